Context: an optimization exercise on an open-source flow, tuned for small area and a short achievable clock period. The choices shown serve that exercise and are no tape-out recipe.
At most, simulation tests tie the RTL to the original design; equivalence was not proved.
Order is by start time. A run may have started before the one above it ended, and the first run may already hold edits.
Not every run is shown, and edits may drop behaviour that the tests do not exercise.
Function not checked in runs 2 and 3: the RTL went through the layout flow alone.
Power and IR drop assume default switching activity.

## design/flow/run.sh

```bash
#!/bin/bash
# synth_recipe.tcl (not shown) runs the flow's synth.tcl, then flattens the netlist and writes it again
# the make line also repeats each setting of config.mk as NAME=value (left out here)
make -C /OpenROAD-flow-scripts/flow DESIGN_CONFIG=/design/flow/config.mk WORK_HOME=/design/flow/orfs CLKGATE_MAP_FILE= SYNTH_SCRIPT=/design/flow/synth_recipe.tcl finish
```

## design/flow/constraint.sdc

```tcl
create_clock -name core_clock -period 9.0 [get_ports {glb_clk}]
set_input_delay 1.8000 -clock core_clock [delete_from_list [all_inputs] [get_ports {glb_clk}]]
set_output_delay 1.8000 -clock core_clock [all_outputs]
set_load 0.01 [all_outputs]
```

## design/flow/config.mk

```make
export PLATFORM = sky130hd
export DESIGN_NAME = mem_model_top
export DESIGN_NICKNAME = mem_model_top
export VERILOG_FILES = /design/flow/design.v
export SDC_FILE = /design/flow/constraint.sdc
export NUM_CORES = 4
export LEC_CHECK = 0
export CAP_MARGIN = 20
export CORE_MARGIN = 2
export CORE_UTILIZATION = 40
export SLEW_MARGIN = 20
```

## design/flow/design.v

```verilog
`timescale 1ns/10ps
`default_nettype none
package mem_model_pkg;
  localparam int data_width     = 64;
  localparam int ram_items      = 2 ** 28;              
  localparam int index_width    = $clog2(ram_items);
  localparam int addr_width     = index_width + 3;      
  localparam int cache_lines    = 16;
  localparam int line_sel_width = $clog2(cache_lines);
  localparam logic [data_width-1:0] lfsr_taps = 64'hd800_0000_0000_0000;
  localparam logic [data_width-1:0] fill_seed = 64'h9e37_79b9_7f4a_7c15;
  typedef logic [1:0] access_size_t;
  localparam access_size_t size_byte  = 2'd0;
  localparam access_size_t size_half  = 2'd1;
  localparam access_size_t size_word  = 2'd2;
  localparam access_size_t size_dword = 2'd3;
  typedef struct packed {
    logic                  write;
    logic [addr_width-1:0] addr;
    access_size_t          size;
    logic                  sign_ext;
    logic [data_width-1:0] wdata;
  } mem_req_t;
  typedef struct packed {
    logic [index_width-1:0] index;
    logic [data_width-1:0]  mask;    
    logic [data_width-1:0]  data;    
  } word_access_t;
  typedef struct packed {
    logic [2:0]   offset;
    access_size_t size;
    logic         sign_ext;
  } load_tag_t;
endpackage
`default_nettype wire
`timescale 1ns/10ps
`default_nettype none
module lfsr_fill_source (
  input  wire                                  glb_clk,
  input  wire                                  reset,
  output logic [mem_model_pkg::data_width-1:0] fill_value
);
  logic [mem_model_pkg::data_width-1:0] next_value;
  logic [mem_model_pkg::data_width-1:0] feedback;
  assign feedback   = fill_value[0] ? mem_model_pkg::lfsr_taps : '0;
  assign next_value = (fill_value >> 1) ^ feedback;
  always_ff @(posedge glb_clk) begin
    if (reset) begin
      fill_value <= mem_model_pkg::fill_seed;
    end else begin
      fill_value <= next_value;
    end
  end
endmodule
`default_nettype wire
`timescale 1ns/10ps
`default_nettype none
module lsu_request_align (
  input  wire mem_model_pkg::mem_req_t    req,
  output mem_model_pkg::word_access_t     access
);
  logic [2:0]            offset;
  logic [7:0]            size_lanes;    
  logic [7:0]            byte_lanes;
  logic [mem_model_pkg::data_width-1:0] size_data;
  logic [5:0]            bit_shift;
  assign offset    = req.addr[2:0];
  assign bit_shift = {offset, 3'b000};
  always_comb begin
    unique case (req.size)
      mem_model_pkg::size_byte: begin
        size_lanes = 8'h01;
        size_data  = {56'b0, req.wdata[7:0]};
      end
      mem_model_pkg::size_half: begin
        size_lanes = 8'h03;
        size_data  = {48'b0, req.wdata[15:0]};
      end
      mem_model_pkg::size_word: begin
        size_lanes = 8'h0f;
        size_data  = {32'b0, req.wdata[31:0]};
      end
      mem_model_pkg::size_dword: begin
        size_lanes = 8'hff;
        size_data  = req.wdata;
      end
    endcase
  end
  assign byte_lanes = size_lanes << offset;
  always_comb begin
    access.index = req.addr[mem_model_pkg::addr_width-1:3];
    access.data  = size_data << bit_shift;
    for (int b = 0; b < 8; b++) begin
      access.mask[b*8 +: 8] = {8{byte_lanes[b]}};    
    end
  end
endmodule
`default_nettype wire
`timescale 1ns/10ps
`default_nettype none
module mem_rw_helper (
  input  wire                                  glb_clk,
  input  wire                                  reset,
  input  wire                                  r_enable,
  input  wire                                  w_enable,
  input  wire mem_model_pkg::word_access_t     access,
  input  wire [mem_model_pkg::data_width-1:0]  fill_value,
  output logic [mem_model_pkg::data_width-1:0] r_data
);
  logic [mem_model_pkg::cache_lines-1:0]    line_valid;
  logic [mem_model_pkg::index_width-1:0]    line_tag  [mem_model_pkg::cache_lines];
  logic [mem_model_pkg::data_width-1:0]     line_data [mem_model_pkg::cache_lines];
  logic [mem_model_pkg::line_sel_width-1:0] fill_ptr;         
  logic [mem_model_pkg::cache_lines-1:0]    line_hit;
  logic                      hit;
  logic [mem_model_pkg::line_sel_width-1:0] hit_line;
  logic [mem_model_pkg::data_width-1:0]     hit_word;
  logic [mem_model_pkg::data_width-1:0]     merge_base;
  logic [mem_model_pkg::data_width-1:0]     merged_word;
  logic [mem_model_pkg::line_sel_width-1:0] target_line;
  always_comb begin
    for (int i = 0; i < mem_model_pkg::cache_lines; i++) begin
      line_hit[i] = line_valid[i] && (line_tag[i] == access.index);
    end
  end
  assign hit = |line_hit;
  always_comb begin
    hit_line = '0;
    for (int i = mem_model_pkg::cache_lines - 1; i >= 0; i--) begin
      if (line_hit[i]) begin
        hit_line = mem_model_pkg::line_sel_width'(i);
      end
    end
  end
  assign hit_word    = line_data[hit_line];
  assign merge_base  = hit ? hit_word : fill_value;    
  assign merged_word = (access.data & access.mask) | (merge_base & ~access.mask);
  assign target_line = hit ? hit_line : fill_ptr;
  always_ff @(posedge glb_clk) begin
    if (r_enable) begin
      r_data <= hit ? hit_word : fill_value;
      if (!hit) begin
        line_tag[fill_ptr]  <= access.index;
        line_data[fill_ptr] <= fill_value;    
      end
    end
    if (w_enable) begin
      line_tag[target_line]  <= access.index;
      line_data[target_line] <= merged_word;
    end
  end
  always_ff @(posedge glb_clk) begin
    if (reset) begin
      line_valid <= '0;
      fill_ptr   <= '0;
    end else if (r_enable || w_enable) begin
      if (!hit) begin
        line_valid[fill_ptr] <= 1'b1;
      end
      fill_ptr <= fill_ptr + 1'b1;    
    end
  end
endmodule
`default_nettype wire
`timescale 1ns/10ps
`default_nettype none
module load_data_extract (
  input  wire                                  glb_clk,
  input  wire                                  reset,
  input  wire                                  r_enable,
  input  wire mem_model_pkg::load_tag_t        access_tag,
  input  wire [mem_model_pkg::data_width-1:0]  r_data,
  output logic                                 rsp_valid,
  output logic [mem_model_pkg::data_width-1:0] rsp_data
);
  mem_model_pkg::load_tag_t             tag_q;        
  logic [mem_model_pkg::data_width-1:0] lane_data;
  logic                  sign;
  always_ff @(posedge glb_clk) begin
    if (reset) begin
      rsp_valid <= 1'b0;
    end else begin
      rsp_valid <= r_enable;
    end
  end
  always_ff @(posedge glb_clk) begin
    if (r_enable) begin
      tag_q <= access_tag;
    end
  end
  assign lane_data = r_data >> {tag_q.offset, 3'b000};
  assign sign      = tag_q.sign_ext;
  always_comb begin
    unique case (tag_q.size)
      mem_model_pkg::size_byte:  rsp_data = {{56{sign & lane_data[7]}}, lane_data[7:0]};
      mem_model_pkg::size_half:  rsp_data = {{48{sign & lane_data[15]}}, lane_data[15:0]};
      mem_model_pkg::size_word:  rsp_data = {{32{sign & lane_data[31]}}, lane_data[31:0]};
      mem_model_pkg::size_dword: rsp_data = lane_data;    
    endcase
  end
endmodule
`default_nettype wire
`timescale 1ns/10ps
`default_nettype none
module mem_model_top (
  input  wire                                 glb_clk,
  input  wire                                 reset,
  input  wire                                 req_valid,
  input  wire                                 req_write,
  input  wire [mem_model_pkg::addr_width-1:0] req_addr,
  input  wire [1:0]                           req_size,
  input  wire                                 req_sign_ext,
  input  wire [mem_model_pkg::data_width-1:0] req_wdata,
  output wire                                 rsp_valid,
  output wire [mem_model_pkg::data_width-1:0] rsp_data
);
  mem_model_pkg::mem_req_t              req;
  mem_model_pkg::word_access_t          access;
  mem_model_pkg::load_tag_t             load_tag;
  logic                  r_enable;
  logic                  w_enable;
  logic [mem_model_pkg::data_width-1:0] fill_value;
  logic [mem_model_pkg::data_width-1:0] r_data;
  assign req.write    = req_write;
  assign req.addr     = req_addr;
  assign req.size     = req_size;
  assign req.sign_ext = req_sign_ext;
  assign req.wdata    = req_wdata;
  assign r_enable = req_valid && !req.write;
  assign w_enable = req_valid && req.write;
  assign load_tag.offset   = req.addr[2:0];
  assign load_tag.size     = req.size;
  assign load_tag.sign_ext = req.sign_ext;
  lsu_request_align u_align (
    .req    (req),
    .access (access)
  );
  lfsr_fill_source u_fill (
    .glb_clk    (glb_clk),
    .reset      (reset),
    .fill_value (fill_value)
  );
  mem_rw_helper u_store (
    .glb_clk    (glb_clk),
    .reset      (reset),
    .r_enable   (r_enable),
    .w_enable   (w_enable),
    .access     (access),
    .fill_value (fill_value),
    .r_data     (r_data)
  );
  load_data_extract u_extract (
    .glb_clk    (glb_clk),
    .reset      (reset),
    .r_enable   (r_enable),
    .access_tag (load_tag),
    .r_data     (r_data),
    .rsp_valid  (rsp_valid),
    .rsp_data   (rsp_data)
  );
endmodule
`default_nettype wire
```

==> results.yml, run 1 <==
global_routing:
  gr-max-usage-layer: "met2"
  grt_util_met3_pct: 3.946
  grt_pass1_wl_microns: 319900
  grt_max_degree: 71
  grt.met2_usage_pct: 38.07
  antenna_found_initial: 15
  globalRouteTotalUtil_pct: 24.49
  grt_overflow: 0
  met1_usage_pct: 34.05
  grt_pass1_vias: 43480
status:
  run_status: "finished clean"
clocking:
  cts-buffers-inserted: 168
  root_buffer: "clkbuf_16"
  holdBufCountCts: 0
  cts.clk_slew.worst_paths_ns: 0.06
  post_cts_resized: 0
  cts_htree_levels: 4
  clk_latency_ns: 0.84
  postCtsSetupBuffers: 0
  cts_buffer_depth: 3
  cts_tree: "built"
  clkSinkCount: 1627
yosys:
  netlist_area_sq_um: 71350
  synth_seq_cells: 1627
  synth_flop_cell: "edfxtp_1"
  yosysSeqAreaShare_pct: 67.28
  synth.distinct_cells: 94
  synth_edf_count: 1542
  yosysWarnings: 4
  synth-async-reset-ratio_pct: 0
  syn_inst: 5003
  synth.avg_cell_area_sq_um: 14.26
  syn_nets: 5110
timing:
  setup_viol: 0
  timing.fmax_mhz: 141.8
  fin_skew_ns: 0.05556
  min_period_ns: 7.053
  worstMarginPinSlew_ns: 1.158
  min_period_over_period_pct: 78.37
  drv_slew: 0
  slew_headroom_pct: 22.28
  finalHoldViolCount: 0
  rsz0062_at_grt: "no"
final_layout:
  synthToLayoutAreaGrowth_pct: 14.97
  final_common_cell: "edfxtp_1"
  drive_gt1_share_pct: 13.96
  fin_nets: 5379
  fillers: 15560
  final_cell_mix: "edfxtp_1, mux2i_1, xnor2_1"
  design_area_sq_um: 82030
detailed_routing:
  ant_nets: 0
  routed_wl_microns: 227100
  drcViolationCount: 0
  avgViaCountPerCell: 5.900
  first_pass_iters: 6
  wl_per_cell_microns: 29.23
  vias: 45840
  initialDrtViolationCount: 6101
placement:
  numPortBuffers: 166
  post_dp_cell_area_sq_um: 76560
  gp_congestion: 0.9013
  dp_hpwl_microns: 147000
worst_setup_path:
  crit_top_cell: "buf_4"
  max_stage_delay_ns: 0.94
  slowest_stage: "nor3_4"
  path_cells: "buf_2 -> buf_4 -> xnor2_1 -> nand2_1 -> nor4_1 -> nand4_1 -> a2111oi_0 -> buf_4 -> a2111o_1 -> a31oi_1 -> nor3_1 -> a21oi_1 -> nor3_4 -> buf_12"
  critPathMaxFanout: 21
  path_buf_inv: 4
  rr_startpoint: "u_store.line_tag[10][26]"
  end_kind: "register"
  rr_worst_depth: 13
  cp-start-kind: "primary input"
  crit_arrival_ns: 7.55
  crit_family: "simple AND/OR/NAND/NOR gates"
  critPathKind: "primary input to register"
  r2r_end: "u_store.line_data[15][57]"
  reg2reg_slack_ns: 3.19
  crit_required_ns: 9.50
pwr:
  peakVddDrop_mv: 0.2021
  power_density_nw_per_um2: 200.9
  leakagePower_nw: 27.39
  total_power_mw: 16.48
floorplanning:
  die_x_microns: 426.3
  rows: 155
  core_region_area_sq_um: 177800
  die_area_sq_um: 181800
  start_util_pct: 40.12
  die_h_microns: 426.3
  design.portCount: 167
min_path:
  worstHoldStart: "u_fill.fill_value[43]"
  min_path_type: "register to register"
  min_to: "u_fill.fill_value[42]"
  holdPathStages: 2
flow_run:
  cap_violations: 0
-- cell families after synthesis --
group,after synthesis,synth area share [%]
XOR/XNOR,436,5.352
buffers and inverters,327,2.281
AO/OA/AOI/OAI,775,7.186
adder cells (fa/ha/maj),5,0.08768
AND/OR/NAND/NOR,1216,8.633
multiplexers,617,9.175
flip-flops,1627,67.28
-- stage by stage --
stage	util [%]	hold WS, ns	instances	worst slack [ns]	TNS, ns
final	46.13	0.4589	7770	1.947	0
after global routing	46.12	0.4536	7768	1.812	0
after CTS	46.08	0.4372	7763	2.010	0
after detailed placement	43.05	0.4537	7455	1.173	0
after global placement	43.05	0.4488	7455	1.291	0
after floorplan	-	0.4171	5003	-0.1375	-59.39
-- report_power, final --
part	leakage (nW)	switching (mW)	total, mW	internal, mW
clock network	2.62	3.01	6.85	3.84
logic	10.2	0.735	1.11	0.379
registers	14.6	0.0677	8.51	8.45
-- metal layers --
metal	up-vias	share of wire, %
li1	19820	-
met2	2301	46
met1	23290	42
met4	4	4.2
met3	431	8.2
met5	-	0.024
-- Yosys cell counts (all sizes together), types with 82 or more instances --
cell type	n	share of area, %
a21oi	158	1.1
a22oi	82	0.88
buf	154	1.4
clkbuf	129	0.69
dfxtp	85	2.4
edfxtp	1542	65
mux2	136	2.1
mux2i	465	6.5
nand2	290	1.5
nand4	184	1.6
nor2	247	1.3
nor3	118	0.83
o21ai	177	1.2
xnor2	337	4.1
xor2	99	1.2
-- how the worst max path moves through the flow --
stage	from	endpoint	slack, ns	depth (start not counted)
after global placement	req_addr[27]	u_store.line_data[7][24]	1.29	14
after detailed placement	req_addr[27]	u_store.line_data[11][31]	1.17	15
after floorplan	req_addr[25]	u_store.line_data[0][0]	-0.14	15
after CTS	u_extract.tag_q[3]	rsp_data[55]	2.01	10
after global routing	req_addr[3]	u_store.line_data[10][56]	1.81	12
final	req_addr[27]	u_store.line_data[7][50]	1.95	14
-- sequential cells by signal, summed over array words and instances (netlist names) --
signal / count
u_extract.rsp_valid: 1
u_extract.tag_q: 6
u_fill.fill_value: 64
u_store.fill_ptr: 4
u_store.line_data: 1024
u_store.line_tag: 448
u_store.line_valid: 16
u_store.r_data: 64
-- tightest hold or removal path: stages, from the launching register on --
cell and delay (ns):
dfxtp_1 0.34, inv_1 0.06, nor2_1 0.04
-- cell type report --
cell class	instances	area, sq um	share of cell area (%)
clock buffer	217	4458	5.435
antenna	5	12.51	0.01525
multi-input combinational	3049	22060	26.90
timing repair buffer	382	3443	4.198
tap	2355	2947	3.592
clock inverter	91	934.6	1.139
sequential	1627	48010	58.52
inverter	44	165.2	0.2013
==> run 2: changes to the inputs <==
==> design/flow/design.v (replaced) <==
`timescale 1ns/10ps
`default_nettype none
package mem_model_pkg;
  localparam int data_width     = 64;
  localparam int ram_items      = 2 ** 28;              
  localparam int index_width    = $clog2(ram_items);
  localparam int addr_width     = index_width + 3;      
  localparam int cache_lines    = 16;
  localparam int line_sel_width = $clog2(cache_lines);
  localparam logic [data_width-1:0] lfsr_taps = 64'hd800_0000_0000_0000;
  localparam logic [data_width-1:0] fill_seed = 64'h9e37_79b9_7f4a_7c15;
  typedef logic [1:0] access_size_t;
  localparam access_size_t size_byte  = 2'd0;
  localparam access_size_t size_half  = 2'd1;
  localparam access_size_t size_word  = 2'd2;
  localparam access_size_t size_dword = 2'd3;
  typedef struct packed {
    logic                  write;
    logic [addr_width-1:0] addr;
    access_size_t          size;
    logic                  sign_ext;
    logic [data_width-1:0] wdata;
  } mem_req_t;
  typedef struct packed {
    logic [index_width-1:0] index;
    logic [data_width-1:0]  mask;    
    logic [data_width-1:0]  data;    
  } word_access_t;
  typedef struct packed {
    logic [2:0]   offset;
    access_size_t size;
    logic         sign_ext;
  } load_tag_t;
endpackage
`default_nettype wire
`timescale 1ns/10ps
`default_nettype none
module mem_model_top (
  input  wire         glb_clk,
  input  wire         reset,
  input  wire         req_valid,
  input  wire         req_write,
  input  wire [30:0]  req_addr,
  input  wire [1:0]   req_size,
  input  wire         req_sign_ext,
  input  wire [63:0]  req_wdata,
  output wire         rsp_valid,
  output wire [63:0]  rsp_data
);
  localparam logic [63:0] lfsr_taps = mem_model_pkg::lfsr_taps;
  localparam logic [63:0] fill_seed = mem_model_pkg::fill_seed;
  logic [15:0] line_valid;
  logic [27:0] line_tag  [16];
  logic [63:0] line_data [16];
  logic [3:0]  fill_ptr;
  logic [63:0] fill_value;
  logic        rsp_valid_q;
  logic [63:0] rsp_data_q;
  logic        req;
  logic        store;
  logic [27:0] index;
  logic [2:0]  offset;
  logic [15:0] line_hit;
  logic        hit;
  logic [15:0] ptr_dec;
  logic [15:0] alloc;
  logic [63:0] read_word;
  assign req    = req_valid & ~reset;
  assign store  = req_write;
  assign index  = req_addr[30:3];
  assign offset = req_addr[2:0];
  always_comb begin
    for (int i = 0; i < 16; i++) begin
      line_hit[i] = line_valid[i] && (line_tag[i] == index);
      ptr_dec[i]  = (fill_ptr == 4'(i));
    end
  end
  assign hit = |line_hit;
  always_comb begin
    read_word = fill_value & {64{~hit}};
    for (int i = 0; i < 16; i++) begin
      read_word = read_word | (line_data[i] & {64{line_hit[i]}});
    end
  end
  logic [7:0]  size_lanes;
  logic [7:0]  byte_lanes;
  logic [63:0] wdata_rep;     
  logic [63:0] write_word;
  always_comb begin
    unique case (req_size)
      2'd0:    size_lanes = 8'h01;
      2'd1:    size_lanes = 8'h03;
      2'd2:    size_lanes = 8'h0f;
      default: size_lanes = 8'hff;
    endcase
    byte_lanes = size_lanes << offset;
    unique case (req_size)
      2'd0:    wdata_rep = {8{req_wdata[7:0]}};
      2'd1:    wdata_rep = {4{req_wdata[15:0]}};
      2'd2:    wdata_rep = {2{req_wdata[31:0]}};
      default: wdata_rep = req_wdata;
    endcase
    for (int b = 0; b < 8; b++) begin
      write_word[b*8 +: 8] = (store && byte_lanes[b]) ? wdata_rep[b*8 +: 8] : fill_value[b*8 +: 8];
    end
  end
  assign alloc = ptr_dec & {16{req & ~hit}};
  always_ff @(posedge glb_clk) begin
    for (int i = 0; i < 16; i++) begin
      if (alloc[i]) begin
        line_tag[i] <= index;
      end
      for (int b = 0; b < 8; b++) begin
        if (alloc[i] || (req && store && line_hit[i] && byte_lanes[b])) begin
          line_data[i][b*8 +: 8] <= write_word[b*8 +: 8];
        end
      end
    end
  end
  always_ff @(posedge glb_clk) begin
    if (reset) begin
      line_valid <= '0;
      fill_ptr   <= '0;
    end else begin
      line_valid <= line_valid | alloc;
      if (req_valid) begin
        fill_ptr <= fill_ptr + 4'd1;
      end
    end
  end
  always_ff @(posedge glb_clk) begin
    if (reset) begin
      fill_value <= fill_seed;
    end else begin
      fill_value <= (fill_value >> 1) ^ (fill_value[0] ? lfsr_taps : 64'd0);
    end
  end
  logic [7:0]  rbyte [8];
  logic [7:0]  lane0;
  logic [7:0]  lane1;
  logic [15:0] lane23;
  logic        sign;
  logic [7:0]  ext;
  logic [63:0] load_result;
  always_comb begin
    for (int b = 0; b < 8; b++) begin
      rbyte[b] = read_word[b*8 +: 8];
    end
    lane0  = rbyte[offset];
    lane1  = rbyte[{offset[2:1], 1'b1}];
    lane23 = {rbyte[{offset[2], 2'b11}], rbyte[{offset[2], 2'b10}]};
    unique case (req_size)
      2'd0:    sign = lane0[7];
      2'd1:    sign = lane1[7];
      default: sign = lane23[15];
    endcase
    ext = {8{req_sign_ext & sign}};
    unique case (req_size)
      2'd0:    load_result = {{7{ext}}, lane0};
      2'd1:    load_result = {{6{ext}}, lane1, lane0};
      2'd2:    load_result = {{4{ext}}, lane23, lane1, lane0};
      default: load_result = read_word;
    endcase
  end
  always_ff @(posedge glb_clk) begin
    if (reset) begin
      rsp_valid_q <= 1'b0;
    end else begin
      rsp_valid_q <= req_valid & ~req_write;
    end
    rsp_data_q <= load_result;
  end
  assign rsp_valid = rsp_valid_q;
  assign rsp_data  = rsp_data_q;
endmodule
`default_nettype wire
--- a/design/flow/config.mk
+++ b/design/flow/config.mk
@@ -8,4 +8,5 @@
 export CAP_MARGIN = 20
 export CORE_MARGIN = 2
 export CORE_UTILIZATION = 40
+export SETUP_SLACK_MARGIN = 5
 export SLEW_MARGIN = 20
==> results.yml, run 2 <==
global_routing:
  grt_pass1_vias: 45960
  grt_pass1_wl_microns: 369800
  globalRouteTotalUtil_pct: 31.44
  antenna_found_initial: 17
  grt_max_degree: 60
  grt_overflow: 0
worst_setup_path:
  critPathMaxFanout: 11
  cp-start-kind: "primary input"
  slowest_stage: "or4_4"
  end_kind: "register"
  path_buf_inv: 6
  max_stage_delay_ns: 0.65
  crit_required_ns: 9.70
  path_cells: "buf_16 -> buf_12 -> xnor2_2 -> nand4_1 -> nor4_4 -> buf_4 -> buf_6 -> and3_4 -> buf_12 -> or4_4 -> or4_4 -> o21ai_2 -> o211ai_1 -> a211o_4 -> buf_12 -> a21boi_1 -> a32oi_2"
  crit_top_cell: "buf_12"
  crit_arrival_ns: 5.53
  critPathKind: "primary input to register"
  crit_family: "simple AND/OR/NAND/NOR gates"
yosys:
  synth_flop_cell: "edfxtp_1"
  synth_top_area_share_pct: 67.19
  synth.distinct_cells: 82
  synth_common_cells: "edfxtp_1, xnor2_1, nand4_1"
  synth.avg_cell_area_sq_um: 14.96
  netlist_area_sq_um: 65790
  syn_nets: 4503
  syn_inst: 4397
  yosysSeqAreaShare_pct: 71.72
  synthTopCellsByArea: "edfxtp_1, xnor2_1, dfxtp_1, nand4_1, a221oi_1"
  synth_seq_cells: 1621
  yosys.cell_count.top_type: "edfxtp_1"
  synth-async-reset-ratio_pct: 0
  synth_edf_count: 1472
  yosysWarnings: 4
  synth.largest_area_cell: "edfxtp_1"
final_layout:
  reg_top3: "line_data: 1024 flops, line_tag: 448 flops"
  top_register: "line_data"
  final_cell_mix: "edfxtp_1, buf_4, xnor2_1"
  fillers: 12530
  drive_gt1_share_pct: 31.77
  final_common_cell: "edfxtp_1"
  design_area_sq_um: 90700
  synthToLayoutAreaGrowth_pct: 37.87
  largest_reg_flops: 1024
  fin_nets: 5448
clocking:
  clk_latency_ns: 0.82
  clkSinkCount: 1621
  cts_tree: "built"
  cts.clk_slew.worst_paths_ns: 0.06
  cts_buffer_depth: 3
  cts-buffers-inserted: 165
  root_buffer: "clkbuf_16"
  cts_htree_levels: 4
pwr:
  leakagePower_nw: 30.63
  power_density_nw_per_um2: 185.1
  peakVddDrop_mv: 0.1978
detailed_routing:
  ant_nets: 0
  initialDrtViolationCount: 8996
  drcViolationCount: 0
  vias: 49200
  wl_per_cell_microns: 36.27
  routed_wl_microns: 277700
  avgViaCountPerCell: 6.428
  first_pass_iters: 9
timing:
  finalSetupTns_ns: 0
  min_period_ns: 4.831
  setup_viol: 0
  slew_headroom_pct: 29.04
  fin_skew_ns: 0.04941
  worstMarginPinSlew_ns: 1.061
  drv_slew: 0
  rsz0062_at_grt: "yes"
  timing.fmax_mhz: 207.0
  min_period_over_period_pct: 53.67
  finalHoldViolCount: 0
placement:
  dp_hpwl_microns: 154600
  post_dp_cell_area_sq_um: 71570
  numPortBuffers: 166
  gp_congestion: 0.9560
floorplanning:
  die_x_microns: 409.6
  rows: 148
  start_util_pct: 40.37
  core_region_area_sq_um: 163000
  die_area_sq_um: 167700
  design.portCount: 167
  die_h_microns: 409.6
min_path:
  min_path_type: "register to register"
flow_run:
  cap_violations: 0
status:
  run_status: "finished clean"
-- run 2: worst paths after layout --
path,cells past startpoint,start,end,slack [ns]
max,17,req_addr[15],rsp_data_q[21],4.17
min,1,fill_value[20],fill_value[19],0.47
max reg2reg,14,line_tag[5][1],rsp_data_q[21],4.91
min reg2reg,1,fill_value[20],fill_value[19],0.47
-- run 2: metrics by stage --
stage               power, mW  std cells  hold WS [ns]  setup slack, ns  util, %
floorplan               9.070       4397        0.4308            3.905        -
global placement        9.500       6656        0.4448            1.642    43.90
detailed placement      9.513       6657        0.4566            1.534    43.92
CTS                     16.64       7470        0.4709            4.384    53.63
global route            17.12       7650        0.4914            4.195    55.65
finish                  16.79       7655        0.4748            4.170    55.66
-- run 2: power breakdown --
| part | switching [mW] | internal [mW] | total (mW) |
|---|---|---|---|
| Combinational | 0.821 | 0.554 | 1.37 |
| Sequential | 0.0549 | 8.36 | 8.42 |
| Clock | 3.01 | 3.99 | 6.99 |
-- run 2: cells by family after synthesis --
group | after synthesis | synth area share [%]
mux | 64 | 1.071
flops | 1621 | 71.72
simple gates | 1060 | 8.925
fa+ha+maj | 4 | 0.07608
xor+xnor | 417 | 5.552
compound gates | 905 | 10.24
buf+inv | 326 | 2.410
-- run 2: repair_timing --
item / in CTS / in global routing
cloned: 81 / 19
setup buffers: 433 / 156
hold buffers: 0 / 0
gates resized for setup: 872 / 268
pin swaps: 124 / 131
endpoints found under the setup margin: 2480 / 2480
-- run 2: layout make-up --
cell class	instances	area [sq um]	share of cell area (%)
Tap cell	2175	2721	3.000
Multi-Input combinational cell	2472	21840	24.08
Antenna cell	6	15.01	0.01655
Timing Repair inverter	17	125.1	0.1379
Timing Repair Buffer	987	13050	14.38
Inverter	78	372.9	0.4111
Sequential cell	1621	47190	52.02
Clock inverter	87	945.9	1.043
Clock buffer	212	4451	4.907
-- run 2: worst register-to-register path, stage by stage (launching register included) --
cell      delay [ns]
edfxtp_1        0.47
xnor2_4         0.19
nand4_1         0.21
nor4_4          0.08
buf_4           0.17
and2_4          0.18
buf_6           0.14
or4_4           0.55
or4_4           0.65
o21ai_2         0.21
o211ai_1        0.19
a211o_4         0.43
buf_12          0.16
a21boi_1        0.13
a32oi_2         0.26
-- run 2: layer usage --
layer	GRT usage [%]	share of wire, %	vias up
li1	-	-	19430
met1	41.94	37	24750
met2	47.82	44	4055
met3	8.444	13	955
met4	14.69	6.4	16
met5	0	0.049	-
==> run 3: changes to the inputs <==
--- a/design/flow/config.mk
+++ b/design/flow/config.mk
@@ -8,5 +8,4 @@
 export CAP_MARGIN = 20
 export CORE_MARGIN = 2
 export CORE_UTILIZATION = 40
-export SETUP_SLACK_MARGIN = 5
 export SLEW_MARGIN = 20
==> results.yml, run 3 <==
timing:
  timing.fmax_mhz: 143.2
  drv_slew: 0
  setup_viol: 0
  fin_skew_ns: 0.04407
  slew_headroom_pct: 12.17
  finalSetupTns_ns: 0
  min_period_ns: 6.981
  finalHoldViolCount: 0
  rsz0062_at_grt: "no"
  min_period_over_period_pct: 77.57
  worstMarginPinSlew_ns: 1.307
clocking:
  cts_tree: "built"
  cts_htree_levels: 4
  cts_buffer_depth: 3
  root_buffer: "clkbuf_16"
  clkSinkCount: 1621
  cts-buffers-inserted: 164
  post_cts_resized: 0
  cts.clk_slew.worst_paths_ns: 0.06
  postCtsSetupBuffers: 0
  clk_latency_ns: 0.82
  holdBufCountCts: 0
yosys:
  synth.avg_cell_area_sq_um: 14.96
  synth.largest_area_cell: "edfxtp_1"
  yosys.cell_count.top_type: "edfxtp_1"
  synth.distinct_cells: 82
  netlist_area_sq_um: 65790
  synth_top_area_share_pct: 67.19
  synth_flop_cell: "edfxtp_1"
  synth_common_cells: "edfxtp_1, xnor2_1, nand4_1"
  yosysSeqAreaShare_pct: 71.72
  synthTopCellsByArea: "edfxtp_1, xnor2_1, dfxtp_1, nand4_1, a221oi_1"
  syn_inst: 4397
  synth_seq_cells: 1621
  synth-async-reset-ratio_pct: 0
  synth_edf_count: 1472
  syn_nets: 4503
  yosysWarnings: 4
floorplanning:
  rows: 148
  core_region_area_sq_um: 163000
  design.portCount: 167
  die_h_microns: 409.6
  start_util_pct: 40.37
  die_area_sq_um: 167700
  die_x_microns: 409.6
final_layout:
  multi_input_area_sq_um: 17310
  fin_nets: 4848
  drive_gt1_share_pct: 13.86
  final_cell_mix: "edfxtp_1, xnor2_1, nand4_1"
  final_util_pct: 46.83
  seq_area_sq_um: 47190
  final_common_cell: "edfxtp_1"
  synthToLayoutAreaGrowth_pct: 15.99
  fillers: 14180
  reg_top3: "line_data: 1024 flops, line_tag: 448 flops"
  top_register: "line_data"
  largest_reg_flops: 1024
detailed_routing:
  vias: 43600
  first_pass_iters: 8
  ant_nets: 0
  avgViaCountPerCell: 6.181
  initialDrtViolationCount: 6620
  wl_per_cell_microns: 32.34
  drcViolationCount: 0
  routed_wl_microns: 228100
worst_setup_path:
  cp-start-kind: "primary input"
  path_buf_inv: 4
  end_kind: "register"
  max_stage_delay_ns: 1.04
  crit_top_cell: "buf_4"
  crit_arrival_ns: 7.63
  crit_required_ns: 9.65
  critPathMaxFanout: 58
  slowest_stage: "nor3_1"
  crit_family: "simple AND/OR/NAND/NOR gates"
  path_cells: "buf_2 -> buf_4 -> inv_1 -> a2111o_1 -> nor4_2 -> nand4_1 -> and3_1 -> and4_2 -> buf_4 -> and2_1 -> nor3_1 -> mux4_2 -> a211o_1 -> o311ai_0"
  critPathKind: "primary input to register"
pwr:
  netSwitchingFraction_pct: 22.83
  power.switching_mw: 3.666
  p_seq_share_pct: 52.4
  leakagePower_nw: 24.51
  pwr-share-comb_pct: 5.8
  power_density_nw_per_um2: 210.4
  p_int_mw: 12.39
  peakVddDrop_mv: 0.1911
  power.clock.fraction_pct: 41.8
global_routing:
  grt_max_degree: 86
  grt_overflow: 0
  grt_pass1_wl_microns: 318800
  grt_pass1_vias: 40850
  antenna_found_initial: 5
  globalRouteTotalUtil_pct: 26.65
status:
  run_status: "finished clean"
min_path:
  min_path_type: "register to register"
placement:
  numPortBuffers: 166
  gp_congestion: 0.9639
  dp_hpwl_microns: 149900
flow_run:
  cap_violations: 0
run 3: cell counts after synthesis:
Identical to the previous run, type by type.
run 3: worst paths after layout:
kind | start | to | slack, ns | depth (start not counted)
max reg2reg | line_tag[6][10] | rsp_data_q[14] | 3.36 | 12
min reg2reg | line_valid[8] | line_valid[8] | 0.47 | 2
min | line_valid[8] | line_valid[8] | 0.47 | 2
max | req_addr[24] | rsp_data_q[14] | 2.02 | 14
run 3: area by class of cell:
class                           count  share of cell area (%)
Sequential cell                  1621                   61.83
Clock inverter                     90                   1.094
Tap cell                         2175                   3.566
Antenna cell                        1                0.003279
Inverter                           78                  0.3837
Clock buffer                      212                   5.709
Timing Repair Buffer              427                   4.729
Multi-Input combinational cell   2450                   22.68
run 3: worst reg2reg max path, delay by kind of cell (launching register included):
kind | cells | cell delay, ns
simple gates | 7 | 3.66
compound gates | 3 | 0.67
buf+inv | 1 | 0.34
mux | 1 | 0.45
flops | 1 | 0.36
run 3: metrics by stage:
step | cell area (sq um) | instances | power, mW | setup slack, ns | hold WS [ns]
final | 76310 | 7054 | 16.06 | 2.019 | 0.4665
after global routing | 76310 | 7053 | 16.47 | 2.000 | 0.4837
after CTS | 76100 | 7046 | 16.10 | 2.327 | 0.4661
after detailed placement | 70910 | 6744 | 9.488 | 1.467 | 0.4565
after global placement | 70860 | 6743 | 9.477 | 1.509 | 0.4498
after floorplan | 65790 | 4397 | 9.023 | 3.529 | 0.4308
run 3: power groups by stage:
stage	Sequential, mW	Combinational [mW]	Clock, mW
2_1_floorplan	8.57	0.450	0
3_3_place_gp	8.57	0.903	0
3_5_place_dp	8.58	0.913	0
4_1_cts	8.42	0.916	6.77
5_1_grt	8.42	0.984	7.07
6_report	8.42	0.935	6.71
run 3: kinds of logic after synthesis:
group | Yosys count | synth area share [%]
flip-flops | 1621 | 71.72
AND/OR/NAND/NOR | 1060 | 8.925
AO/OA/AOI/OAI | 905 | 10.24
XOR/XNOR | 417 | 5.552
buffers and inverters | 326 | 2.410
multiplexers | 64 | 1.071
adder cells (fa/ha/maj) | 4 | 0.07608
run 3: per-layer routing:
metal	share of wire (%)	global-route usage [%]	up-vias
met5	0.017	0	-
li1	-	-	18120
met2	43	39.44	2889
met1	41	38.36	22140
met3	11	6.021	442
met4	3.9	9.698	6
==> run 4: changes to the inputs <==
--- a/design/flow/design.v
+++ b/design/flow/design.v
@@ -55,7 +55,6 @@
   logic [3:0]  fill_ptr;
   logic [63:0] fill_value;
   logic        rsp_valid_q;
-  logic [63:0] rsp_data_q;
   logic        req;
   logic        store;
   logic [27:0] index;
@@ -135,32 +134,65 @@
       fill_value <= (fill_value >> 1) ^ (fill_value[0] ? lfsr_taps : 64'd0);
     end
   end
-  logic [7:0]  rbyte [8];
-  logic [7:0]  lane0;
-  logic [7:0]  lane1;
-  logic [15:0] lane23;
+  logic [7:0]  msb_lane;      
+  logic [15:0] sign_cand;     
+  logic        fill_cand;
   logic        sign;
-  logic [7:0]  ext;
-  logic [63:0] load_result;
+  logic [63:0] word_q;
+  logic [7:0]  sel0_q;        
+  logic [3:0]  sel1_q;        
+  logic        ext1_q;        
+  logic [1:0]  sel23_q;       
+  logic        ext23_q;       
+  logic        dword_q;       
+  logic        ext47_q;       
+  always_comb begin
+    unique case (req_size)
+      2'd0:    msb_lane = 8'b1 << offset;
+      2'd1:    msb_lane = 8'b1 << {offset[2:1], 1'b1};
+      default: msb_lane = 8'b1 << {offset[2], 2'b11};
+    endcase
+    for (int i = 0; i < 16; i++) begin
+      sign_cand[i] = 1'b0;
+      for (int m = 0; m < 8; m++) begin
+        sign_cand[i] = sign_cand[i] | (msb_lane[m] & line_data[i][m*8+7]);
+      end
+    end
+    fill_cand = 1'b0;
+    for (int m = 0; m < 8; m++) begin
+      fill_cand = fill_cand | (msb_lane[m] & fill_value[m*8+7]);
+    end
+    sign = (fill_cand & ~hit) | |(sign_cand & line_hit);
+  end
+  always_ff @(posedge glb_clk) begin
+    word_q  <= read_word;
+    sel0_q  <= 8'b1 << offset;
+    sel1_q  <= (req_size == 2'd0) ? 4'b0 : (4'b1 << offset[2:1]);
+    ext1_q  <= (req_size == 2'd0) & req_sign_ext & sign;
+    sel23_q <= req_size[1] ? (2'b1 << offset[2]) : 2'b0;
+    ext23_q <= ~req_size[1] & req_sign_ext & sign;
+    dword_q <= (req_size == 2'd3);
+    ext47_q <= (req_size != 2'd3) & req_sign_ext & sign;
+  end
+  logic [7:0] wbyte [8];
+  logic [7:0] out0;
+  logic [7:0] out1;
+  logic [15:0] out23;
   always_comb begin
     for (int b = 0; b < 8; b++) begin
-      rbyte[b] = read_word[b*8 +: 8];
-    end
-    lane0  = rbyte[offset];
-    lane1  = rbyte[{offset[2:1], 1'b1}];
-    lane23 = {rbyte[{offset[2], 2'b11}], rbyte[{offset[2], 2'b10}]};
-    unique case (req_size)
-      2'd0:    sign = lane0[7];
-      2'd1:    sign = lane1[7];
-      default: sign = lane23[15];
-    endcase
-    ext = {8{req_sign_ext & sign}};
-    unique case (req_size)
-      2'd0:    load_result = {{7{ext}}, lane0};
-      2'd1:    load_result = {{6{ext}}, lane1, lane0};
-      2'd2:    load_result = {{4{ext}}, lane23, lane1, lane0};
-      default: load_result = read_word;
-    endcase
+      wbyte[b] = word_q[b*8 +: 8];
+    end
+    out0 = '0;
+    for (int b = 0; b < 8; b++) begin
+      out0 = out0 | (wbyte[b] & {8{sel0_q[b]}});
+    end
+    out1 = {8{ext1_q}};
+    for (int j = 0; j < 4; j++) begin
+      out1 = out1 | (wbyte[2*j+1] & {8{sel1_q[j]}});
+    end
+    out23 = ({wbyte[3], wbyte[2]} & {16{sel23_q[0]}})
+          | ({wbyte[7], wbyte[6]} & {16{sel23_q[1]}})
+          | {16{ext23_q}};
   end
   always_ff @(posedge glb_clk) begin
     if (reset) begin
@@ -168,9 +200,8 @@
     end else begin
       rsp_valid_q <= req_valid & ~req_write;
     end
-    rsp_data_q <= load_result;
-  end
+  end
+  assign rsp_data = {(word_q[63:32] & {32{dword_q}}) | {32{ext47_q}}, out23, out1, out0};
   assign rsp_valid = rsp_valid_q;
-  assign rsp_data  = rsp_data_q;
 endmodule
 `default_nettype wire
--- a/design/flow/config.mk
+++ b/design/flow/config.mk
@@ -8,4 +8,5 @@
 export CAP_MARGIN = 20
 export CORE_MARGIN = 2
 export CORE_UTILIZATION = 40
+export SETUP_SLACK_MARGIN = 5
 export SLEW_MARGIN = 20
==> results.yml, run 4 <==
status:
  run_status: "finished clean"
final_layout:
  largest_reg_flops: 1024
  top_register: "line_data"
  final_cell_mix: "edfxtp_1, xor2_1, a22oi_1"
  design_area_sq_um: 84250
  drive_gt1_share_pct: 25.46
  final_common_cell: "edfxtp_1"
  synthToLayoutAreaGrowth_pct: 30.98
  fin_nets: 4790
  reg_top3: "line_data: 1024 flops, line_tag: 448 flops"
floorplanning:
  core_region_area_sq_um: 160200
  rows: 147
  die_area_sq_um: 164000
  die_h_microns: 405.0
  start_util_pct: 40.15
  design.portCount: 167
  die_x_microns: 405.0
timing:
  worstMarginPinSlew_ns: 1.062
  timing.fmax_mhz: 233.9
  setup_viol: 0
  min_period_over_period_pct: 47.51
  finalHoldViolCount: 0
  finalSetupTns_ns: 0
  rsz0062_at_grt: "yes"
  worst_hold_slack_ns: 0.4570
  min_period_ns: 4.276
  timing.final.ws_setup_ns: 4.724
  fin_skew_ns: 0.04432
  slew_headroom_pct: 29.20
  drv_slew: 0
worst_setup_path:
  crit_arrival_ns: 4.71
  critPathKind: "primary input to register"
  crit_required_ns: 9.43
  end_kind: "register"
  critPathMaxFanout: 16
  cp-start-kind: "primary input"
detailed_routing:
  vias: 43950
  drcViolationCount: 0
  first_pass_iters: 9
  wl_per_cell_microns: 35.68
  avgViaCountPerCell: 6.290
  initialDrtViolationCount: 7234
  ant_nets: 0
  routed_wl_microns: 249300
yosys:
  synth.avg_cell_area_sq_um: 15.72
  yosys.cell_count.top_type: "edfxtp_1"
  synthTopCellsByArea: "edfxtp_1, dfxtp_1, xor2_1, a22oi_1, xnor2_1"
  netlist_area_sq_um: 64320
  yosysWarnings: 4
  synth-async-reset-ratio_pct: 0
  yosysSeqAreaShare_pct: 73.92
  synth.distinct_cells: 56
  syn_inst: 4091
  synth_common_cells: "edfxtp_1, xor2_1, a22oi_1"
  synth_flop_cell: "edfxtp_1"
  synth_top_area_share_pct: 68.72
  syn_nets: 4197
  synth_seq_cells: 1639
  synth_edf_count: 1472
  synth.largest_area_cell: "edfxtp_1"
clocking:
  cts-buffers-inserted: 165
  clkSinkCount: 1639
  cts_buffer_depth: 3
  clk_latency_ns: 0.82
  cts_tree: "built"
  root_buffer: "clkbuf_16"
  holdBufCountCts: 0
  cts.clk_slew.worst_paths_ns: 0.06
  cts_htree_levels: 4
global_routing:
  grt_pass1_wl_microns: 334600
  antenna_found_initial: 15
  globalRouteTotalUtil_pct: 29.28
  grt_max_degree: 59
  grt_overflow: 0
  grt_pass1_vias: 41220
placement:
  post_dp_cell_area_sq_um: 69180
  place_ws_ns: 2.184
  gp_congestion: 0.9816
  numPortBuffers: 166
  dp_hpwl_microns: 141400
pwr:
  leakagePower_nw: 28.71
  peakVddDrop_mv: 0.1782
  power_density_nw_per_um2: 198.6
flow_run:
  cap_violations: 0
min_path:
  min_path_type: "register to register"
==> run 4: path summary, 6_finish.rpt <==
check / from / endpoint / slack (ns) / depth (start not counted)
worst max-delay path: req_write / line_data[15][51] / 4.72 / 6
worst min-delay path: fill_value[49] / fill_value[48] / 0.46 / 1
worst min register to register: fill_value[49] / fill_value[48] / 0.46 / 1
worst max register to register: line_tag[13][4] / line_tag[12][22] / 5.61 / 14
==> run 4: cell families after synthesis <==
kind of cell	share of synthesized area [%]
flops	73.92
simple gates	5.880
xor+xnor	6.100
compound gates	10.77
mux	1.043
fa+ha+maj	0.07781
buf+inv	2.208
==> run 4: critical path: stages <==
cell and delay [ns]:
clkdlybuf4s50_1 0.67, inv_1 0.44, nor3b_2 0.27, buf_4 0.44, nand2_2 0.46, o21ai_4 0.58
==> run 4: layout make-up <==
type | instances | area, sq um
Sequential cell | 1639 | 47570
Fill cell | 12610 | 75950
Clock inverter | 79 | 955.9
Inverter | 41 | 216.5
Tap cell | 2160 | 2703
Clock buffer | 224 | 4631
Antenna cell | 7 | 17.52
Timing Repair Buffer | 675 | 9684
Multi-Input combinational cell | 2146 | 18350
Timing Repair inverter | 16 | 120.1
==> run 4: what timing repair did <==
item	CTS	global route
setup endpoints to repair	2563	2078
endpoints found under the hold margin	0	0
gates resized for setup	689	138
cloned	57	13
setup buffers	304	43
pin swaps	118	44
==> run 4: stage by stage <==
stage | utilization (%) | cells | power (mW)
floorplan | - | 4091 | 9.080
global placement | 43.17 | 6260 | 9.504
detailed placement | 43.18 | 6260 | 9.512
CTS | 51.68 | 6924 | 16.68
global route | 52.58 | 6983 | 17.07
finish | 52.59 | 6987 | 16.73
==> run 4: power by group <==
part / switching (mW) / total (mW) / internal, mW
registers: 0.0834 / 8.52 / 8.43
logic: 0.682 / 1.10 / 0.420
clock network: 3.02 / 7.11 / 4.09
total: 3.78 / 16.7 / 12.9
==> run 4: per-layer routing <==
metal  track usage (%)  up-vias  wire, microns
li1                  -    17400              -
met1             39.45    22440          93190
met2             44.65     3438         111100
met3             7.844      662          31750
met4             12.61       18          12980
met5                 0        -            315
==> run 5: changes to the inputs <==
==> design/flow/flow/run.sh (new file) <==
#!/bin/bash
# Standard ORFS layout, except that the port buffers are plain buf_2 cells
# (ORFS otherwise picks a slow delay buffer for them and never swaps it out).
set -euo pipefail
export BUFFER_PORTS_ARGS="-buffer_cell sky130_fd_sc_hd__buf_2"
bash standard.sh > standard.log 2>&1
==> design/flow/standard.sh (new file) <==
#!/bin/bash
# synth_recipe.tcl (not shown) runs the flow's synth.tcl, then flattens the netlist and writes it again
# the make line also repeats each setting of config.mk as NAME=value (left out here)
make -C /OpenROAD-flow-scripts/flow DESIGN_CONFIG=/design/flow/config.mk WORK_HOME=/design/flow/orfs CLKGATE_MAP_FILE= SYNTH_SCRIPT=/design/flow/synth_recipe.tcl "${@:-finish}"
removed: design/flow/run.sh
==> results.yml, run 5 <==
detailed_routing:
  avgViaCountPerCell: 6.336
  initialDrtViolationCount: 7578
  routed_wl_microns: 255200
  ant_nets: 0
  first_pass_iters: 11
  wl_per_cell_microns: 36.37
  drcViolationCount: 0
  vias: 44470
timing:
  drv_slew: 0
  finalHoldViolCount: 0
  min_period_over_period_pct: 48.93
  setup_viol: 0
  timing.fmax_mhz: 227.1
  slew_headroom_pct: 33.50
  finalSetupTns_ns: 0
  worst_hold_slack_ns: 0.4644
  rsz0062_at_grt: "yes"
  worstMarginPinSlew_ns: 0.9975
  min_period_ns: 4.404
  fin_skew_ns: 0.1023
clocking:
  cts-buffers-inserted: 167
  clkSinkCount: 1639
  cts_tree: "built"
  clk_latency_ns: 0.85
  cts.clk_slew.worst_paths_ns: 0.06
  holdBufCountCts: 0
  cts_buffer_depth: 3
  cts_htree_levels: 4
  root_buffer: "clkbuf_16"
final_layout:
  drive_gt1_share_pct: 28.11
  synthToLayoutAreaGrowth_pct: 29.80
  fin_nets: 4820
  reg_top3: "line_data: 1024 flops, line_tag: 448 flops"
  final_cell_mix: "edfxtp_1, xor2_1, a22oi_1"
  top_register: "line_data"
  design_area_sq_um: 83490
  largest_reg_flops: 1024
  final_common_cell: "edfxtp_1"
  final_util_pct: 52.12
  fin_cells: 7018
pwr:
  power_density_nw_per_um2: 195.5
  peakVddDrop_mv: 0.1729
  leakagePower_nw: 28.62
yosys:
  synth_seq_cells: 1639
  yosys.cell_count.top_type: "edfxtp_1"
  synth_top_area_share_pct: 68.72
  netlist_area_sq_um: 64320
  synth.distinct_cells: 56
  synth.avg_cell_area_sq_um: 15.72
  synth-async-reset-ratio_pct: 0
  syn_inst: 4091
  yosysWarnings: 4
  synth_common_cells: "edfxtp_1, xor2_1, a22oi_1"
  synth.largest_area_cell: "edfxtp_1"
  synthTopCellsByArea: "edfxtp_1, dfxtp_1, xor2_1, a22oi_1, xnor2_1"
  yosysSeqAreaShare_pct: 73.92
  synth_edf_count: 1472
  syn_nets: 4197
  synth_flop_cell: "edfxtp_1"
floorplanning:
  die_area_sq_um: 164000
  design.portCount: 167
  die_h_microns: 405.0
  die_x_microns: 405.0
  start_util_pct: 40.15
  core_region_area_sq_um: 160200
  rows: 147
global_routing:
  globalRouteTotalUtil_pct: 29.88
  grt_pass1_vias: 41460
  grt_pass1_wl_microns: 339400
  grt_overflow: 0
  antenna_found_initial: 16
  grt_max_degree: 51
worst_setup_path:
  crit_arrival_ns: 4.92
  cp-start-kind: "primary input"
  end_kind: "register"
  rr_worst_depth: 16
  r2r_end: "line_data[11][47]"
  reg2reg_slack_ns: 5.45
  critPathKind: "primary input to register"
  critPathMaxFanout: 8
  rr_startpoint: "line_tag[15][17]"
  critPathLaunch: "req_addr[9]"
  crit_required_ns: 9.52
placement:
  post_dp_cell_area_sq_um: 68440
  gp_congestion: 0.9710
  dp_hpwl_microns: 140500
  numPortBuffers: 166
  placedCellCount: 6254
min_path:
  min_to: "line_valid[1]"
  worstHoldStart: "line_valid[1]"
  min_path_type: "register to register"
  holdPathStages: 2
flow_run:
  cap_violations: 0
status:
  run_status: "finished clean"
## run 5: logic make-up after synthesis
family / share of synthesized area (%)
AND/OR/NAND/NOR: 5.880
AO/OA/AOI/OAI: 10.77
flip-flops: 73.92
buffers and inverters: 2.208
adder cells (fa/ha/maj): 0.07781
XOR/XNOR: 6.100
multiplexers: 1.043
## run 5: worst max path at each step
stage                             end  slack, ns  cells past startpoint
floorplan             line_tag[11][0]       4.63                     11
global placement       line_tag[2][4]       2.48                     10
detailed placement    line_tag[2][19]       2.46                     11
CTS                 line_data[10][36]       4.58                     11
global route        line_data[11][47]       4.59                     20
finish              line_data[11][47]       4.60                     20
## run 5: layer usage
metal / vias to the layer above / wire (microns) / GRT usage [%]
li1: 17470 / - / -
met1: 22540 / 93950 / 40.08
met2: 3674 / 112200 / 45.08
met3: 767 / 34520 / 8.819
met4: 16 / 14370 / 12.98
met5: - / 222 / 0
## run 5: final cells by class
class	instances	area (sq um)
repair buffers	703	9228
fillers	12600	76710
repair inverters	16	120.1
clock inverters	95	899.6
multi-input cells	2146	18360
diodes	5	12.51
well taps	2160	2703
inverters	41	215.2
clock buffers	213	4403
flip-flops and latches	1639	47550
## run 5: timing repair
| item | in CTS | in global routing |
|---|---|---|
| setup buffers | 333 | 60 |
| hold endpoints to repair | 0 | 0 |
| endpoints found under the setup margin | 2319 | 1955 |
| pin swaps | 112 | 50 |
| gates resized for setup | 595 | 296 |
| cloned | 49 | 9 |
## run 5: power by group
part | switching, mW | leakage, nW | internal (mW)
clock | 3.09 | 2.56 | 3.71
combinational | 0.669 | 11.4 | 0.333
sequential | 0.0879 | 14.6 | 8.43
total | 3.85 | 28.6 | 12.5
## run 5: stage by stage
stage | setup slack, ns | power, mW
floorplan | 4.628 | 9.080
global placement | 2.478 | 9.452
detailed placement | 2.464 | 9.459
CTS | 4.584 | 16.24
global route | 4.587 | 16.66
finish | 4.596 | 16.32
## run 5: critical path, cell delays in order
cell and delay [ns]:
buf_16 0.11, buf_12 0.12, buf_8 0.12, buf_6 0.11, buf_12 0.12, xnor2_4 0.12
nand4_1 0.28, nor4_4 0.09, buf_4 0.16, nor4_4 0.27, and4_4 0.30, buf_12 0.12
buf_6 0.11, buf_8 0.10, buf_6 0.13, nand4_4 0.19, buf_12 0.22, buf_16 0.14
o21ai_4 0.08, buf_12 0.19
==> run 6: changes to the inputs <==
==> design/flow/run.sh (new file) <==
#!/bin/bash
# synth_recipe.tcl (not shown) runs the flow's synth.tcl, then flattens the netlist and writes it again
# the make line also repeats each setting of config.mk as NAME=value (left out here)
make -C /OpenROAD-flow-scripts/flow DESIGN_CONFIG=/design/flow/config.mk WORK_HOME=/design/flow/orfs CLKGATE_MAP_FILE= SYNTH_SCRIPT=/design/flow/synth_recipe.tcl finish
--- a/design/flow/config.mk
+++ b/design/flow/config.mk
@@ -8,5 +8,5 @@
 export CAP_MARGIN = 20
 export CORE_MARGIN = 2
 export CORE_UTILIZATION = 40
-export SETUP_SLACK_MARGIN = 5
+export SETUP_SLACK_MARGIN = 4.5
 export SLEW_MARGIN = 20
removed: design/flow/flow/run.sh
removed: design/flow/standard.sh
==> results.yml, run 6 <==
status:
  run_status: "finished clean"
yosys:
  synthTopCellsByArea: "edfxtp_1, dfxtp_1, xor2_1, a22oi_1, xnor2_1"
  synth.largest_area_cell: "edfxtp_1"
  syn_nets: 4197
  synth_top_area_share_pct: 68.72
  synth_common_cells: "edfxtp_1, xor2_1, a22oi_1"
  yosys.cell_count.top_type: "edfxtp_1"
  netlist_area_sq_um: 64320
  synth_edf_count: 1472
  synth_seq_cells: 1639
  synth.distinct_cells: 56
  syn_inst: 4091
  yosysWarnings: 4
  synth_flop_cell: "edfxtp_1"
  synth.avg_cell_area_sq_um: 15.72
  synth-async-reset-ratio_pct: 0
  yosysSeqAreaShare_pct: 73.92
pwr:
  p_int_mw: 12.72
  total_power_mw: 16.44
  pwr-share-comb_pct: 5.4
  netSwitchingFraction_pct: 22.63
  p_seq_share_pct: 51.8
  power.clock.fraction_pct: 42.8
  power_density_nw_per_um2: 212.6
  power.switching_mw: 3.721
  peakVddDrop_mv: 0.1847
  leakagePower_nw: 25.70
detailed_routing:
  wl_per_cell_microns: 32.40
  drcViolationCount: 0
  vias: 40630
  avgViaCountPerCell: 6.036
  ant_nets: 0
  initialDrtViolationCount: 5937
  routed_wl_microns: 218100
  first_pass_iters: 7
min_path:
  worstHoldStart: "fill_value[12]"
  min_to: "word_q[12]"
  min_path_type: "register to register"
  holdPathStages: 2
floorplanning:
  start_util_pct: 40.15
  core_region_area_sq_um: 160200
  die_h_microns: 405.0
  design.portCount: 167
  die_area_sq_um: 164000
  die_x_microns: 405.0
  rows: 147
global_routing:
  antenna_found_initial: 5
  grt_pass1_wl_microns: 301300
  grt_overflow: 0
  globalRouteTotalUtil_pct: 26.01
  grt_pass1_vias: 38570
  grt_max_degree: 72
worst_setup_path:
  r2r_end: "line_data[7][1]"
  path_cells: "clkdlybuf4s50_1 -> inv_1 -> nor3b_1 -> buf_4 -> nand2_1 -> o21ai_2"
  max_stage_delay_ns: 0.78
  crit_required_ns: 9.44
  crit_arrival_ns: 5.00
  critPathMaxFanout: 16
  reg2reg_slack_ns: 5.43
  end_kind: "register"
  critPathKind: "primary input to register"
  rr_worst_depth: 7
  cp-start-kind: "primary input"
  slowest_stage: "o21ai_2"
  rr_startpoint: "line_tag[7][17]"
clocking:
  cts_htree_levels: 4
  holdBufCountCts: 0
  cts.clk_slew.worst_paths_ns: 0.06
  root_buffer: "clkbuf_16"
  clk_latency_ns: 0.82
  cts_buffer_depth: 3
  cts_tree: "built"
  cts-buffers-inserted: 168
  clkSinkCount: 1639
placement:
  numPortBuffers: 166
  gp_congestion: 0.9401
  place_ws_ns: 1.992
  dp_hpwl_microns: 131400
final_layout:
  fin_nets: 4529
  final_cell_mix: "edfxtp_1, xor2_1, a22oi_1"
  top_register: "line_data"
  drive_gt1_share_pct: 17.63
  synthToLayoutAreaGrowth_pct: 20.23
  reg_top3: "line_data: 1024 flops, line_tag: 448 flops"
  final_common_cell: "edfxtp_1"
  multi_input_area_sq_um: 16840
  seq_area_sq_um: 47550
  largest_reg_flops: 1024
  fillers: 13430
timing:
  slew_headroom_pct: 21.73
  drv_slew: 0
  min_period_over_period_pct: 50.68
  finalHoldViolCount: 0
  finalSetupTns_ns: 0
  fin_skew_ns: 0.03563
  setup_viol: 0
  worstMarginPinSlew_ns: 1.167
  min_period_ns: 4.561
  timing.fmax_mhz: 219.2
  timing.final.ws_setup_ns: 4.439
  rsz0062_at_grt: "yes"
flow_run:
  cap_violations: 0
==> run 6: cell counts after synthesis <==
Identical to the previous run, type by type.
==> run 6: worst max-delay path, delay by kind of cell <==
| family | cells | cell delay [ns] |
|---|---|---|
| buf+inv | 3 | 1.45 |
| simple gates | 2 | 0.95 |
| compound gates | 1 | 0.78 |
==> run 6: layout make-up <==
class,instances,area share (%)
Timing Repair Buffer,417,5.608
Timing Repair inverter,11,0.1068
Multi-Input combinational cell,2145,21.78
Sequential cell,1639,61.48
Inverter,41,0.2702
Clock buffer,222,5.996
Clock inverter,91,1.251
Antenna cell,4,0.01294
Tap cell,2160,3.495
==> run 6: how the worst max path moves through the flow <==
stage / startpoint / endpoint / slack, ns / cells past startpoint
2_1_floorplan: req_addr[30] / line_data[7][24] / 4.37 / 10
3_3_place_gp: req_addr[12] / line_data[9][42] / 1.92 / 9
6_report: req_write / line_data[12][16] / 4.44 / 6
5_1_grt: req_write / line_data[12][23] / 4.39 / 6
4_1_cts: req_addr[0] / line_data[6][45] / 4.28 / 7
3_5_place_dp: req_addr[12] / line_tag[1][19] / 1.99 / 10
==> run 6: logic make-up after synthesis <==
group,count (synthesis),synth area share [%]
xor gates and xnor gates,448,6.100
muxes,66,1.043
buffers and inverters,310,2.208
adders and majority gates,4,0.07781
and+or+nand+nor,700,5.880
DFF,1639,73.92
AOI/OAI and AO/OA,924,10.77
==> run 6: metal layers <==
layer	vias up	GRT usage, %	share of wire (%)
met3	492	7.350	12
met1	20590	36.10	40
met5	-	0	0.0060
met2	2696	39.12	44
li1	16850	-	-
met4	2	9.106	3.8
==> run 6: metrics by stage <==
step	utilization, %	hold slack [ns]	instance area [sq um]	std cells
floorplan	-	0.4241	64440	4091
CTS	47.87	0.4592	76690	6707
detailed placement	42.92	0.4507	68760	6294
global route	48.27	0.4767	77320	6726
finish	48.27	0.4643	77330	6730
global placement	42.83	0.4506	68620	6291
==> run 6: what timing repair did <==
item / in CTS / in global routing
cloned: 15 / 3
setup endpoints to repair: 1747 / 1366
resized for setup: 286 / 79
setup buffers: 85 / 14
pin swaps: 17 / 6
==> run 6: power by group through the flow <==
stage	sequential, mW	combinational (mW)	clock [mW]
2_1_floorplan	8.63	0.415	0
3_3_place_gp	8.67	0.793	0
3_5_place_dp	8.67	0.806	0
4_1_cts	8.51	0.855	7.08
5_1_grt	8.51	0.941	7.38
6_report	8.51	0.895	7.04
==> run 7: changes to the inputs <==
==> design/flow/flow/run.sh (new file) <==
#!/bin/bash
# Standard ORFS layout, except that the port buffers are plain buf_2 cells
# (ORFS otherwise picks a slow delay buffer for them and never swaps it out).
set -euo pipefail
export BUFFER_PORTS_ARGS="-buffer_cell sky130_fd_sc_hd__buf_2"
bash standard.sh > standard.log 2>&1
==> design/flow/standard.sh (new file) <==
#!/bin/bash
# synth_recipe.tcl (not shown) runs the flow's synth.tcl, then flattens the netlist and writes it again
# the make line also repeats each setting of config.mk as NAME=value (left out here)
make -C /OpenROAD-flow-scripts/flow DESIGN_CONFIG=/design/flow/config.mk WORK_HOME=/design/flow/orfs CLKGATE_MAP_FILE= SYNTH_SCRIPT=/design/flow/synth_recipe.tcl "${@:-finish}"
--- a/design/flow/config.mk
+++ b/design/flow/config.mk
@@ -7,6 +7,7 @@
 export LEC_CHECK = 0
 export CAP_MARGIN = 20
 export CORE_MARGIN = 2
-export CORE_UTILIZATION = 40
-export SETUP_SLACK_MARGIN = 4.5
+export CORE_UTILIZATION = 60
+export CTS_BUF_LIST = sky130_fd_sc_hd__clkbuf_8
+export SETUP_SLACK_MARGIN = 5
 export SLEW_MARGIN = 20
removed: design/flow/run.sh
==> results.yml, run 7 <==
status:
  run_status: "finished clean"
floorplanning:
  rows: 120
  start_util_pct: 60.25
  die_h_microns: 331.4
  design.portCount: 167
  core_region_area_sq_um: 106800
  die_area_sq_um: 109800
  die_x_microns: 331.4
yosys:
  synth_top_area_share_pct: 68.72
  synth_common_cells: "edfxtp_1, xor2_1, a22oi_1"
  netlist_area_sq_um: 64320
  synthTopCellsByArea: "edfxtp_1, dfxtp_1, xor2_1, a22oi_1, xnor2_1"
  synth-async-reset-ratio_pct: 0
  synth_flop_cell: "edfxtp_1"
  syn_inst: 4091
  yosys.area_share.simple_pct: 5.880
  synth_seq_cells: 1639
  synthMuxAreaShare_pct: 1.043
  synth.avg_cell_area_sq_um: 15.72
  yosysWarnings: 4
  synthAdderAreaFrac_pct: 0.07781
  syn_nets: 4197
  yosys.area_share.xor_xnor_pct: 6.100
  yosysSeqAreaShare_pct: 73.92
  yosys.cell_count.top_type: "edfxtp_1"
  synth.distinct_cells: 56
  synth.largest_area_cell: "edfxtp_1"
  synth_comb_area_leader: "compound AO/OA/AOI/OAI gates"
  synth_edf_count: 1472
  synth_compound_area_share_pct: 10.77
placement:
  dp_hpwl_microns: 137000
  numPortBuffers: 166
  post_dp_cell_area_sq_um: 67560
  gp_congestion: 1.018
final_layout:
  drive_gt1_share_pct: 24.55
  final_common_cell: "edfxtp_1"
  final_cell_mix: "edfxtp_1, clkbuf_8, xor2_1"
  design_area_sq_um: 77660
  multi_input_area_sq_um: 17540
  reg_top3: "line_data: 1024 flops, line_tag: 448 flops"
  synthToLayoutAreaGrowth_pct: 20.74
  seq_area_sq_um: 47550
  top_register: "line_data"
  fillers: 6667
  final_util_pct: 72.75
  largest_reg_flops: 1024
  fin_nets: 4716
clocking:
  cts_tree: "built"
  cts.clk_slew.worst_paths_ns: 0.06
  clkSinkCount: 1639
  cts-buffers-inserted: 276
  root_buffer: "clkbuf_8"
  holdBufCountCts: 0
  clk_latency_ns: 0.97
  cts_htree_levels: 5
  cts_buffer_depth: 4
global_routing:
  grt_overflow: 0
  antenna_found_initial: 11
  grt_pass1_wl_microns: 312500
  globalRouteTotalUtil_pct: 40.55
  grt_max_degree: 85
  grt_pass1_vias: 41870
timing:
  timing.fmax_mhz: 243.2
  worstMarginPinSlew_ns: 1.095
  finalSetupTns_ns: 0
  setup_viol: 0
  min_period_ns: 4.112
  finalHoldViolCount: 0
  fin_skew_ns: 0.07517
  slew_headroom_pct: 27.00
  drv_slew: 0
  rsz0062_at_grt: "yes"
  min_period_over_period_pct: 45.69
detailed_routing:
  first_pass_iters: 6
  drcViolationCount: 0
  vias: 43230
  ant_nets: 0
  avgViaCountPerCell: 6.958
  routed_wl_microns: 230100
  wl_per_cell_microns: 37.04
  initialDrtViolationCount: 7006
worst_setup_path:
  cp-start-kind: "primary input"
  end_kind: "register"
  max_stage_delay_ns: 0.51
  crit_family: "simple AND/OR/NAND/NOR gates"
  crit_arrival_ns: 4.92
  path_cells: "buf_8 -> xor2_1 -> nor4_2 -> nand4_1 -> nor4_4 -> buf_4 -> buf_12 -> buf_16 -> a222oi_1 -> a21boi_0 -> nand4_1 -> a21o_1"
  slowest_stage: "nand4_1"
  crit_top_cell: "nand4_1"
  path_buf_inv: 4
  critPathKind: "primary input to register"
  critPathMaxFanout: 34
  crit_required_ns: 9.81
pwr:
  leakagePower_nw: 26.94
  total_power_mw: 15.48
  power_density_nw_per_um2: 199.3
  peakVddDrop_mv: 0.1682
flow_run:
  cap_violations: 0
min_path:
  min_path_type: "register to register"
==> run 7: repair_timing <==
| action | 4_1_cts | 5_1_grt |
|---|---|---|
| setup buffers | 150 | 44 |
| endpoints found under the setup margin | 2147 | 1595 |
| gates cloned | 25 | 13 |
| pin swaps | 72 | 27 |
| gates resized for setup | 365 | 106 |
==> run 7: worst paths after layout <==
check,slack [ns],endpoint,start,cells past startpoint
hold reg to reg,0.45,fill_value[37],fill_value[38],1
hold / removal,0.45,fill_value[37],fill_value[38],1
setup reg to reg,5.49,word_q[49],line_tag[6][0],11
setup / recovery,4.89,word_q[49],req_addr[23],12
==> run 7: area by class of cell <==
class	count	area share [%]
Sequential cell	1639	61.22
Antenna cell	7	0.02255
Timing Repair Buffer	494	7.155
Tap cell	1403	2.260
Multi-Input combinational cell	2142	22.58
Inverter	41	0.2755
Clock inverter	176	1.100
Timing Repair inverter	16	0.1547
Clock buffer	295	5.228
==> run 7: where the power goes <==
part           total (mW)  leakage [nW]  switching [mW]  internal (mW)
clock network        6.07          2.83            2.92           3.15
registers            8.52          14.6          0.0855           8.44
logic               0.892          9.50           0.616          0.275
==> run 7: metrics by stage <==
step	hold WS, ns	instances	worst slack [ns]
6_report	0.4512	6213	4.888
5_1_grt	0.4778	6210	4.927
4_1_cts	0.4484	6149	4.931
3_5_place_dp	0.4465	5503	1.685
3_3_place_gp	0.4412	5503	1.758
2_1_floorplan	0.4241	4091	4.628
==> run 7: per-layer routing <==
| layer | vias to the layer above | track usage, % | routed length [microns] |
|---|---|---|---|
| met5 | - | 0 | 14 |
| met4 | 2 | 22.13 | 15300 |
| met3 | 801 | 11.05 | 30950 |
| met2 | 3628 | 61.98 | 103600 |
| met1 | 21550 | 53.29 | 80270 |
| li1 | 17250 | - | - |
==> run 7: cell families after synthesis <==
logic type,Yosys count
flops,1639
fa+ha+maj,4
mux,66
simple gates,700
buf+inv,310
xor+xnor,448
compound gates,924
==> run 8: changes to the inputs <==
--- a/design/flow/config.mk
+++ b/design/flow/config.mk
@@ -7,7 +7,9 @@
 export LEC_CHECK = 0
 export CAP_MARGIN = 20
 export CORE_MARGIN = 2
-export CORE_UTILIZATION = 60
-export CTS_BUF_LIST = sky130_fd_sc_hd__clkbuf_8
+export CORE_UTILIZATION = 40
+export CTS_BUF_LIST = sky130_fd_sc_hd__clkbuf_16
+export CTS_CLUSTER_DIAMETER = 80
+export CTS_CLUSTER_SIZE = 24
 export SETUP_SLACK_MARGIN = 5
 export SLEW_MARGIN = 20
==> results.yml, run 8 <==
yosys:
  yosys.cell_count.top_type: "edfxtp_1"
  synth-async-reset-ratio_pct: 0
  synth.distinct_cells: 56
  synth_top_area_share_pct: 68.72
  synth_edf_count: 1472
  synthTopCellsByArea: "edfxtp_1, dfxtp_1, xor2_1, a22oi_1, xnor2_1"
  synth_seq_cells: 1639
  synth_common_cells: "edfxtp_1, xor2_1, a22oi_1"
  syn_inst: 4091
  yosysWarnings: 4
  synth_flop_cell: "edfxtp_1"
  syn_nets: 4197
  synth.avg_cell_area_sq_um: 15.72
  synth.largest_area_cell: "edfxtp_1"
  yosysSeqAreaShare_pct: 73.92
  netlist_area_sq_um: 64320
worst_setup_path:
  critPathLaunch: "req_addr[19]"
  crit_arrival_ns: 5.22
  critPathKind: "primary input to register"
  reg2reg_slack_ns: 5.42
  r2r_end: "word_q[53]"
  worstSetupEndpoint: "word_q[53]"
  end_kind: "register"
  rr_startpoint: "line_tag[12][10]"
  crit_required_ns: 9.61
  critPathMaxFanout: 5
  cp-start-kind: "primary input"
  rr_worst_depth: 17
clocking:
  clk_latency_ns: 0.76
  clkSinkCount: 1639
  holdBufCountCts: 0
  cts.clk_slew.worst_paths_ns: 0.09
  cts_htree_levels: 3
  cts_buffer_depth: 3
  root_buffer: "clkbuf_16"
  cts_tree: "built"
  cts-buffers-inserted: 89
global_routing:
  grt_max_degree: 55
  antenna_found_initial: 19
  grt_pass1_vias: 41050
  grt_overflow: 0
  globalRouteTotalUtil_pct: 29.90
  grt_pass1_wl_microns: 339700
timing:
  timing.final.ws_setup_ns: 4.391
  min_period_over_period_pct: 51.21
  worstMarginPinSlew_ns: 1.072
  min_period_ns: 4.609
  setup_viol: 0
  finalSetupTns_ns: 0
  rsz0062_at_grt: "yes"
  finalHoldViolCount: 0
  timing.fmax_mhz: 217.0
  fin_skew_ns: 0.05936
  drv_slew: 0
  slew_headroom_pct: 28.54
min_path:
  min_path_type: "register to register"
floorplanning:
  rows: 147
  die_h_microns: 405.0
  die_x_microns: 405.0
  start_util_pct: 40.15
  core_region_area_sq_um: 160200
  die_area_sq_um: 164000
  design.portCount: 167
detailed_routing:
  avgViaCountPerCell: 6.368
  routed_wl_microns: 253500
  initialDrtViolationCount: 7370
  vias: 44040
  ant_nets: 0
  wl_per_cell_microns: 36.66
  drcViolationCount: 0
  first_pass_iters: 8
final_layout:
  final_common_cell: "edfxtp_1"
  reg_top3: "line_data: 1024 flops, line_tag: 448 flops"
  drive_gt1_share_pct: 28.76
  fin_cells: 6915
  design_area_sq_um: 82420
  fin_nets: 4779
  largest_reg_flops: 1024
  final_cell_mix: "edfxtp_1, a22oi_1, xor2_1"
  synthToLayoutAreaGrowth_pct: 28.14
  top_register: "line_data"
placement:
  gp_congestion: 0.9710
  place_ws_ns: 2.464
  placedCellCount: 6254
  numPortBuffers: 166
  dp_hpwl_microns: 140500
  post_dp_cell_area_sq_um: 68440
pwr:
  peakVddDrop_mv: 0.1617
  leakagePower_nw: 28.06
  power_density_nw_per_um2: 173.2
  total_power_mw: 14.27
flow_run:
  cap_violations: 0
status:
  run_status: "finished clean"
run 8: changes by cell type in the layout (fill, tap and decap cells not counted), sizes merged:
cell and change:
and3 +3, bufinv -3, bufbuf +9, clkinvlp -5
and4 +1, inv -35, clkbuf -209, buf +243
diode +6, nand2b +1, clkinv -66
run 8: critical path: stages:
cell and delay (ns):
buf_4 0.15, bufbuf_16 0.29, xnor2_1 0.51, nand4_1 0.28
nor4_4 0.39, buf_4 0.21, nor4_4 0.05, buf_4 0.13
buf_6 0.11, buf_6 0.10, buf_6 0.10, buf_6 0.11
buf_6 0.11, buf_8 0.14, and4_4 0.21, buf_12 0.14
buf_6 0.11, a21o_4 0.26
run 8: how the worst min path moves through the flow:
stage	end	depth (start not counted)	start	slack (ns)
3_5_place_dp	fill_value[32]	1	fill_value[33]	0.45
4_1_cts	word_q[50]	2	line_data[7][50]	0.47
2_1_floorplan	word_q[2]	2	fill_value[2]	0.42
6_report	line_valid[1]	2	line_valid[1]	0.48
5_1_grt	line_valid[1]	2	line_valid[1]	0.50
3_3_place_gp	fill_value[0]	1	fill_value[1]	0.45
run 8: final cells by class:
cell class                 instances  area, sq um
antenna                           13        32.53
tap                             2160         2703
clock inverter                    67        588.1
clock buffer                      93         2327
inverter                          41        216.5
multi-input combinational       2147        19140
fill                           12720        77780
timing repair buffer             739         9747
timing repair inverter            16        120.1
sequential                      1639        47550
run 8: logic make-up (layout without fill, tap and decap cells):
group | after synthesis | count (layout) | synth area share [%]
buffers and inverters | 310 | 956 | 2.208
AND/OR/NAND/NOR | 700 | 705 | 5.880
other | 0 | 13 | 0
AO/OA/AOI/OAI | 924 | 924 | 10.77
multiplexers | 66 | 66 | 1.043
XOR/XNOR | 448 | 448 | 6.100
adder cells (fa/ha/maj) | 4 | 4 | 0.07781
flip-flops | 1639 | 1639 | 73.92
run 8: through the flow:
stage | hold slack [ns] | utilization [%]
finish | 0.4766 | 51.45
global placement | 0.4459 | 42.72
CTS | 0.4720 | 50.29
global route | 0.4978 | 51.43
floorplan | 0.4241 | -
detailed placement | 0.4492 | 42.72
run 8: per-layer routing:
layer  track usage, %  wire length (microns)  vias to the layer above
met4            14.32                  14840                       20
met3            8.128                  32050                      693
met2            45.14                 112700                     3515
met1            40.01                  93420                    22520
met5                0                    458                        -
li1                 -                      -                    17290
run 8: timing repair:
action                                  in CTS  in global routing
setup buffers                              371                 60
cloned                                      51                  6
pin swaps                                  164                 34
endpoints found under the setup margin    2387               1990
gates resized for setup                    854                230
run 8: report_power, final:
part           switching, mW  total (mW)  internal, mW
Combinational          0.692        1.08         0.386
Clock                   2.66        4.68          2.02
Sequential            0.0933        8.51          8.42
Total                   3.44        14.3          10.8
==> run 9: changes to the inputs <==
--- a/design/flow/config.mk
+++ b/design/flow/config.mk
@@ -8,8 +8,6 @@
 export CAP_MARGIN = 20
 export CORE_MARGIN = 2
 export CORE_UTILIZATION = 40
-export CTS_BUF_LIST = sky130_fd_sc_hd__clkbuf_16
-export CTS_CLUSTER_DIAMETER = 80
-export CTS_CLUSTER_SIZE = 24
+export CTS_BUF_LIST = sky130_fd_sc_hd__clkbuf_8
 export SETUP_SLACK_MARGIN = 5
 export SLEW_MARGIN = 20
==> results.yml, run 9 <==
status:
  run_status: "finished clean"
clocking:
  cts-buffers-inserted: 284
  cts_tree: "built"
  cts_buffer_depth: 4
  cts.clk_slew.worst_paths_ns: 0.06
  clk_latency_ns: 1.02
  clkSinkCount: 1639
  root_buffer: "clkbuf_8"
  cts_htree_levels: 5
detailed_routing:
  avgViaCountPerCell: 6.098
  routed_wl_microns: 234100
  vias: 42520
  first_pass_iters: 9
  wl_per_cell_microns: 33.58
  drcViolationCount: 0
  initialDrtViolationCount: 6242
  ant_nets: 0
final_layout:
  fin_nets: 4711
  fillers: 13400
  final_common_cell: "edfxtp_1"
  reg_top3: "line_data: 1024 flops, line_tag: 448 flops"
  final_cell_mix: "edfxtp_1, clkbuf_8, xor2_1"
  top_register: "line_data"
  largest_reg_flops: 1024
  fin_cells: 6972
  synthToLayoutAreaGrowth_pct: 22.23
  drive_gt1_share_pct: 24.50
timing:
  finalSetupTns_ns: 0
  finalHoldViolCount: 0
  worstMarginPinSlew_ns: 1.072
  timing.fmax_mhz: 244.5
  setup_viol: 0
  fin_skew_ns: 0.09463
  drv_slew: 0
  min_period_over_period_pct: 45.44
  rsz0062_at_grt: "yes"
  min_period_ns: 4.090
  slew_headroom_pct: 28.51
worst_setup_path:
  critPathKind: "primary input to register"
  cp-start-kind: "primary input"
  crit_arrival_ns: 4.96
  crit_required_ns: 9.87
  critPathMaxFanout: 36
  end_kind: "register"
  rr_startpoint: "line_tag[0][27]"
  critPathLaunch: "req_addr[9]"
yosys:
  yosysSeqAreaShare_pct: 73.92
  synth_common_cells: "edfxtp_1, xor2_1, a22oi_1"
  syn_inst: 4091
  synth_edf_count: 1472
  synth.distinct_cells: 56
  netlist_area_sq_um: 64320
  yosys.cell_count.top_type: "edfxtp_1"
  synthTopCellsByArea: "edfxtp_1, dfxtp_1, xor2_1, a22oi_1, xnor2_1"
  synth_seq_cells: 1639
  synth.avg_cell_area_sq_um: 15.72
  synth-async-reset-ratio_pct: 0
  synth_flop_cell: "edfxtp_1"
  synth.largest_area_cell: "edfxtp_1"
  yosysWarnings: 4
  synth_top_area_share_pct: 68.72
  syn_nets: 4197
floorplanning:
  start_util_pct: 40.15
  die_x_microns: 405.0
  rows: 147
  core_region_area_sq_um: 160200
  die_h_microns: 405.0
  die_area_sq_um: 164000
  design.portCount: 167
placement:
  placedCellCount: 6254
  gp_congestion: 0.9710
  numPortBuffers: 166
  dp_hpwl_microns: 140500
min_path:
  worstHoldStart: "line_data[3][37]"
  min_path_type: "register to register"
global_routing:
  grt_max_degree: 58
  grt_pass1_vias: 40840
  grt_pass1_wl_microns: 321700
  antenna_found_initial: 21
  grt_overflow: 0
  globalRouteTotalUtil_pct: 28.04
pwr:
  leakagePower_nw: 27.01
  power_density_nw_per_um2: 199.3
  peakVddDrop_mv: 0.1427
flow_run:
  cap_violations: 0
==> run 9: cell counts after synthesis <==
No cell type changed its count.
==> run 9: final timing paths <==
path / end / slack (ns) / cells after the start
max: word_q[19] / 4.91 / 12
min: word_q[37] / 0.46 / 2
max reg2reg: line_data[0][36] / 5.58 / 7
min reg2reg: word_q[37] / 0.46 / 2
==> run 9: report_power, final <==
| part | leakage, nW | total, mW | switching [mW] | internal (mW) |
|---|---|---|---|---|
| Sequential | 14.6 | 8.52 | 0.0854 | 8.44 |
| Combinational | 9.41 | 0.889 | 0.621 | 0.268 |
| Clock | 3.00 | 6.26 | 3.00 | 3.25 |
==> run 9: metrics by stage <==
stage / util (%) / cell area [sq um] / worst slack [ns] / power (mW) / hold slack, ns
after floorplan: - / 65620 / 4.628 / 9.080 / 0.4241
after global placement: 42.72 / 68430 / 2.478 / 9.452 / 0.4459
after detailed placement: 42.72 / 68440 / 2.464 / 9.459 / 0.4492
after CTS: 48.58 / 77830 / 4.807 / 15.65 / 0.4566
after global routing: 49.07 / 78620 / 4.953 / 16.10 / 0.4895
final: 49.07 / 78620 / 4.910 / 15.67 / 0.4571
==> run 9: worst max-delay path: stages <==
cell and delay [ns]:
buf_6 0.15, buf_12 0.18, xor2_1 0.17, nor4_2 0.34, nand4_1 0.44, nor4_4 0.37
buf_12 0.30, buf_12 0.30, a22o_1 0.18, a221oi_1 0.06, nand4_1 0.15, a21o_1 0.37
==> run 9: per-layer routing <==
| layer | vias up | wire length (microns) | global-route usage (%) | share of wire (%) |
|---|---|---|---|---|
| li1 | 17270 | - | - | - |
| met1 | 21570 | 89580 | 37.60 | 38 |
| met2 | 3058 | 104100 | 42.06 | 44 |
| met3 | 595 | 28410 | 8.171 | 12 |
| met4 | 26 | 11890 | 12.92 | 5.1 |
| met5 | - | 166 | 0 | 0.071 |
==> run 9: what timing repair did <==
item	4_1_cts	5_1_grt
resized for setup	351	110
setup buffers	181	17
pin swaps	63	21
gates cloned	23	3
hold buffers	0	0
endpoints found under the hold margin	0	0
setup endpoints to repair	1986	1824
==> run 9: layout make-up <==
type	instances	area [sq um]	area share (%)
clock inverters	185	879.6	1.119
diodes	3	7.507	0.009549
multi-input cells	2146	17610	22.39
inverters	41	215.2	0.2737
clock buffers	305	4198	5.339
flip-flops and latches	1639	47560	60.49
well taps	2160	2703	3.438
repair buffers	477	5330	6.780
repair inverters	16	120.1	0.1528
==> run 9: cell families (layout without fill, tap and decap cells) <==
kind of cell / after synthesis / in the layout / share of synthesized area [%]
other: 0 / 3 / 0
XOR/XNOR: 448 / 448 / 6.100
multiplexers: 66 / 66 / 1.043
buffers and inverters: 310 / 1024 / 2.208
AND/OR/NAND/NOR: 700 / 704 / 5.880
AO/OA/AOI/OAI: 924 / 924 / 10.77
adder cells (fa/ha/maj): 4 / 4 / 0.07781
flip-flops: 1639 / 1639 / 73.92
==> run 10: changes to the inputs <==
==> design/flow/run.sh (new file) <==
#!/bin/bash
# synth_recipe.tcl (not shown) runs the flow's synth.tcl, then flattens the netlist and writes it again
# the make line also repeats each setting of config.mk as NAME=value (left out here)
make -C /OpenROAD-flow-scripts/flow DESIGN_CONFIG=/design/flow/config.mk WORK_HOME=/design/flow/orfs CLKGATE_MAP_FILE= SYNTH_SCRIPT=/design/flow/synth_recipe.tcl finish
--- a/design/flow/config.mk
+++ b/design/flow/config.mk
@@ -8,6 +8,6 @@
 export CAP_MARGIN = 20
 export CORE_MARGIN = 2
 export CORE_UTILIZATION = 40
-export CTS_BUF_LIST = sky130_fd_sc_hd__clkbuf_8
 export SETUP_SLACK_MARGIN = 5
 export SLEW_MARGIN = 20
+export TNS_END_PERCENT = 10
removed: design/flow/flow/run.sh
removed: design/flow/standard.sh
==> results.yml, run 10 <==
worst_setup_path:
  critPathKind: "primary input to register"
  rr_worst_depth: 8
  critPathMaxFanout: 45
  crit_arrival_ns: 4.96
  end_kind: "register"
  cp-start-kind: "primary input"
  crit_required_ns: 9.70
final_layout:
  final_util_pct: 50.16
  fin_nets: 4618
  fin_cells: 6827
  final_common_cell: "edfxtp_1"
  reg_top3: "line_data: 1024 flops, line_tag: 448 flops"
  synthToLayoutAreaGrowth_pct: 24.93
  final_cell_mix: "edfxtp_1, xor2_1, a22oi_1"
  top_register: "line_data"
  drive_gt1_share_pct: 21.08
  fillers: 13100
  largest_reg_flops: 1024
pwr:
  peakVddDrop_mv: 0.2066
  power_density_nw_per_um2: 208.8
  netSwitchingFraction_pct: 22.38
  p_seq_share_pct: 50.7
  total_power_mw: 16.78
  power.clock.fraction_pct: 43.5
  leakagePower_nw: 26.96
  pwr-share-comb_pct: 5.7
  power.switching_mw: 3.757
  p_int_mw: 13.03
global_routing:
  grt_overflow: 0
  globalRouteTotalUtil_pct: 26.78
  grt_pass1_vias: 39570
  antenna_found_initial: 17
  grt_max_degree: 67
  grt_pass1_wl_microns: 310400
detailed_routing:
  ant_nets: 0
  drcViolationCount: 0
  initialDrtViolationCount: 6528
  avgViaCountPerCell: 6.114
  first_pass_iters: 7
  wl_per_cell_microns: 33.67
  vias: 41740
  routed_wl_microns: 229800
timing:
  worstMarginPinSlew_ns: 1.159
  min_period_ns: 4.260
  min_period_over_period_pct: 47.33
  slew_headroom_pct: 22.71
  fin_skew_ns: 0.07263
  finalSetupTns_ns: 0
  timing.fmax_mhz: 234.7
  rsz0062_at_grt: "yes"
  worst_hold_slack_ns: 0.4451
  finalHoldViolCount: 0
  setup_viol: 0
  drv_slew: 0
placement:
  dp_hpwl_microns: 135200
  placedCellCount: 6267
  gp_congestion: 0.9702
  numPortBuffers: 166
yosys:
  synth_flop_cell: "edfxtp_1"
  synth.largest_area_cell: "edfxtp_1"
  syn_inst: 4091
  synth_seq_cells: 1639
  yosysWarnings: 4
  synth.distinct_cells: 56
  synth_edf_count: 1472
  synth.avg_cell_area_sq_um: 15.72
  yosys.cell_count.top_type: "edfxtp_1"
  netlist_area_sq_um: 64320
  synth_top_area_share_pct: 68.72
  synthTopCellsByArea: "edfxtp_1, dfxtp_1, xor2_1, a22oi_1, xnor2_1"
  synth_common_cells: "edfxtp_1, xor2_1, a22oi_1"
  synth-async-reset-ratio_pct: 0
  yosysSeqAreaShare_pct: 73.92
  syn_nets: 4197
clocking:
  holdBufCountCts: 0
  clkSinkCount: 1639
  cts-buffers-inserted: 168
  cts_tree: "built"
  cts_buffer_depth: 3
  cts.clk_slew.worst_paths_ns: 0.06
  cts_htree_levels: 4
  clk_latency_ns: 0.83
  root_buffer: "clkbuf_16"
status:
  run_status: "finished clean"
floorplanning:
  core_region_area_sq_um: 160200
  die_area_sq_um: 164000
  die_h_microns: 405.0
  die_x_microns: 405.0
  start_util_pct: 40.15
  rows: 147
  design.portCount: 167
min_path:
  min_path_type: "register to register"
  holdPathStages: 1
flow_run:
  cap_violations: 0
run 10: cell counts after synthesis:
Identical to the previous run, type by type.
run 10: what timing repair did:
action	CTS	global route
setup buffers	161	32
setup endpoints to repair	2366	2242
pin swaps	62	32
cloned	24	17
resized for setup	424	172
run 10: power by group through the flow:
| stage | combinational, mW | sequential (mW) | clock, mW |
|---|---|---|---|
| 6_report | 0.963 | 8.51 | 7.31 |
| 5_1_grt | 1.00 | 8.51 | 7.64 |
| 4_1_cts | 0.903 | 8.51 | 7.35 |
| 3_5_place_dp | 0.822 | 8.67 | 0 |
| 3_3_place_gp | 0.814 | 8.67 | 0 |
| 2_1_floorplan | 0.436 | 8.63 | 0 |
run 10: area by class of cell:
class	count	area, sq um	share of cell area (%)
inverters	41	221.5	0.2756
diodes	13	32.53	0.04048
multi-input cells	2144	17530	21.82
clock buffers	200	4417	5.496
well taps	2160	2703	3.363
repair inverters	17	125.1	0.1557
repair buffers	501	6385	7.946
flip-flops and latches	1639	47560	59.18
clock inverters	112	1384	1.722
run 10: final timing paths:
check / start / endpoint / slack, ns
setup / recovery: req_addr[12] / word_q[44] / 4.74
setup reg to reg: line_tag[3][9] / word_q[44] / 5.57
hold / removal: fill_value[5] / fill_value[4] / 0.45
hold reg to reg: fill_value[5] / fill_value[4] / 0.45
run 10: cells by family after synthesis:
group | count (synthesis) | synth area share, %
xor gates and xnor gates | 448 | 6.100
adders and majority gates | 4 | 0.07781
muxes | 66 | 1.043
buffers and inverters | 310 | 2.208
AOI/OAI and AO/OA | 924 | 10.77
and+or+nand+nor | 700 | 5.880
DFF | 1639 | 73.92
run 10: routing by layer:
metal	vias to the layer above	global-route usage, %	routed length, microns
met4	10	9.479	9332
met2	2908	40.92	103000
met3	537	7.319	28770
li1	17040	-	-
met5	-	0	230
met1	21250	36.74	88480
run 10: through the flow:
stage | setup slack [ns] | instance area (sq um)
final | 4.740 | 80360
after global routing | 4.772 | 80330
after CTS | 4.714 | 78840
after detailed placement | 1.927 | 68840
after global placement | 1.939 | 68760
after floorplan | 4.628 | 65000
run 10: worst max-delay path, stage by stage:
cell and delay, ns:
buf_12 0.15, xor2_1 0.18, a2111o_1 0.39, a2111oi_2 0.34
and3_4 0.55, buf_6 0.55, a222oi_1 0.27, and4_1 0.30
nand3_1 0.27
==> run 11: changes to the inputs <==
--- a/design/flow/config.mk
+++ b/design/flow/config.mk
@@ -8,6 +8,6 @@
 export CAP_MARGIN = 20
 export CORE_MARGIN = 2
 export CORE_UTILIZATION = 40
+export PLACE_DENSITY = 0.8
 export SETUP_SLACK_MARGIN = 5
 export SLEW_MARGIN = 20
-export TNS_END_PERCENT = 10
==> results.yml, run 11 <==
status:
  run_status: "finished clean"
floorplanning:
  core_region_area_sq_um: 160200
  die_area_sq_um: 164000
  die_h_microns: 405.0
  start_util_pct: 40.15
  design.portCount: 167
  die_x_microns: 405.0
  rows: 147
final_layout:
  final_cell_mix: "edfxtp_1, xor2_1, a22oi_1"
  fin_nets: 4728
  top_register: "line_data"
  design_area_sq_um: 82820
  drive_gt1_share_pct: 24.64
  largest_reg_flops: 1024
  final_common_cell: "edfxtp_1"
  reg_top3: "line_data: 1024 flops, line_tag: 448 flops"
  synthToLayoutAreaGrowth_pct: 28.75
clocking:
  cts_buffer_depth: 3
  cts-buffers-inserted: 154
  clkSinkCount: 1639
  root_buffer: "clkbuf_16"
  cts_tree: "built"
  cts_htree_levels: 4
  clk_latency_ns: 0.85
  cts.clk_slew.worst_paths_ns: 0.07
  holdBufCountCts: 0
detailed_routing:
  wl_per_cell_microns: 38.53
  routed_wl_microns: 267200
  first_pass_iters: 17
  initialDrtViolationCount: 11100
  avgViaCountPerCell: 6.875
  drcViolationCount: 0
  vias: 47680
  ant_nets: 0
yosys:
  synth.avg_cell_area_sq_um: 15.72
  synth-async-reset-ratio_pct: 0
  syn_nets: 4197
  yosysSeqAreaShare_pct: 73.92
  synth_common_cells: "edfxtp_1, xor2_1, a22oi_1"
  synth_seq_cells: 1639
  synth.distinct_cells: 56
  synth_edf_count: 1472
  synth_flop_cell: "edfxtp_1"
  netlist_area_sq_um: 64320
  synth_top_area_share_pct: 68.72
  synth.largest_area_cell: "edfxtp_1"
  yosysWarnings: 4
  syn_inst: 4091
  yosys.cell_count.top_type: "edfxtp_1"
  synthTopCellsByArea: "edfxtp_1, dfxtp_1, xor2_1, a22oi_1, xnor2_1"
worst_setup_path:
  critPathMaxFanout: 39
  path_cells: "clkbuf_8 -> xnor2_1 -> nand4_1 -> nor4_4 -> buf_4 -> and3_2 -> buf_6 -> buf_12 -> a222oi_1 -> nand3_1 -> a21oi_1 -> nand3_2"
  rr_worst_depth: 11
  max_stage_delay_ns: 0.72
  end_kind: "register"
  slowest_stage: "a222oi_1"
  cp-start-kind: "primary input"
  reg2reg_slack_ns: 5.33
  critPathKind: "primary input to register"
  crit_required_ns: 9.57
  r2r_end: "word_q[50]"
  critPathLaunch: "req_addr[18]"
  rr_startpoint: "line_tag[3][15]"
  crit_arrival_ns: 5.21
  worstSetupEndpoint: "word_q[50]"
global_routing:
  globalRouteTotalUtil_pct: 29.35
  antenna_found_initial: 30
  grt_overflow: 0
  grt_pass1_wl_microns: 339400
  grt_pass1_vias: 44000
  grt_max_degree: 65
placement:
  dp_hpwl_microns: 131100
  post_dp_cell_area_sq_um: 69100
  gp_congestion: 0.9907
  numPortBuffers: 166
  place_ws_ns: 2.377
timing:
  slew_headroom_pct: 28.98
  min_period_over_period_pct: 51.53
  min_period_ns: 4.638
  worstMarginPinSlew_ns: 1.065
  drv_slew: 0
  timing.fmax_mhz: 215.6
  finalSetupTns_ns: 0
  finalHoldViolCount: 0
  setup_viol: 0
  fin_skew_ns: 0.08232
  timing.final.ws_setup_ns: 4.362
  rsz0062_at_grt: "yes"
pwr:
  leakagePower_nw: 27.81
  netSwitchingFraction_pct: 24.04
  power.switching_mw: 3.900
  p_seq_share_pct: 52.6
  power.clock.fraction_pct: 40.6
  total_power_mw: 16.22
  p_int_mw: 12.32
  peakVddDrop_mv: 0.2091
  power_density_nw_per_um2: 195.9
  pwr-share-comb_pct: 6.8
flow_run:
  cap_violations: 0
min_path:
  min_path_type: "register to register"
[run 11: cell counts after synthesis]
No cell type changed its count.
[run 11: cell families after synthesis]
kind of cell,after synthesis,synth area share (%)
AOI/OAI and AO/OA,924,10.77
xor gates and xnor gates,448,6.100
adders and majority gates,4,0.07781
buffers and inverters,310,2.208
DFF,1639,73.92
muxes,66,1.043
and+or+nand+nor,700,5.880
[run 11: final cells by class]
type | instances | area [sq um]
well taps | 2160 | 2703
flip-flops and latches | 1639 | 47580
repair inverters | 16 | 120.1
repair buffers | 624 | 8920
fillers | 11740 | 77380
inverters | 41 | 222.7
diodes | 30 | 75.07
clock inverters | 77 | 711.9
clock buffers | 202 | 4145
multi-input cells | 2146 | 18340
[run 11: timing repair]
item,4_1_cts,5_1_grt
endpoints found under the setup margin,2486,1979
setup buffers,221,103
pin swaps,63,85
cloned,48,12
gates resized for setup,547,196
[run 11: how the worst min path moves through the flow]
| stage | from | end | slack (ns) | depth (start not counted) |
|---|---|---|---|---|
| 6_report | line_data[0][12] | word_q[12] | 0.47 | 2 |
| 5_1_grt | fill_value[27] | fill_value[26] | 0.49 | 1 |
| 4_1_cts | fill_value[38] | fill_value[37] | 0.47 | 1 |
| 3_5_place_dp | fill_value[38] | fill_value[37] | 0.45 | 1 |
| 3_3_place_gp | line_valid[14] | line_valid[14] | 0.45 | 2 |
| 2_1_floorplan | fill_value[2] | word_q[2] | 0.42 | 2 |
[run 11: metal layers]
layer / track usage, % / vias to the layer above / part of all wire [%]
li1: - / 17240 / -
met1: 35.02 / 22740 / 30
met2: 42.27 / 5888 / 41
met3: 13.14 / 1787 / 19
met4: 19.95 / 30 / 10
met5: 2.438 / - / 0.24
[run 11: metrics by stage]
step / util (%) / std cells / hold WS [ns]
after floorplan: - / 4091 / 0.4241
final: 51.70 / 6935 / 0.4688
after CTS: 50.08 / 6790 / 0.4675
after detailed placement: 43.14 / 6242 / 0.4490
after global routing: 51.67 / 6919 / 0.4926
after global placement: 43.06 / 6240 / 0.4473
[run 11: power groups by stage]
stage | clock (mW) | sequential, mW | combinational (mW)
6_report | 6.59 | 8.53 | 1.11
5_1_grt | 6.78 | 8.52 | 1.11
4_1_cts | 6.36 | 8.51 | 0.940
3_5_place_dp | 0 | 8.68 | 0.811
3_3_place_gp | 0 | 8.68 | 0.789
2_1_floorplan | 0 | 8.62 | 0.456
[run 11: critical path, delay by kind of cell]
| family | cells | cell delay [ns] |
|---|---|---|
| simple gates | 5 | 1.07 |
| xor+xnor | 1 | 0.15 |
| compound gates | 2 | 1.13 |
| buf+inv | 4 | 0.97 |
==> run 12: changes to the inputs <==
==> design/flow/flow/run.sh (new file) <==
#!/bin/bash
# Standard ORFS layout, except that the port buffers are plain buf_2 cells
# (ORFS otherwise picks a slow delay buffer for them and never swaps it out).
set -euo pipefail
export BUFFER_PORTS_ARGS="-buffer_cell sky130_fd_sc_hd__buf_2"
bash standard.sh > standard.log 2>&1
==> design/flow/standard.sh (new file) <==
#!/bin/bash
# synth_recipe.tcl (not shown) runs the flow's synth.tcl, then flattens the netlist and writes it again
# the make line also repeats each setting of config.mk as NAME=value (left out here)
make -C /OpenROAD-flow-scripts/flow DESIGN_CONFIG=/design/flow/config.mk WORK_HOME=/design/flow/orfs CLKGATE_MAP_FILE= SYNTH_SCRIPT=/design/flow/synth_recipe.tcl "${@:-finish}"
--- a/design/flow/config.mk
+++ b/design/flow/config.mk
@@ -8,6 +8,7 @@
 export CAP_MARGIN = 20
 export CORE_MARGIN = 2
 export CORE_UTILIZATION = 40
-export PLACE_DENSITY = 0.8
+export CTS_BUF_LIST = sky130_fd_sc_hd__clkbuf_8
 export SETUP_SLACK_MARGIN = 5
 export SLEW_MARGIN = 20
+export TNS_END_PERCENT = 10
removed: design/flow/run.sh
==> results.yml, run 12 <==
worst_setup_path:
  critPathMaxFanout: 40
  max_stage_delay_ns: 0.68
  crit_family: "buffers and inverters"
  path_cells: "buf_8 -> buf_6 -> xor2_1 -> nor4_4 -> nand2_1 -> nor4_4 -> clkbuf_16 -> buf_12 -> buf_6 -> a22oi_1 -> nand3_1 -> a211oi_1 -> nand2_1"
  cp-start-kind: "primary input"
  crit_arrival_ns: 4.97
  end_kind: "register"
  crit_required_ns: 9.77
  critPathKind: "primary input to register"
  path_buf_inv: 5
  slowest_stage: "a211oi_1"
yosys:
  syn_inst: 4091
  synth_edf_count: 1472
  synthTopCellsByArea: "edfxtp_1, dfxtp_1, xor2_1, a22oi_1, xnor2_1"
  synth_top_area_share_pct: 68.72
  synth.distinct_cells: 56
  synth_seq_cells: 1639
  synth-async-reset-ratio_pct: 0
  netlist_area_sq_um: 64320
  synth.avg_cell_area_sq_um: 15.72
  yosysWarnings: 4
  synth.largest_area_cell: "edfxtp_1"
  yosys.cell_count.top_type: "edfxtp_1"
  synth_flop_cell: "edfxtp_1"
  yosysSeqAreaShare_pct: 73.92
  syn_nets: 4197
  synth_common_cells: "edfxtp_1, xor2_1, a22oi_1"
clocking:
  cts_buffer_depth: 4
  holdBufCountCts: 0
  clk_latency_ns: 1.03
  cts.clk_slew.worst_paths_ns: 0.06
  clkSinkCount: 1639
  cts-buffers-inserted: 288
  root_buffer: "clkbuf_8"
  cts_htree_levels: 5
  cts_tree: "built"
final_layout:
  synthToLayoutAreaGrowth_pct: 21.99
  largest_reg_flops: 1024
  drive_gt1_share_pct: 24.77
  final_common_cell: "edfxtp_1"
  fin_nets: 4753
  design_area_sq_um: 78470
  reg_top3: "line_data: 1024 flops, line_tag: 448 flops"
  top_register: "line_data"
  final_cell_mix: "edfxtp_1, clkbuf_8, xor2_1"
pwr:
  peakVddDrop_mv: 0.1385
  power_density_nw_per_um2: 199.4
  leakagePower_nw: 27.07
  total_power_mw: 15.65
global_routing:
  grt_overflow: 0
  grt_pass1_wl_microns: 316400
  grt_max_degree: 50
  antenna_found_initial: 20
  grt_pass1_vias: 40680
  globalRouteTotalUtil_pct: 27.51
detailed_routing:
  vias: 42730
  routed_wl_microns: 234800
  wl_per_cell_microns: 33.50
  avgViaCountPerCell: 6.096
  first_pass_iters: 8
  initialDrtViolationCount: 6920
  drcViolationCount: 0
  ant_nets: 0
timing:
  min_period_over_period_pct: 46.69
  setup_viol: 0
  timing.fmax_mhz: 238.0
  slew_headroom_pct: 20.05
  worstMarginPinSlew_ns: 1.199
  finalHoldViolCount: 0
  rsz0062_at_grt: "yes"
  drv_slew: 0
  min_period_ns: 4.202
  finalSetupTns_ns: 0
  fin_skew_ns: 0.07897
  timing.final.ws_setup_ns: 4.798
floorplanning:
  design.portCount: 167
  die_x_microns: 405.0
  die_area_sq_um: 164000
  start_util_pct: 40.15
  core_region_area_sq_um: 160200
  die_h_microns: 405.0
  rows: 147
placement:
  place_ws_ns: 2.149
  gp_congestion: 0.9809
  post_dp_cell_area_sq_um: 68010
  numPortBuffers: 166
  dp_hpwl_microns: 137500
flow_run:
  cap_violations: 0
min_path:
  min_path_type: "register to register"
status:
  run_status: "finished clean"
## run 12: final cells by class
cell class	instances	area, sq um
Fill cell	13490	81730
Tap cell	2160	2703
Timing Repair Buffer	514	5396
Multi-Input combinational cell	2147	17430
Clock inverter	177	770.7
Sequential cell	1639	47550
Clock buffer	310	4267
Inverter	41	217.7
Antenna cell	5	12.51
Timing Repair inverter	16	120.1
## run 12: power breakdown
part	switching (mW)	internal [mW]
logic	0.635	0.285
clock network	3.01	3.20
registers	0.0795	8.44
total	3.72	11.9
## run 12: repair_timing
| action | 4_1_cts | 5_1_grt |
|---|---|---|
| setup endpoints to repair | 2083 | 2055 |
| pin swaps | 38 | 54 |
| endpoints found under the hold margin | 0 | 0 |
| cloned | 29 | 10 |
| resized for setup | 414 | 117 |
| setup buffers | 143 | 85 |
## run 12: cell families (layout without fill, tap and decap cells)
logic type,count (synthesis),after routing,share of synthesized area [%]
fa+ha+maj,4,4,0.07781
compound gates,924,924,10.77
simple gates,700,705,5.880
buf+inv,310,1058,2.208
xor+xnor,448,448,6.100
other cells,0,5,0
flops,1639,1639,73.92
mux,66,66,1.043
## run 12: layer usage
layer  wire (microns)  up-vias  share of wire, %  GRT usage, %
met2           103800     3133                44         41.12
met1            90920    21640                39         37.53
met3            28770      605                12         7.800
met5              175        -             0.075             0
li1                 -    17340                 -             -
met4            11140       10               4.7         11.73
## run 12: worst paths after layout
path	startpoint	endpoint	slack [ns]	depth (start not counted)
worst max-delay path	req_addr[28]	word_q[51]	4.80	13
worst min-delay path	fill_value[36]	fill_value[35]	0.45	1
worst max register to register	line_tag[11][13]	word_q[61]	5.45	13
worst min register to register	fill_value[36]	fill_value[35]	0.45	1
## run 12: worst register-to-register path, stage by stage (launching register included)
cell and delay (ns):
edfxtp_1 0.44, xor2_4 0.20, nor4_4 0.44, nand4_1 0.35
nor4_4 0.26, buf_6 0.16, buf_6 0.11, nor4_4 0.04
buf_4 0.17, and4_4 0.19, buf_4 0.19, buf_8 0.21
nand2_1 0.21, nand3_1 0.31
## run 12: stage by stage
stage               hold WS (ns)  std cells  utilization [%]
finish                    0.4523       7009            48.98
detailed placement        0.4515       6250            42.45
global placement          0.4486       6249            42.44
global route              0.4639       7007            48.98
floorplan                 0.4241       4091                -
CTS                       0.4385       6909            48.06
==> run 13: changes to the inputs <==
==> design/flow/run.sh (new file) <==
#!/bin/bash
# synth_recipe.tcl (not shown) runs the flow's synth.tcl, then flattens the netlist and writes it again
# the make line also repeats each setting of config.mk as NAME=value (left out here)
make -C /OpenROAD-flow-scripts/flow DESIGN_CONFIG=/design/flow/config.mk WORK_HOME=/design/flow/orfs CLKGATE_MAP_FILE= SYNTH_SCRIPT=/design/flow/synth_recipe.tcl finish
--- a/design/flow/config.mk
+++ b/design/flow/config.mk
@@ -8,7 +8,6 @@
 export CAP_MARGIN = 20
 export CORE_MARGIN = 2
 export CORE_UTILIZATION = 40
-export CTS_BUF_LIST = sky130_fd_sc_hd__clkbuf_8
 export SETUP_SLACK_MARGIN = 5
 export SLEW_MARGIN = 20
-export TNS_END_PERCENT = 10
+export TNS_END_PERCENT = 0
removed: design/flow/flow/run.sh
removed: design/flow/standard.sh
==> results.yml, run 13 <==
timing:
  finalHoldViolCount: 0
  min_period_ns: 4.332
  worstMarginPinSlew_ns: 1.011
  min_period_over_period_pct: 48.13
  setup_viol: 0
  drv_slew: 0
  fin_skew_ns: 0.06520
  finalSetupTns_ns: 0
  rsz0062_at_grt: "yes"
  worst_hold_slack_ns: 0.4651
  slew_headroom_pct: 32.36
  timing.fmax_mhz: 230.8
flow_run:
  cap_violations: 0
detailed_routing:
  initialDrtViolationCount: 6602
  drcViolationCount: 0
  wl_per_cell_microns: 33.56
  routed_wl_microns: 227900
  vias: 41720
  first_pass_iters: 7
  avgViaCountPerCell: 6.143
  ant_nets: 0
floorplanning:
  start_util_pct: 40.15
  rows: 147
  die_x_microns: 405.0
  die_area_sq_um: 164000
  core_region_area_sq_um: 160200
  design.portCount: 167
  die_h_microns: 405.0
yosys:
  synth_seq_cells: 1639
  synth.avg_cell_area_sq_um: 15.72
  yosysSeqAreaShare_pct: 73.92
  synth_edf_count: 1472
  syn_nets: 4197
  syn_inst: 4091
  synth_top_area_share_pct: 68.72
  synth-async-reset-ratio_pct: 0
  yosys.cell_count.top_type: "edfxtp_1"
  synthTopCellsByArea: "edfxtp_1, dfxtp_1, xor2_1, a22oi_1, xnor2_1"
  synth.distinct_cells: 56
  synth_common_cells: "edfxtp_1, xor2_1, a22oi_1"
  yosysWarnings: 4
  synth.largest_area_cell: "edfxtp_1"
  netlist_area_sq_um: 64320
  synth_flop_cell: "edfxtp_1"
final_layout:
  fin_nets: 4596
  seq_area_sq_um: 47550
  drive_gt1_share_pct: 19.58
  design_area_sq_um: 79310
  final_cell_mix: "edfxtp_1, xor2_1, a22oi_1"
  multi_input_area_sq_um: 17400
  final_common_cell: "edfxtp_1"
  fillers: 13160
  largest_reg_flops: 1024
  reg_top3: "line_data: 1024 flops, line_tag: 448 flops"
  top_register: "line_data"
  synthToLayoutAreaGrowth_pct: 23.30
pwr:
  pwr-share-comb_pct: 5.7
  netSwitchingFraction_pct: 22.69
  leakagePower_nw: 26.48
  power.switching_mw: 3.737
  p_seq_share_pct: 51.7
  total_power_mw: 16.47
  p_int_mw: 12.73
  power.clock.fraction_pct: 42.6
  power_density_nw_per_um2: 207.7
  peakVddDrop_mv: 0.1579
worst_setup_path:
  r2r_end: "line_tag[10][20]"
  max_stage_delay_ns: 0.66
  path_buf_inv: 5
  rr_startpoint: "line_tag[5][5]"
  crit_top_cell: "buf_12"
  crit_arrival_ns: 4.91
  cp-start-kind: "primary input"
  critPathKind: "primary input to register"
  path_cells: "buf_12 -> buf_4 -> xor2_1 -> nor4_2 -> nand4_1 -> nor4_4 -> buf_4 -> buf_12 -> buf_12 -> a22oi_1 -> nand2_1 -> nor3_1 -> nand2_1"
  crit_family: "simple AND/OR/NAND/NOR gates"
  slowest_stage: "nor3_1"
  end_kind: "register"
  reg2reg_slack_ns: 5.48
  rr_worst_depth: 13
  critPathMaxFanout: 35
  crit_required_ns: 9.58
clocking:
  clk_latency_ns: 0.83
  cts_tree: "built"
  cts-buffers-inserted: 168
  clkSinkCount: 1639
  cts_buffer_depth: 3
  cts_htree_levels: 4
  root_buffer: "clkbuf_16"
  cts.clk_slew.worst_paths_ns: 0.06
placement:
  numPortBuffers: 166
  dp_hpwl_microns: 136200
  gp_congestion: 0.9975
  post_dp_cell_area_sq_um: 68880
global_routing:
  grt_max_degree: 68
  grt_overflow: 0
  globalRouteTotalUtil_pct: 26.71
  antenna_found_initial: 14
  grt_pass1_wl_microns: 307800
  grt_pass1_vias: 39140
min_path:
  min_path_type: "register to register"
  worstHoldStart: "line_valid[15]"
  holdPathStages: 2
  min_to: "line_valid[15]"
status:
  run_status: "finished clean"
## run 13: cell counts after synthesis
No cell type changed its count.
## run 13: layer usage
metal	track usage, %	share of wire [%]	up-vias
met5	0.1784	0.033	-
met4	9.957	4.2	8
met2	40.56	45	2960
met3	7.658	13	560
li1	-	-	16970
met1	36.41	38	21230
## run 13: power groups by stage
| stage | clock network (mW) | registers, mW | logic [mW] |
|---|---|---|---|
| final | 7.02 | 8.51 | 0.940 |
| after global routing | 7.38 | 8.51 | 0.980 |
| after CTS | 7.07 | 8.51 | 0.860 |
| after detailed placement | 0 | 8.67 | 0.822 |
| after global placement | 0 | 8.67 | 0.812 |
| after floorplan | 0 | 8.63 | 0.434 |
## run 13: kinds of logic after synthesis
logic type / count (synthesis) / synth area share (%)
adder cells (fa/ha/maj): 4 / 0.07781
buffers and inverters: 310 / 2.208
XOR/XNOR: 448 / 6.100
AO/OA/AOI/OAI: 924 / 10.77
flip-flops: 1639 / 73.92
AND/OR/NAND/NOR: 700 / 5.880
multiplexers: 66 / 1.043
## run 13: final cells by class
cell class,count,area share [%]
Tap cell,2160,3.408
Timing Repair inverter,16,0.1515
Clock buffer,214,5.609
Multi-Input combinational cell,2145,21.94
Antenna cell,6,0.01893
Clock inverter,92,1.401
Timing Repair Buffer,479,7.240
Sequential cell,1639,59.96
Inverter,41,0.2745
## run 13: repair_timing
action | 4_1_cts | 5_1_grt
setup buffers | 104 | 60
gates resized for setup | 215 | 325
gates cloned | 19 | 13
endpoints found under the setup margin | 2331 | 2492
hold endpoints to repair | 0 | 0
pin swaps | 11 | 39
hold buffers | 0 | 0
## run 13: per-stage QoR
step	instances	setup slack [ns]	util (%)
2_1_floorplan	4091	4.628	-
3_3_place_gp	6279	1.899	42.92
3_5_place_dp	6282	1.886	42.99
4_1_cts	6711	4.113	47.99
5_1_grt	6788	4.716	49.50
6_report	6792	4.668	49.51
## run 13: worst max-delay path by stage
stage	from	depth (start not counted)	end
floorplan	req_addr[19]	11	line_tag[11][0]
finish	req_addr[10]	13	word_q[48]
global route	req_addr[17]	14	line_tag[10][20]
global placement	req_addr[28]	11	line_tag[4][9]
CTS	req_addr[11]	9	line_data[15][53]
detailed placement	req_addr[28]	11	line_tag[4][9]
## run 13: worst reg2reg max path, cell delays in order (launching register included)
cell,delay (ns)
edfxtp_1,0.37
xnor2_1,0.34
nand4_1,0.22
or4_4,0.54
nor4_4,0.27
buf_4,0.18
buf_4,0.12
nor4_4,0.05
and4_4,0.21
buf_12,0.17
nand4_4,0.13
buf_12,0.12
clkinvlp_4,0.22
clkbuf_16,0.28
==> run 14: changes to the inputs <==
--- a/design/flow/config.mk
+++ b/design/flow/config.mk
@@ -8,6 +8,7 @@
 export CAP_MARGIN = 20
 export CORE_MARGIN = 2
 export CORE_UTILIZATION = 40
+export PLACE_DENSITY = 0.7
 export SETUP_SLACK_MARGIN = 5
 export SLEW_MARGIN = 20
 export TNS_END_PERCENT = 0
==> results.yml, run 14 <==
final_layout:
  top_register: "line_data"
  reg_top3: "line_data: 1024 flops, line_tag: 448 flops"
  final_util_pct: 49.75
  fin_cells: 6805
  multi_input_area_sq_um: 17650
  final_common_cell: "edfxtp_1"
  synthToLayoutAreaGrowth_pct: 23.92
  largest_reg_flops: 1024
  drive_gt1_share_pct: 20.97
  fin_nets: 4608
  seq_area_sq_um: 47560
  fillers: 12650
  final_cell_mix: "edfxtp_1, xor2_1, a22oi_1"
clocking:
  clk_latency_ns: 0.82
  cts_htree_levels: 4
  clkSinkCount: 1639
  cts_buffer_depth: 3
  cts-buffers-inserted: 160
  cts.clk_slew.worst_paths_ns: 0.06
  cts_tree: "built"
  root_buffer: "clkbuf_16"
yosys:
  yosys.cell_count.top_type: "edfxtp_1"
  synthTopCellsByArea: "edfxtp_1, dfxtp_1, xor2_1, a22oi_1, xnor2_1"
  synth_compound_area_share_pct: 10.77
  synth.distinct_cells: 56
  syn_nets: 4197
  synth_seq_cells: 1639
  synth_flop_cell: "edfxtp_1"
  yosysSeqAreaShare_pct: 73.92
  synth_edf_count: 1472
  yosysWarnings: 4
  synth_comb_area_leader: "compound AO/OA/AOI/OAI gates"
  syn_inst: 4091
  synth.avg_cell_area_sq_um: 15.72
  yosys.area_share.simple_pct: 5.880
  synthMuxAreaShare_pct: 1.043
  netlist_area_sq_um: 64320
  synthAdderAreaFrac_pct: 0.07781
  synth-async-reset-ratio_pct: 0
  synth_top_area_share_pct: 68.72
  yosys.area_share.xor_xnor_pct: 6.100
  synth.largest_area_cell: "edfxtp_1"
  synth_common_cells: "edfxtp_1, xor2_1, a22oi_1"
placement:
  placedCellCount: 6261
  numPortBuffers: 166
  gp_congestion: 1.052
  dp_hpwl_microns: 132700
global_routing:
  grt_pass1_wl_microns: 310300
  grt_overflow: 0
  grt_pass1_vias: 40600
  globalRouteTotalUtil_pct: 26.70
  grt_max_degree: 67
  antenna_found_initial: 10
pwr:
  pwr-share-comb_pct: 5.9
  power.clock.fraction_pct: 41.6
  p_seq_share_pct: 52.4
  peakVddDrop_mv: 0.2025
  netSwitchingFraction_pct: 22.71
  total_power_mw: 16.26
  leakagePower_nw: 26.49
  p_int_mw: 12.57
  power_density_nw_per_um2: 204.0
  power.switching_mw: 3.693
timing:
  fin_skew_ns: 0.06665
  worst_hold_slack_ns: 0.4684
  finalSetupTns_ns: 0
  rsz0062_at_grt: "yes"
  finalHoldViolCount: 0
  min_period_ns: 4.311
  timing.fmax_mhz: 232.0
  worstMarginPinSlew_ns: 1.159
  setup_viol: 0
  min_period_over_period_pct: 47.90
  slew_headroom_pct: 22.76
  drv_slew: 0
detailed_routing:
  wl_per_cell_microns: 33.81
  first_pass_iters: 15
  ant_nets: 0
  avgViaCountPerCell: 6.314
  drcViolationCount: 0
  vias: 42970
  routed_wl_microns: 230100
  initialDrtViolationCount: 7839
floorplanning:
  core_region_area_sq_um: 160200
  die_area_sq_um: 164000
  rows: 147
  design.portCount: 167
  die_x_microns: 405.0
  die_h_microns: 405.0
  start_util_pct: 40.15
worst_setup_path:
  cp-start-kind: "primary input"
  crit_required_ns: 9.69
  crit_arrival_ns: 5.00
  slowest_stage: "a2111oi_1"
  critPathMaxFanout: 17
  max_stage_delay_ns: 0.64
  path_cells: "clkdlybuf4s15_1 -> nor3b_1 -> and2_1 -> a221oi_1 -> a21boi_0 -> a2111oi_1 -> and4_1 -> a21oi_1"
  r2r_end: "line_tag[6][24]"
  rr_worst_depth: 13
  end_kind: "register"
  rr_startpoint: "line_tag[14][9]"
  reg2reg_slack_ns: 5.70
  critPathKind: "primary input to register"
min_path:
  worstHoldStart: "fill_value[45]"
  min_to: "fill_value[44]"
  holdPathStages: 1
  min_path_type: "register to register"
flow_run:
  cap_violations: 0
status:
  run_status: "finished clean"
==> run 14: cell counts after synthesis <==
Identical to the previous run, type by type.
==> run 14: stage by stage <==
step | setup slack, ns | instance area [sq um]
after global placement | 2.595 | 68460
after floorplan | 4.628 | 64920
after detailed placement | 2.614 | 68840
after CTS | 4.844 | 78410
after global routing | 4.742 | 79690
final | 4.689 | 79710
==> run 14: cells by family after synthesis <==
group,Yosys count
AO/OA/AOI/OAI,924
adder cells (fa/ha/maj),4
multiplexers,66
AND/OR/NAND/NOR,700
XOR/XNOR,448
flip-flops,1639
buffers and inverters,310
==> run 14: power groups by stage <==
| stage | combinational [mW] | clock [mW] | sequential (mW) |
|---|---|---|---|
| 2_1_floorplan | 0.434 | 0 | 8.63 |
| 3_3_place_gp | 0.781 | 0 | 8.68 |
| 3_5_place_dp | 0.801 | 0 | 8.68 |
| 4_1_cts | 0.881 | 6.74 | 8.52 |
| 5_1_grt | 0.996 | 7.07 | 8.52 |
| 6_report | 0.965 | 6.77 | 8.53 |
==> run 14: cell type report <==
class,count,area share [%]
Clock inverter,70,0.9827
Tap cell,2160,3.391
Timing Repair Buffer,498,7.717
Clock buffer,229,5.643
Antenna cell,6,0.01884
Sequential cell,1639,59.67
Multi-Input combinational cell,2146,22.15
Inverter,41,0.2747
Timing Repair inverter,16,0.1507
==> run 14: how the worst max path moves through the flow <==
stage | start | endpoint | slack [ns] | depth (start not counted)
after floorplan | req_addr[19] | line_tag[11][0] | 4.63 | 11
after global placement | req_addr[24] | line_data[0][30] | 2.59 | 8
after detailed placement | req_addr[23] | line_tag[11][9] | 2.61 | 10
after CTS | req_addr[13] | line_data[1][25] | 4.84 | 13
after global routing | req_write | line_data[8][30] | 4.74 | 5
final | req_addr[0] | ext1_q | 4.69 | 8
==> run 14: metal layers <==
metal	share of wire (%)	track usage, %	vias to the layer above	routed length [microns]
met5	0.16	0.6542	-	372
met4	6.6	13.43	14	15180
met3	14	8.672	893	33350
met2	44	40.53	3738	100700
met1	35	34.27	21350	80410
li1	-	-	16970	-
==> run 14: repair_timing <==
| action | 4_1_cts | 5_1_grt |
|---|---|---|
| resized for setup | 417 | 109 |
| gates cloned | 22 | 10 |
| pin swaps | 62 | 31 |
| hold buffers | 0 | 0 |
| setup buffers | 147 | 59 |
| endpoints found under the setup margin | 2436 | 2238 |
==> run 14: critical path, delay by kind of cell <==
kind	cells	cell delay (ns)
buffers and inverters	1	0.59
and+or+nand+nor	3	1.12
AOI/OAI and AO/OA	4	1.47
==> run 15: changes to the inputs <==
--- a/design/flow/config.mk
+++ b/design/flow/config.mk
@@ -8,7 +8,7 @@
 export CAP_MARGIN = 20
 export CORE_MARGIN = 2
 export CORE_UTILIZATION = 40
-export PLACE_DENSITY = 0.7
+export GPL_ROUTABILITY_DRIVEN = 0
 export SETUP_SLACK_MARGIN = 5
 export SLEW_MARGIN = 20
 export TNS_END_PERCENT = 0
==> results.yml, run 15 <==
status:
  run_status: "finished clean"
detailed_routing:
  initialDrtViolationCount: 6451
  first_pass_iters: 13
  m1WireLength_microns: 85160
  avgViaCountPerCell: 6.160
  met2WireLength_microns: 102200
  ant_nets: 0
  highest_layer: "met5"
  vias: 41860
  routed_wl_microns: 226500
  drcViolationCount: 0
  dr_wl_met3_microns: 28790
  wl_per_cell_microns: 33.32
final_layout:
  seq_area_sq_um: 47550
  largest_reg_flops: 1024
  final_cell_mix: "edfxtp_1, xor2_1, a22oi_1"
  synthToLayoutAreaGrowth_pct: 23.40
  design_area_sq_um: 79370
  final_common_cell: "edfxtp_1"
  reg_top3: "line_data: 1024 flops, line_tag: 448 flops"
  fillers: 13160
  multi_input_area_sq_um: 17560
  fin_nets: 4593
  top_register: "line_data"
  drive_gt1_share_pct: 19.45
worst_setup_path:
  critPathMaxFanout: 16
  rr_startpoint: "line_tag[14][20]"
  crit_arrival_ns: 4.98
  critPathKind: "primary input to register"
  reg2reg_slack_ns: 5.38
  r2r_end: "line_data[14][17]"
  cp-start-kind: "primary input"
  crit_required_ns: 9.50
  rr_worst_depth: 9
  end_kind: "register"
global_routing:
  grt_max_degree: 70
  antenna_found_initial: 19
  grt_pass1_vias: 39630
  grt_overflow: 0
  globalRouteTotalUtil_pct: 26.50
  grt_pass1_wl_microns: 306300
yosys:
  syn_inst: 4091
  synth_seq_cells: 1639
  syn_nets: 4197
  synth_compound_area_share_pct: 10.77
  yosys.area_share.xor_xnor_pct: 6.100
  synth_flop_cell: "edfxtp_1"
  synth_common_cells: "edfxtp_1, xor2_1, a22oi_1"
  synth.avg_cell_area_sq_um: 15.72
  yosysSeqAreaShare_pct: 73.92
  synth_comb_area_leader: "compound AO/OA/AOI/OAI gates"
  synth_top_area_share_pct: 68.72
  yosysWarnings: 4
  synthTopCellsByArea: "edfxtp_1, dfxtp_1, xor2_1, a22oi_1, xnor2_1"
  synth_edf_count: 1472
  yosys.area_share.simple_pct: 5.880
  yosys.cell_count.top_type: "edfxtp_1"
  synthAdderAreaFrac_pct: 0.07781
  synth-async-reset-ratio_pct: 0
  synthMuxAreaShare_pct: 1.043
  netlist_area_sq_um: 64320
  synth.distinct_cells: 56
  synth.largest_area_cell: "edfxtp_1"
pwr:
  total_power_mw: 16.34
  power_density_nw_per_um2: 205.9
  leakagePower_nw: 26.48
  peakVddDrop_mv: 0.1970
floorplanning:
  design.portCount: 167
  die_area_sq_um: 164000
  die_h_microns: 405.0
  rows: 147
  die_x_microns: 405.0
  core_region_area_sq_um: 160200
  start_util_pct: 40.15
timing:
  timing.fmax_mhz: 223.2
  min_period_ns: 4.480
  min_period_over_period_pct: 49.78
  finalHoldViolCount: 0
  slew_headroom_pct: 16.93
  drv_slew: 0
  finalSetupTns_ns: 0
  setup_viol: 0
  worst_hold_slack_ns: 0.4619
  rsz0062_at_grt: "yes"
  fin_skew_ns: 0.07986
  worstMarginPinSlew_ns: 1.246
min_path:
  holdPathStages: 1
  min_path_type: "register to register"
  worstHoldStart: "fill_value[5]"
  min_to: "fill_value[4]"
clocking:
  cts_htree_levels: 4
  clkSinkCount: 1639
  cts_tree: "built"
  cts_buffer_depth: 3
  cts-buffers-inserted: 168
  clk_latency_ns: 0.84
  cts.clk_slew.worst_paths_ns: 0.06
  root_buffer: "clkbuf_16"
  holdBufCountCts: 0
placement:
  post_dp_cell_area_sq_um: 68860
  numPortBuffers: 166
  dp_hpwl_microns: 135600
flow_run:
  cap_violations: 0
[run 15: kinds of logic after synthesis]
family,Yosys count
AOI/OAI and AO/OA,924
DFF,1639
and+or+nand+nor,700
xor gates and xnor gates,448
buffers and inverters,310
muxes,66
adders and majority gates,4
[run 15: worst max-delay path: stages]
cell             delay [ns]
clkdlybuf4s50_1        0.85
clkinvlp_4             0.21
buf_4                  0.18
nor3b_1                0.29
buf_4                  0.46
nand2_2                0.41
o21ai_1                0.45
buf_4                  0.29
[run 15: power breakdown]
part / switching [mW] / internal [mW]
Sequential: 0.0758 / 8.43
Clock: 3.03 / 3.86
Combinational: 0.619 / 0.323
[run 15: final cells by class]
class / count / area share, %
well taps: 2160 / 3.405
repair inverters: 16 / 0.1513
flip-flops and latches: 1639 / 59.91
inverters: 41 / 0.2790
multi-input cells: 2144 / 22.13
repair buffers: 477 / 7.220
diodes: 9 / 0.02837
clock inverters: 87 / 1.201
clock buffers: 223 / 5.684
[run 15: stage by stage]
stage	std cells	worst slack (ns)	util, %
CTS	6681	3.981	47.57
global placement	6274	1.682	42.90
detailed placement	6278	1.940	42.98
floorplan	4091	4.628	-
global route	6791	4.618	49.54
finish	6796	4.520	49.55
[run 15: worst max path at each step]
stage	start	endpoint	slack, ns	depth (start not counted)
final	req_write	line_data[14][17]	4.52	8
after global routing	req_addr[23]	line_data[14][17]	4.62	10
after detailed placement	req_addr[4]	line_tag[5][10]	1.94	11
after floorplan	req_addr[19]	line_tag[11][0]	4.63	11
after global placement	req_addr[16]	line_tag[5][10]	1.68	11
after CTS	req_addr[3]	line_data[5][49]	3.98	9
[run 15: what timing repair did]
item | in CTS | in global routing
cloned | 18 | 12
resized for setup | 190 | 337
endpoints found under the hold margin | 0 | 0
setup endpoints to repair | 2363 | 2620
setup buffers | 75 | 94
pin swaps | 13 | 77
[run 15: metal layers]
metal  track usage (%)  vias up
met2             40.49     3092
met4             10.85        8
met1             35.39    21190
met3             7.808      598
met5                 0        -
li1                  -    16970

-- port drivers added, routing unchanged --
No port has a modelled driver above. Below, the same layouts with a new extraction and two added sets of constraints. Step 1, drivers: a clkbuf_16 drives glb_clk and a buf_2 each remaining input, both assumed. Step 2 adds t to the input delays and takes it off the output delays; t is the mean of the earliest and latest rising clock arrival at the registers after step 1. Input paths then give back, and output paths get back, about the clock's delay inside the block. Slacks: ideal / step 1 / step 2; pairs: ideal / step 1.
run | t (ns) | setup WS [ns] | worst slew at a driven data input, ns
run 1 | 0.895 | 1.947 / 2.004 / 1.109 | 0.26
run 2 | 0.871 | 4.170 / 4.073 / 3.202 | 0.29
run 3 | 0.879 | 2.019 / 2.073 / 1.194 | 0.07
run 4 | 0.877 | 4.724 / 4.722 / 3.845 | 0.18
run 5 | 0.881 | 4.596 / 4.571 / 3.690 | 0.21
run 6 | 0.877 | 4.439 / 4.476 / 3.599 | 0.11
run 7 | 1.007 | 4.888 / 4.834 / 3.827 | 0.23
run 8 | 0.817 | 4.391 / 4.433 / 3.616 | 0.19
run 9 | 1.051 | 4.910 / 4.957 / 3.906 | 0.07
run 10 | 0.875 | 4.740 / 4.718 / 3.895 | 0.22
run 11 | 0.893 | 4.362 / 4.407 / 3.514 | 0.21
run 12 | 1.060 | 4.798 / 4.818 / 3.761 | 0.17
run 13 | 0.869 | 4.668 / 4.679 / 3.810 | 0.18
run 14 | 0.863 | 4.689 / 4.735 / 3.872 | 0.09
run 15 | 0.880 | 4.520 / 4.569 / 3.689 | 0.19
After both steps setup and hold are still met in every run listed. The setup slack of run 7, which loses most, moves by -0.054 ns with the drivers and by -1.061 ns with both steps.
